This is an optimization exercise on Yosys and OpenROAD, whose aim is small area, not a production implementation. RTL that was checked went through simulation tests only; none was proved equivalent to the original. The runs stand in the order in which they began. Some may have run side by side, so a run need not build on the results above it, and the first need not be the original design. Not every run is shown, and edits may drop behaviour that the tests do not exercise. Function not checked in runs 1 to 4 and 11: the RTL went through the layout flow alone. Power figures rest on the tool's default switching activity, not on a simulated workload. The flow treats the clock pin as an ideal source, which a real chip does not have.

`design/flow/design.v`:
```
`timescale 1ns/10ps
`default_nettype none
module axi_mem (
  input  wire        aclk,
  input  wire        arstn,
  input  wire [3:0]  arid,
  input  wire [31:0] araddr,
  input  wire [3:0]  arlen,
  input  wire [2:0]  arsize,
  input  wire        arvalid,
  output wire        arready,
  input  wire [3:0]  awid,
  input  wire [31:0] awaddr,
  input  wire [3:0]  awlen,
  input  wire [2:0]  awsize,
  input  wire        awvalid,
  output wire        awready,
  input  wire [31:0] wdata,
  input  wire [3:0]  wstrb,
  input  wire        wlast,
  input  wire        wvalid,
  output wire        wready,
  output wire [3:0]  rid,
  output wire [31:0] rdata,
  output wire [1:0]  rresp,
  output wire        rlast,
  output wire        rvalid,
  input  wire        rready,
  output wire [3:0]  bid,
  output wire [1:0]  bresp,
  output wire        bvalid,
  input  wire        bready
);
  logic       rd_busy;
  logic [3:0] rd_rem;      
  logic [3:0] rd_id;
  logic [6:0] rd_lo;
  logic [1:0] rd_sz;
  logic       rd_in_hi, rd_wrap_hi;
  logic       rd_hold;
  logic [31:0] rd_hold_q;
  wire ar_hs = arvalid && !rd_busy;
  wire r_hs  = rd_busy && rready;
  wire rd_last = rd_rem == 4'd0;
  wire rd_err  = !rd_in_hi || (rd_sz[0] && rd_lo == 7'h7f) ||
                 (rd_sz[1] && rd_lo[6:2] == 5'h1f && rd_lo[1:0] != 2'b00);
  wire [7:0] rd_next = {1'b0, rd_lo} + (8'd1 << rd_sz);
  always_ff @(posedge aclk or negedge arstn) begin
    if (!arstn) rd_busy <= 1'b0;
    else if (ar_hs) rd_busy <= 1'b1;
    else if (r_hs && rd_last) rd_busy <= 1'b0;
  end
  always_ff @(posedge aclk) begin
    if (ar_hs) begin
      rd_rem     <= arlen;
      rd_id      <= arid;
      rd_lo      <= araddr[6:0];
      rd_sz      <= arsize[1:0];
      rd_in_hi   <= arsize <= 3'd2 && araddr[31:7] == 25'd0;
      rd_wrap_hi <= arsize <= 3'd2 && &araddr[31:7];
    end else if (r_hs && !rd_last) begin
      rd_rem <= rd_rem - 4'd1;
      rd_lo  <= rd_next[6:0];
      if (rd_next[7]) rd_in_hi <= rd_wrap_hi;
    end
  end
  logic       wr_busy;     
  logic       wr_resp;     
  logic [3:0] wr_rem;
  logic [3:0] wr_id;
  logic [6:0] wr_lo;
  logic [1:0] wr_sz;
  logic       wr_in_hi, wr_wrap_hi;
  logic       wr_bad;      
  wire aw_hs = awvalid && !wr_busy && !wr_resp;
  wire w_hs  = wvalid && wr_busy;
  wire b_hs  = wr_resp && bready;
  wire wr_last = wr_rem == 4'd0;
  wire wr_err  = !wr_in_hi || (wr_sz[0] && wr_lo == 7'h7f) ||
                 (wr_sz[1] && wr_lo[6:2] == 5'h1f && wr_lo[1:0] != 2'b00);
  wire [7:0] wr_next = {1'b0, wr_lo} + (8'd1 << wr_sz);
  always_ff @(posedge aclk or negedge arstn) begin
    if (!arstn) begin
      wr_busy <= 1'b0;
      wr_resp <= 1'b0;
    end else begin
      if (aw_hs) wr_busy <= 1'b1;
      else if (w_hs && wr_last) wr_busy <= 1'b0;
      if (w_hs && wr_last) wr_resp <= 1'b1;
      else if (b_hs) wr_resp <= 1'b0;
    end
  end
  always_ff @(posedge aclk) begin
    if (aw_hs) begin
      wr_rem     <= awlen;
      wr_id      <= awid;
      wr_lo      <= awaddr[6:0];
      wr_sz      <= awsize[1:0];
      wr_in_hi   <= awsize <= 3'd2 && awaddr[31:7] == 25'd0;
      wr_wrap_hi <= awsize <= 3'd2 && &awaddr[31:7];
      wr_bad     <= 1'b0;
    end else if (w_hs) begin
      wr_bad <= wr_bad || wr_err || (wlast != wr_last);
      if (!wr_last) begin
        wr_rem <= wr_rem - 4'd1;
        wr_lo  <= wr_next[6:0];
        if (wr_next[7]) wr_in_hi <= wr_wrap_hi;
      end
    end
  end
  logic [3:0] wr_size_mask, wr_lanes;
  always_comb begin
    case (wr_sz)
      2'd0:    wr_size_mask = 4'b0001;
      2'd1:    wr_size_mask = 4'b0011;
      default: wr_size_mask = 4'b1111;
    endcase
  end
  assign wr_lanes = wr_size_mask << wr_lo[1:0];
  wire [3:0] wr_be = {4{w_hs && !wr_err}} & wr_lanes & wstrb;
  logic [31:0] rd_or [33];
  always_ff @(posedge aclk) begin
    rd_hold   <= rd_busy && !rready;
    rd_hold_q <= rdata;
  end
  wire rd_live = !rd_hold && !rd_err;
  assign rd_or[0] = {32{rd_hold}} & rd_hold_q;
  for (genvar j = 0; j < 32; j++) begin : g_word
    wire wsel = wr_lo[6:2] == j;
    wire rsel = rd_live && rd_lo[6:2] == j;
    logic [31:0] word;
    for (genvar i = 0; i < 4; i++) begin : g_lane
      always_ff @(posedge aclk) begin
        if (wsel && wr_be[i]) word[8*i +: 8] <= wdata[8*i +: 8];
      end
    end
    assign rd_or[j+1] = rd_or[j] | ({32{rsel}} & word);
  end
  assign arready = !rd_busy;
  assign rvalid  = rd_busy;
  assign rid     = rd_id;
  assign rdata   = rd_or[32];
  assign rresp   = {rd_err, 1'b0};
  assign rlast   = rd_last;
  assign awready = !wr_busy && !wr_resp;
  assign wready  = wr_busy;
  assign bvalid  = wr_resp;
  assign bid     = wr_id;
  assign bresp   = {wr_bad, 1'b0};
endmodule
`default_nettype wire
```
`design/flow/run.sh`:
```
#!/bin/bash
# synth_recipe.tcl (not shown) runs the flow's synth.tcl, then flattens the netlist and writes it again
# the make line also repeats each setting of config.mk as NAME=value (left out here)
make -C /OpenROAD-flow-scripts/flow DESIGN_CONFIG=/design/flow/config.mk WORK_HOME=/design/flow/orfs CLKGATE_MAP_FILE= SYNTH_SCRIPT=/design/flow/synth_recipe.tcl finish
```
`design/flow/config.mk`:
```
export PLATFORM = sky130hd
export DESIGN_NAME = axi_mem
export DESIGN_NICKNAME = axi_mem
export VERILOG_FILES = /design/flow/design.v
export SDC_FILE = /design/flow/constraint.sdc
export NUM_CORES = 4
export LEC_CHECK = 0
export CAP_MARGIN = 20
export CORE_MARGIN = 2
export CORE_UTILIZATION = 40
export SLEW_MARGIN = 20
```
`design/flow/constraint.sdc`:
```
create_clock -name core_clock -period 6.0 [get_ports {aclk}]
set_input_delay 1.2000 -clock core_clock [delete_from_list [all_inputs] [get_ports {aclk}]]
set_output_delay 1.2000 -clock core_clock [all_outputs]
set_load 0.01 [all_outputs]
```
==> flow_summary.json, run 1 <==
{
  "period_share_pct": 101,
  "start_util_pct": 40.5,
  "fin_skew_ps": 30.7,
  "outcome": "finished with violations",
  "io-pin-count": 180,
  "clockRootBuffer": "clkbuf_16",
  "syn2layout_area_growth_pct": 17.1,
  "violations": "setup timing",
  "synth.area.top_cells": "edfxtp_1 (75%), mux2i_1 (3.6%), a22oi_1 (3.2%), nor2_1 (2.1%), dfxtp_1 (1.6%)",
  "crit_slowest_cell": "nand3_1",
  "worstPathMaxFanout": 21,
  "final_nets": 3064,
  "async_flop_share_pct": 0.273,
  "wl_per_cell_um": 32.5,
  "num_rows": 119,
  "synth_area_leader_cell": "edfxtp_1",
  "vias_per_cell": 6.20,
  "synth_flop_cell": "edfxtp_1",
  "required_ps": 4800,
  "rr_worst_depth": 7,
  "gp_congestion": 0.994,
  "hold_violations": 0,
  "htree_levels": 3,
  "dieArea_mm2": 0.109,
  "cp.depth": 6,
  "final_common_cell": "edfxtp_1",
  "track_usage_pct": 25.9,
  "pwr-share-comb_pct": 23.0,
  "crit_chain": "nor2b_1 > nand3_1 > o21ai_0 > nor4_1 > nand4_1 > clkdlybuf4s50_1",
  "layout_setup_ws_ps": -43.6,
  "startpoint_type": "flop",
  "power_density_mw_per_mm2": 406,
  "critPathTopFamily": "simple AND/OR/NAND/NOR gates",
  "netlist_area_mm2": 0.0427,
  "cts_buffers": 108,
  "cpPeakStageDelay_ps": 870,
  "syn_inst": 2655,
  "clock.fmax_ghz": 0.165,
  "cts_tree": "done",
  "ant_nets": 0,
  "grt_pass1_vias": 26800,
  "fillCellCount": 8888,
  "overflow": 0,
  "drive_gt1_share_pct": 12.2,
  "whs_path_depth": 2,
  "synth_seq_cells": 1099,
  "clock_latency_ps": 690,
  "drc": 0,
  "dr.pass1.iters": 8,
  "p_sw_mw": 6.22,
  "rsz0062_at_grt": "no",
  "place_hpwl_um": 97600,
  "fin_cells": 4406,
  "slew_headroom_pct": 18.1,
  "timing.critical_path.buf_inv": 1,
  "clockPowerShare_pct": 32.8,
  "dpl.cell_count": 4201,
  "endpoint_kind": "output pin",
  "setup-violations-final": 1,
  "maxCapViolations": 0,
  "synth_top_area_share_pct": 74.6,
  "internal_power_mw": 14.1,
  "yosys_warnings": 2,
  "tightest_slew_ps": 1220,
  "final_cell_mix": "edfxtp_1 (1,062), nor2_1 (219), a22oi_1 (182), clkdlybuf4s50_1 (164), mux2i_1 (152)",
  "core_area_mm2": 0.106,
  "antenna_found_initial": 7,
  "dp_slack_ps": 824,
  "cp.arrival_ps": 4840,
  "die_h_um": 331,
  "cts_sinks": 1099,
  "syn_avg_cell_area_um2": 16.1,
  "clkSlewWorstSetupHoldPaths_ps": 60,
  "portBuffers": 177,
  "holdCritPathClass": "reg2reg",
  "clock_path_buffers": 3,
  "crit_type": "reg2out",
  "p_leak_nw": 16.0,
  "grt_first_pass_wirelength_um": 198000,
  "postRouteWirelength_um": 143000,
  "p_sw_share_pct": 30.6,
  "fp.dieW_um": 331,
  "grt_max_degree": 51,
  "synth_cell_types": 77,
  "drtIter0Drc": 3920,
  "power_frac_seq_pct": 44.2,
  "ir_worst_vdd_uv": 256,
  "period_minus_slack_ps": 6040,
  "ys_seq_area_share_pct": 76.4,
  "synth_edf_count": 1062,
  "drv_slew": 0,
  "tns_ps": -43.6,
  "vias": 27300,
  "power_mw": 20.3
}
[cell families after synthesis]
family,share of synthesized area [%]
muxes,4.03
AOI/OAI and AO/OA,10.4
other,0.00877
DFF,76.4
buffers and inverters,1.90
and+or+nand+nor,6.63
xor gates and xnor gates,0.307
adders and majority gates,0.386
[final timing paths]
kind / start / end / slack (ps)
worst max register to register: wr_lo[6]$_DFFE_PP_ / g_word[28].word[0]$_DFFE_PP_ / 1810
max in group asynchronous: arstn / rd_busy$_DFFE_PN0P_ / 4870
min in group asynchronous: arstn / wr_resp$_DFFE_PN0P_ / 820
worst min-delay path: wr_bad$_SDFFE_PP0P_ / wr_bad$_SDFFE_PP0P_ / 500
worst max-delay path: rd_in_hi$_DFFE_PP_ / rdata[22] / -40
worst min register to register: wr_bad$_SDFFE_PP0P_ / wr_bad$_SDFFE_PP0P_ / 500
[worst min-delay path: stages (launching register included)]
cell     delay (ps)
dfxtp_1         340
a31oi_1          50
nor2_1           80
[final cells by class]
type	instances	area, um2	share of cell area [%]
clock inverters	66	567	1.13
inverters	15	60.1	0.120
flip-flops and latches	1099	32600	65.2
well taps	1391	1740	3.48
clock buffers	135	2910	5.81
repair buffers	309	2730	5.44
diodes	2	5.00	0.0100
multi-input cells	1389	9410	18.8
[power by group through the flow]
stage	Clock, mW	Sequential [mW]	Combinational, mW
6_report	6.66	9.00	4.68
3_5_place_dp	0	9.14	4.53
4_1_cts	6.70	8.98	4.56
2_1_floorplan	0	8.99	2.54
3_3_place_gp	0	9.13	4.48
5_1_grt	6.98	9.01	4.81
[state kept, by name, summed over array words and instances (netlist names), 4 cells and up]
register	cells
rd_id	4
rd_rem	4
wr_lo	7
rd_hold_q	32
wr_rem	4
wr_id	4
g_word.word	1024
rd_lo	7
[cell usage after synthesis (all sizes together) (21+ instances only)]
| cell | number |
|---|---|
| nor4 | 23 |
| o21ai | 48 |
| dfxtp | 34 |
| a22o | 35 |
| a2111oi | 21 |
| nand4 | 33 |
| a21oi | 81 |
| nand2 | 122 |
| nor2 | 240 |
| o22ai | 53 |
| a32oi | 25 |
| buf | 87 |
| nand3 | 47 |
| nor2b | 22 |
| mux2i | 152 |
| a22oi | 182 |
| o2bb2ai | 23 |
| nor3 | 23 |
| clkbuf | 66 |
| a221oi | 27 |
| edfxtp | 1062 |
[layer usage]
metal,track usage [%],routed length [um]
met1,32.8,52200
met2,41.0,66400
met3,6.89,16600
met4,13.0,7770
met5,0,26
[metrics by stage]
stage	instance area (um2)	hold slack (ps)	util, %
3_5_place_dp	46600	492	44.1
6_report	50100	502	47.4
2_1_floorplan	42700	438	-
4_1_cts	50000	512	47.4
3_3_place_gp	46600	459	44.1
5_1_grt	50100	541	47.4
[timing repair]
item	in CTS	in global routing
hold buffers	0	0
setup buffers	0	0
gates resized for setup	0	3
endpoints found under the setup margin	0	7
==> inputs of run 2 (changes only) <==
--- a/design/flow/design.v
+++ b/design/flow/design.v
@@ -39,2 +39,4 @@
   logic       rd_in_hi, rd_wrap_hi;
+  logic       rd_err;      
+  logic [31:0] rd_sel;     
   logic       rd_hold;
@@ -44,5 +46,11 @@
   wire rd_last = rd_rem == 4'd0;
-  wire rd_err  = !rd_in_hi || (rd_sz[0] && rd_lo == 7'h7f) ||
-                 (rd_sz[1] && rd_lo[6:2] == 5'h1f && rd_lo[1:0] != 2'b00);
-  wire [7:0] rd_next = {1'b0, rd_lo} + (8'd1 << rd_sz);
+  wire rd_adv  = r_hs && !rd_last;
+  wire [7:0] rd_sum   = {1'b0, rd_lo} + (8'd1 << rd_sz);
+  wire [6:0] rd_lo_n  = ar_hs ? araddr[6:0] : rd_sum[6:0];
+  wire [1:0] rd_sz_n  = ar_hs ? arsize[1:0] : rd_sz;
+  wire       rd_ok_sz = arsize <= 3'd2;
+  wire       rd_in_n  = ar_hs ? rd_ok_sz && araddr[31:7] == 25'd0 :
+                        rd_sum[7] ? rd_wrap_hi : rd_in_hi;
+  wire       rd_err_n = !rd_in_n || (rd_sz_n[0] && rd_lo_n == 7'h7f) ||
+                        (rd_sz_n[1] && rd_lo_n[6:2] == 5'h1f && rd_lo_n[1:0] != 2'b00);
   always_ff @(posedge aclk or negedge arstn) begin
@@ -56,10 +64,16 @@
       rd_id      <= arid;
-      rd_lo      <= araddr[6:0];
       rd_sz      <= arsize[1:0];
-      rd_in_hi   <= arsize <= 3'd2 && araddr[31:7] == 25'd0;
-      rd_wrap_hi <= arsize <= 3'd2 && &araddr[31:7];
-    end else if (r_hs && !rd_last) begin
+      rd_wrap_hi <= rd_ok_sz && &araddr[31:7];
+    end else if (rd_adv) begin
       rd_rem <= rd_rem - 4'd1;
-      rd_lo  <= rd_next[6:0];
-      if (rd_next[7]) rd_in_hi <= rd_wrap_hi;
+    end
+    if (ar_hs || rd_adv) begin
+      rd_lo    <= rd_lo_n;
+      rd_in_hi <= rd_in_n;
+      rd_err   <= rd_err_n;
+    end
+  end
+  for (genvar j = 0; j < 32; j++) begin : g_rsel
+    always_ff @(posedge aclk) begin
+      rd_sel[j] <= (ar_hs || rd_adv) && !rd_err_n && rd_lo_n[6:2] == j;
     end
@@ -125,3 +139,2 @@
   end
-  wire rd_live = !rd_hold && !rd_err;
   assign rd_or[0] = {32{rd_hold}} & rd_hold_q;
@@ -129,3 +142,2 @@
     wire wsel = wr_lo[6:2] == j;
-    wire rsel = rd_live && rd_lo[6:2] == j;
     logic [31:0] word;
@@ -136,3 +148,3 @@
     end
-    assign rd_or[j+1] = rd_or[j] | ({32{rsel}} & word);
+    assign rd_or[j+1] = rd_or[j] | ({32{rd_sel[j]}} & word);
   end
==> design/flow/flow/run.sh (new file) <==
#!/bin/bash
# Standard ORFS layout with smaller port buffers and a clock tree without dummy loads.
set -euo pipefail
export BUFFER_PORTS_ARGS="-buffer_cell sky130_fd_sc_hd__buf_1"
export CTS_ARGS="-sink_clustering_enable -repair_clock_nets -dont_use_dummy_load"
bash standard.sh > standard.log 2>&1
==> design/flow/standard.sh (new file) <==
#!/bin/bash
# synth_recipe.tcl (not shown) runs the flow's synth.tcl, then flattens the netlist and writes it again
# the make line also repeats each setting of config.mk as NAME=value (left out here)
make -C /OpenROAD-flow-scripts/flow DESIGN_CONFIG=/design/flow/config.mk WORK_HOME=/design/flow/orfs CLKGATE_MAP_FILE= SYNTH_SCRIPT=/design/flow/synth_recipe.tcl "${@:-finish}"
removed: design/flow/run.sh
==> flow_summary.json, run 2 <==
{
  "synth.area.top_cells": "edfxtp_1 (77%), a22oi_1 (4.1%), dfxtp_1 (3.3%), a221oi_1 (2.7%), a22o_1 (2.7%)",
  "dpl.cell_count": 3857,
  "die_h_um": 326,
  "final_nets": 2731,
  "postRouteWirelength_um": 134000,
  "syn_inst": 2389,
  "grt_first_pass_wirelength_um": 187000,
  "slew_headroom_pct": 17.7,
  "holdCritPathClass": "in2async",
  "clkSlewWorstSetupHoldPaths_ps": 60,
  "worstPathMaxFanout": 32,
  "grt_pass1_vias": 25100,
  "top_register": "g_word.word",
  "power_density_mw_per_mm2": 423,
  "final_common_cell": "edfxtp_1",
  "setup-violations-final": 0,
  "period_minus_slack_ps": 4440,
  "rsz0062_at_grt": "no",
  "p_sw_mw": 6.16,
  "final_util_pct": 45.0,
  "holdBufCountCts": 0,
  "synth_area_leader_cell": "edfxtp_1",
  "dp_slack_ps": 2150,
  "synth_cell_types": 71,
  "num_rows": 118,
  "cts_buffers": 109,
  "crit_slowest_cell": "dfxtp_2",
  "clockPowerShare_pct": 29.6,
  "yosys_warnings": 2,
  "core_area_mm2": 0.103,
  "power_frac_seq_pct": 48.6,
  "largest_reg_flops": 1024,
  "clock.fmax_ghz": 0.225,
  "ir_worst_vdd_uv": 265,
  "startpoint_type": "flop",
  "outcome": "finished clean",
  "p_sw_share_pct": 31.4,
  "dr.pass1.iters": 7,
  "period_share_pct": 74.1,
  "fp.dieW_um": 326,
  "syn2layout_area_growth_pct": 11.9,
  "place_hpwl_um": 83500,
  "top_regs": "g_word.word: 1024 flops, rd_hold_q: 32 flops, rd_sel: 32 flops",
  "netlist_area_mm2": 0.0415,
  "portBuffers": 177,
  "pwr-share-comb_pct": 21.8,
  "antenna_found_initial": 0,
  "wl_per_cell_um": 33.7,
  "gp_congestion": 0.900,
  "yosysMostFrequentCell": "edfxtp_1",
  "internal_power_mw": 13.5,
  "endpoint_kind": "output pin",
  "tns_ps": 0,
  "overflow": 0,
  "cts_sinks": 1132,
  "fillCellCount": 8805,
  "antenna_cells": 0,
  "clock_path_buffers": 3,
  "grt_max_degree": 33,
  "ant_nets": 0,
  "cts_tree": "done",
  "crit_chain": "a22o_1 > a221oi_1 > nand4_1 > nor3_1 > nand2_1 > buf_1",
  "layout_setup_ws_ps": 1560,
  "htree_levels": 3,
  "cpPeakStageDelay_ps": 680,
  "drv_slew": 0,
  "synth_flop_cell": "edfxtp_1",
  "drc": 0,
  "ys_seq_area_share_pct": 80.3,
  "vias_per_cell": 6.40,
  "io-pin-count": 180,
  "final_cell_mix": "edfxtp_1 (1,061), a22oi_1 (224), buf_1 (161), a22o_1 (128), a221oi_1 (128)",
  "tightest_slew_ps": 1240,
  "maxCapViolations": 0,
  "synth_top_area_share_pct": 76.8,
  "clock_latency_ps": 690,
  "cp.arrival_ps": 3240,
  "hold_violations": 0,
  "vias": 25400,
  "synth_edf_count": 1061,
  "synth_common_cells": "edfxtp_1 (1,061), a22oi_1 (224), nor2_1 (129), a221oi_1 (128), a22o_1 (128)",
  "required_ps": 4800,
  "drive_gt1_share_pct": 9.86,
  "fin_skew_ps": 69.2,
  "syn_avg_cell_area_um2": 17.4,
  "start_util_pct": 40.2,
  "cts_resized": 0,
  "dieArea_mm2": 0.106,
  "drtIter0Drc": 4213,
  "p_leak_nw": 14.2,
  "clockRootBuffer": "clkbuf_16",
  "crit_type": "reg2out",
  "track_usage_pct": 24.6,
  "cts_setup_buffers": 0,
  "synth_seq_cells": 1132,
  "fin_cells": 3967,
  "async_flop_share_pct": 0.265
}
==> run 2: area by class of cell <==
cell class                      instances  area [um2]  area share (%)
Multi-Input combinational cell       1109        7540            16.2
Timing Repair Buffer                  222        1020            2.20
Sequential cell                      1132       33300            71.8
Clock buffer                          109        2730            5.88
Inverter                               15        56.3           0.121
Tap cell                             1380        1730            3.72
==> run 2: path summary, 6_finish.rpt <==
path | slack (ps) | to | cells after the start | from
max reg2reg | 2330 | g_word[14].word[10]$_DFFE_PP_ | 5 | wr_lo[4]$_DFFE_PP_
min in group core_clock | 480 | rd_hold_q[31]$_DFF_P_ | 2 | rd_hold_q[31]$_DFF_P_
max in group asynchronous | 5290 | rd_busy$_DFFE_PN0P_ | 1 | arstn
min | 400 | wr_resp$_DFFE_PN0P_ | 1 | arstn
max | 1560 | rdata[4] | 6 | rd_sel[27]$_DFF_P_
min reg2reg | 480 | rd_hold_q[31]$_DFF_P_ | 2 | rd_hold_q[31]$_DFF_P_
==> run 2: metrics by stage <==
stage / total power, mW / hold WS (ps) / cell area [um2]
floorplan: 11.8 / 438 / 41500
global placement: 13.9 / 462 / 43700
detailed placement: 13.9 / 463 / 43700
CTS: 19.6 / 441 / 46400
global route: 20.2 / 433 / 46400
finish: 19.6 / 397 / 46400
==> run 2: power by group through the flow <==
stage	Clock [mW]	Combinational, mW	Sequential, mW
finish	5.80	4.28	9.55
global route	6.11	4.57	9.55
CTS	5.82	4.28	9.52
detailed placement	0	4.25	9.68
global placement	0	4.21	9.66
floorplan	0	2.52	9.32
==> run 2: worst max-delay path: cells and delay by family, from the launching register on <==
| family | cells | cell delay [ps] |
|---|---|---|
| buffers and inverters | 1 | 180 |
| DFF | 1 | 680 |
| and+or+nand+nor | 3 | 850 |
| AOI/OAI and AO/OA | 2 | 890 |
==> run 2: logic make-up after synthesis <==
logic type                 share of synthesized area [%]
buffers and inverters                               1.59
xor gates and xnor gates                           0.275
muxes                                              0.130
adders and majority gates                          0.398
DFF                                                 80.3
and+or+nand+nor                                     5.96
AOI/OAI and AO/OA                                   11.4
other                                            0.00904
==> run 2: layer usage <==
metal | up-vias | GRT usage (%) | routed length [um]
met3 | 284 | 5.33 | 15500
li1 | 10200 | - | -
met1 | 13000 | 33.5 | 50800
met2 | 1854 | 39.0 | 62300
met5 | - | 0 | 0
met4 | 0 | 9.15 | 5330
==> inputs of run 3 (changes only) <==
==> design/flow/flow/run.sh (replaced) <==
#!/bin/bash
# Standard ORFS layout with buf_1 port buffers and a clock tree of larger
# sink clusters without dummy loads.
set -euo pipefail
export BUFFER_PORTS_ARGS="-buffer_cell sky130_fd_sc_hd__buf_1"
export CTS_ARGS="-sink_clustering_enable -repair_clock_nets -dont_use_dummy_load -sink_clustering_size 32 -sink_clustering_max_diameter 100"
bash standard.sh > standard.log 2>&1
--- a/design/flow/config.mk
+++ b/design/flow/config.mk
@@ -9,3 +9,4 @@
 export CORE_MARGIN = 2
-export CORE_UTILIZATION = 40
+export CORE_UTILIZATION = 60
+export PLACE_DENSITY = 0.7
 export SLEW_MARGIN = 20
==> flow_summary.json, run 3 <==
{
  "startpoint_type": "flop",
  "clockRootBuffer": "clkbuf_16",
  "synth-xor-area-share_pct": 0.275,
  "num_rows": 96,
  "track_usage_pct": 36.3,
  "start_util_pct": 60.6,
  "final_nets": 2644,
  "cp.arrival_ps": 3230,
  "vias": 25400,
  "portBuffers": 177,
  "timing.critical_path.buf_inv": 2,
  "ant_nets": 0,
  "synth-compound-area-share_pct": 11.4,
  "async_flop_share_pct": 0.265,
  "synth.area.top_cells": "edfxtp_1 (77%), a22oi_1 (4.1%), dfxtp_1 (3.3%), a221oi_1 (2.7%), a22o_1 (2.7%)",
  "postRouteWirelength_um": 129000,
  "top_regs": "g_word.word: 1024 flops, rd_hold_q: 32 flops, rd_sel: 32 flops",
  "overflow": 0,
  "cts_buffers": 41,
  "grt_first_pass_wirelength_um": 180000,
  "cts_resized": 0,
  "synth_edf_count": 1061,
  "largest_reg_flops": 1024,
  "top_register": "g_word.word",
  "cts_sinks": 1132,
  "clock.fmax_ghz": 0.226,
  "setup-violations-final": 0,
  "cpPeakStageDelay_ps": 600,
  "synth_top_area_share_pct": 76.8,
  "crit_chain": "buf_4 > a22o_1 > a221oi_1 > nand4_1 > nor3_1 > nand2_1 > buf_1",
  "crit_slowest_cell": "a221oi_1",
  "io-pin-count": 180,
  "antenna_cells": 0,
  "crit_type": "reg2out",
  "endpoint_kind": "output pin",
  "required_ps": 4800,
  "final_common_cell": "edfxtp_1",
  "cts_tree": "done",
  "startpoint": "rd_sel[12]$_DFF_P_",
  "synth_common_cells": "edfxtp_1 (1,061), a22oi_1 (224), nor2_1 (129), a221oi_1 (128), a22o_1 (128)",
  "maxCapViolations": 0,
  "synth_area_leader_cell": "edfxtp_1",
  "tns_ps": 0,
  "vias_per_cell": 7.52,
  "gp_congestion": 0.974,
  "ys_seq_area_share_pct": 80.3,
  "synth_cell_types": 71,
  "drc": 0,
  "syn_inst": 2389,
  "clock_latency_ps": 650,
  "holdBufCountCts": 0,
  "hold_violations": 0,
  "drv_slew": 0,
  "antenna_found_initial": 1,
  "yosys_warnings": 2,
  "grt_pass1_vias": 24200,
  "wl_per_cell_um": 38.2,
  "muxShareOfSynthArea_pct": 0.130,
  "final_cell_mix": "edfxtp_1 (1,061), a22oi_1 (224), buf_1 (146)",
  "critPathTopFamily": "compound AO/OA/AOI/OAI gates",
  "htree_levels": 2,
  "die_h_um": 267,
  "netlist_area_mm2": 0.0415,
  "ir_worst_vdd_uv": 274,
  "yosysMostFrequentCell": "edfxtp_1",
  "clock_path_buffers": 3,
  "drive_gt1_share_pct": 7.20,
  "r2r_start": "wr_lo[4]$_DFFE_PP_",
  "outcome": "finished clean",
  "grt_max_degree": 33,
  "synth_seq_cells": 1132,
  "clkSlewWorstSetupHoldPaths_ps": 120,
  "tightest_slew_ps": 1260,
  "syn_avg_cell_area_um2": 17.4,
  "period_minus_slack_ps": 4430,
  "rsz0062_at_grt": "no",
  "power_mw": 17.2,
  "core_area_mm2": 0.0685,
  "syn2layout_area_growth_pct": 5.99,
  "p_leak_nw": 13.3,
  "power_density_mw_per_mm2": 391,
  "fin_skew_ps": 64.7,
  "slew_headroom_pct": 15.8,
  "synthAdderAreaFrac_pct": 0.398,
  "fillCellCount": 4742,
  "worstPathMaxFanout": 32,
  "drtIter0Drc": 4955,
  "place_hpwl_um": 80400,
  "fp.dieW_um": 267,
  "period_share_pct": 73.8,
  "synth_flop_cell": "edfxtp_1",
  "holdCritPathClass": "in2async",
  "dr.pass1.iters": 9,
  "synth_comb_area_leader": "compound AO/OA/AOI/OAI gates",
  "yosys.area_share.simple_pct": 5.96,
  "cts_setup_buffers": 0,
  "dieArea_mm2": 0.0712
}
-- run 3: cell types whose count changed in the layout (fill, tap and decap cells not counted), sizes merged --
cell    change
clkbuf     -53
buf        -34
-- run 3: worst paths after layout --
| path | slack, ps | cells past startpoint | end |
|---|---|---|---|
| worst max register to register | 2560 | 5 | g_word[1].word[8]$_DFFE_PP_ |
| worst min-delay path | 370 | 1 | wr_busy$_DFFE_PN0P_ |
| max in group asynchronous | 5430 | 1 | rd_busy$_DFFE_PN0P_ |
| worst min register to register | 490 | 2 | rd_hold_q[8]$_DFF_P_ |
| worst max-delay path | 1570 | 7 | rdata[28] |
| min in group core_clock | 490 | 2 | rd_hold_q[8]$_DFF_P_ |
-- run 3: cell type report --
class	instances	area, um2	share of cell area, %
Tap cell	882	1100	2.51
Timing Repair Buffer	203	911	2.07
Inverter	15	56.3	0.128
Sequential cell	1132	33300	75.8
Clock buffer	41	1030	2.33
Multi-Input combinational cell	1109	7530	17.1
-- run 3: cell families (layout without fill, tap and decap cells) --
family | count (synthesis) | after routing
xor+xnor | 13 | 13
buf+inv | 149 | 259
other cells | 1 | 2
mux | 5 | 5
fa+ha+maj | 12 | 12
flops | 1132 | 1132
simple gates | 498 | 498
compound gates | 579 | 579
-- run 3: report_power, final --
part	internal [mW]	switching (mW)	total (mW)
Combinational	1.27	2.98	4.25
Sequential	9.02	0.471	9.49
Clock	1.25	2.22	3.47
-- run 3: routing by layer --
metal	vias to the layer above	part of all wire, %	global-route usage (%)
met4	0	5.7	17.3
met3	388	15	8.88
met5	-	0	0
met1	12600	35	51.0
li1	10000	-	-
met2	2453	45	54.1
-- run 3: through the flow --
stage                     area (um2)  instances  util (%)  setup slack (ps)  hold slack, ps
after CTS                      43900       3380      64.2              1760             378
final                          44000       3382      64.2              1570             369
after global routing           44000       3382      64.2              1580             389
after detailed placement       42900       3339      62.7              2270             464
after global placement         42900       3339      62.7              2320             462
after floorplan                41500       2390         -              3190             438
-- run 3: worst register-to-register path, stage by stage (launching register included) --
cell,delay (ps)
edfxtp_1,480
and2_1,380
nand2_8,250
o2111ai_2,180
or3_2,910
nor2_1,870
==> inputs of run 4 (changes only) <==
--- a/design/flow/config.mk
+++ b/design/flow/config.mk
@@ -9,4 +9,4 @@
 export CORE_MARGIN = 2
-export CORE_UTILIZATION = 60
-export PLACE_DENSITY = 0.7
+export CORE_UTILIZATION = 75
+export PLACE_DENSITY = 0.85
 export SLEW_MARGIN = 20
==> flow_summary.json, run 4 <==
{
  "grt_pass1_vias": 25100,
  "hold_violations": 0,
  "final_util_pct": 79.8,
  "synth_cell_types": 71,
  "syn_inst": 2389,
  "yosys_warnings": 2,
  "track_usage_pct": 44.0,
  "portBuffers": 177,
  "cts_setup_buffers": 0,
  "startpoint_type": "flop",
  "tns_ps": 0,
  "synth_area_leader_cell": "edfxtp_1",
  "vias_per_cell": 8.20,
  "top_regs": "g_word.word: 1024 flops, rd_hold_q: 32 flops, rd_sel: 32 flops",
  "final_nets": 2649,
  "htree_levels": 2,
  "design_area_mm2": 0.0438,
  "dieArea_mm2": 0.0572,
  "synth_common_cells": "edfxtp_1 (1,061), a22oi_1 (224), nor2_1 (129), a221oi_1 (128), a22o_1 (128)",
  "period_share_pct": 76.6,
  "largest_reg_flops": 1024,
  "crit_chain": "a22o_1 > a221oi_1 > nand4_1 > nor3_1 > nand2_1 > buf_1",
  "netlist_area_mm2": 0.0415,
  "worstPathMaxFanout": 32,
  "ys_seq_area_share_pct": 80.3,
  "clock.fmax_ghz": 0.218,
  "dr.pass1.iters": 7,
  "io-pin-count": 180,
  "power_mw": 17.1,
  "synth_seq_cells": 1132,
  "power_density_mw_per_mm2": 392,
  "synth_edf_count": 1061,
  "ant_nets": 0,
  "dpl_cell_area_mm2": 0.0427,
  "cp.arrival_ps": 3400,
  "drive_gt1_share_pct": 7.11,
  "drtIter0Drc": 5513,
  "syn_avg_cell_area_um2": 17.4,
  "grt_max_degree": 33,
  "maxCapViolations": 0,
  "clkSlewWorstSetupHoldPaths_ps": 100,
  "cts_buffers": 41,
  "fp.dieW_um": 239,
  "cts_resized": 0,
  "start_util_pct": 75.6,
  "top_register": "g_word.word",
  "holdBufCountCts": 0,
  "rr_worst_depth": 6,
  "fin_skew_ps": 41.5,
  "p_leak_nw": 13.4,
  "cts_sinks": 1132,
  "syn2layout_area_growth_pct": 5.54,
  "async_flop_share_pct": 0.265,
  "vias": 26300,
  "clock_path_buffers": 3,
  "crit_slowest_cell": "a221oi_1",
  "grt_first_pass_wirelength_um": 174000,
  "drv_slew": 0,
  "antenna_found_initial": 4,
  "num_rows": 86,
  "ir_worst_vdd_uv": 423,
  "cpPeakStageDelay_ps": 790,
  "final_common_cell": "edfxtp_1",
  "place_hpwl_um": 75500,
  "die_h_um": 239,
  "setup-violations-final": 0,
  "endpoint_kind": "output pin",
  "outcome": "finished clean",
  "synth.area.top_cells": "edfxtp_1 (77%), a22oi_1 (4.1%), dfxtp_1 (3.3%), a221oi_1 (2.7%), a22o_1 (2.7%)",
  "postRouteWirelength_um": 124000,
  "crit_type": "reg2out",
  "synth_flop_cell": "edfxtp_1",
  "gp_congestion": 0.987,
  "cts_tree": "done",
  "tightest_slew_ps": 1330,
  "required_ps": 4800,
  "clockRootBuffer": "clkbuf_16",
  "yosysMostFrequentCell": "edfxtp_1",
  "synth_top_area_share_pct": 76.8,
  "core_area_mm2": 0.0549,
  "final_cell_mix": "edfxtp_1 (1,061), a22oi_1 (224), buf_1 (145), a22o_1 (128), a221oi_1 (128)",
  "rsz0062_at_grt": "no",
  "clock_latency_ps": 640,
  "slew_headroom_pct": 11.5,
  "period_minus_slack_ps": 4600,
  "overflow": 0,
  "holdCritPathClass": "in2async",
  "wl_per_cell_um": 38.6,
  "drc": 0,
  "fillCellCount": 2786
}
## run 4: cell types whose count changed in the layout (fill, tap and decap cells not counted), moves of 2 or more
| cell | change |
|---|---|
| dfxtp_2 | -12 |
| diode_2 | +2 |
| nor2_2 | +5 |
| buf_4 | +5 |
| dfxtp_1 | +11 |
| nor2_1 | -5 |
## run 4: area by class of cell
cell class	count	area, um2	area share, %
diodes	2	5.00	0.0114
clock buffers	41	1030	2.34
inverters	15	56.3	0.129
multi-input cells	1109	7540	17.2
flip-flops and latches	1132	33300	76.1
well taps	704	881	2.01
repair buffers	208	941	2.15
## run 4: path summary, 6_finish.rpt
path | startpoint | end | slack (ps)
worst max-delay path | rd_sel[22]$_DFF_P_ | rdata[12] | 1400
worst min-delay path | arstn | rd_busy$_DFFE_PN0P_ | 360
worst max register to register | wr_lo[4]$_DFFE_PP_ | g_word[28].word[0]$_DFFE_PP_ | 2580
worst min register to register | rd_hold_q[10]$_DFF_P_ | rd_hold_q[10]$_DFF_P_ | 500
max in group asynchronous | arstn | wr_resp$_DFFE_PN0P_ | 5480
min in group core_clock | rd_hold_q[10]$_DFF_P_ | rd_hold_q[10]$_DFF_P_ | 500
## run 4: worst max-delay path: cells and delay by family, from the launching register on
kind / cells / cell delay, ps
flip-flops: 1 / 720
buffers and inverters: 1 / 150
AND/OR/NAND/NOR: 3 / 650
AO/OA/AOI/OAI: 2 / 1230
## run 4: logic make-up (layout without fill, tap and decap cells)
family	after synthesis	in the layout	synth area share, %
flops	1132	1132	80.3
compound gates	579	579	11.4
simple gates	498	498	5.96
buf+inv	149	264	1.59
xor+xnor	13	13	0.275
fa+ha+maj	12	12	0.398
mux	5	5	0.130
other cells	1	4	0.00904
## run 4: metrics by stage
step | std cells | setup WS (ps) | hold WS (ps)
finish | 3211 | 1400 | 364
global route | 3209 | 1510 | 355
CTS | 3207 | 1740 | 353
detailed placement | 3166 | 2030 | 475
global placement | 3166 | 2150 | 456
floorplan | 2390 | 3190 | 438
## run 4: layer usage
layer / track usage, % / wire, um
met2: 64.2 / 53700
met1: 58.8 / 37700
met4: 23.3 / 8570
met3: 16.4 / 23800
met5: 0.260 / 82
## run 4: power by group
group          switching, mW  total (mW)  leakage (nW)  internal (mW)
sequential             0.444        9.46          10.2           9.02
combinational           3.00        4.27          2.71           1.27
clock                   2.17        3.42         0.505           1.24
==> inputs of run 5 (changes only) <==
--- a/design/flow/design.v
+++ b/design/flow/design.v
@@ -40,3 +40,2 @@
   logic       rd_err;      
-  logic [31:0] rd_sel;     
   logic       rd_hold;
@@ -73,7 +72,2 @@
       rd_err   <= rd_err_n;
-    end
-  end
-  for (genvar j = 0; j < 32; j++) begin : g_rsel
-    always_ff @(posedge aclk) begin
-      rd_sel[j] <= (ar_hs || rd_adv) && !rd_err_n && rd_lo_n[6:2] == j;
     end
@@ -134,3 +128,5 @@
   wire [3:0] wr_be = {4{w_hs && !wr_err}} & wr_lanes & wstrb;
-  logic [31:0] rd_or [33];
+  logic [31:0] src [33];
+  logic [32:0] src_sel;
+  logic [31:0] grp_n [11];
   always_ff @(posedge aclk) begin
@@ -139,3 +135,5 @@
   end
-  assign rd_or[0] = {32{rd_hold}} & rd_hold_q;
+  wire rd_live = !rd_hold && !rd_err;
+  assign src[32]     = rd_hold_q;
+  assign src_sel[32] = rd_hold;
   for (genvar j = 0; j < 32; j++) begin : g_word
@@ -148,3 +146,18 @@
     end
-    assign rd_or[j+1] = rd_or[j] | ({32{rd_sel[j]}} & word);
+    assign src[j]     = word;
+    assign src_sel[j] = rd_live && rd_lo[6:2] == j;
+  end
+  for (genvar g = 0; g < 11; g++) begin : g_grp
+    for (genvar b = 0; b < 32; b++) begin : g_bit
+      axi_mem_aoi222 u_aoi (
+        .s (src_sel[3*g +: 3]),
+        .d ({src[3*g+2][b], src[3*g+1][b], src[3*g][b]}),
+        .y_n (grp_n[g][b])
+      );
+    end
+  end
+  logic [31:0] rd_word;
+  always_comb begin
+    rd_word = '0;
+    for (int g = 0; g < 11; g++) rd_word = rd_word | ~grp_n[g];
   end
@@ -153,3 +166,3 @@
   assign rid     = rd_id;
-  assign rdata   = rd_or[32];
+  assign rdata   = rd_word;
   assign rresp   = {rd_err, 1'b0};
@@ -162,2 +175,9 @@
 endmodule
+module axi_mem_aoi222 (
+  input  wire [2:0] s,
+  input  wire [2:0] d,
+  output wire       y_n
+);
+  assign y_n = ~|(s & d);
+endmodule
 `default_nettype wire
==> design/flow/flow/run.sh (replaced) <==
#!/bin/bash
# Standard ORFS layout with buf_1 port buffers and a clock tree of larger
# sink clusters without dummy loads.
set -euo pipefail
export BUFFER_PORTS_ARGS="-buffer_cell sky130_fd_sc_hd__buf_1"
export CTS_ARGS="-sink_clustering_enable -repair_clock_nets -dont_use_dummy_load -sink_clustering_size 24 -sink_clustering_max_diameter 80"
bash standard.sh > standard.log 2>&1
--- a/design/flow/config.mk
+++ b/design/flow/config.mk
@@ -9,4 +9,5 @@
 export CORE_MARGIN = 2
-export CORE_UTILIZATION = 75
-export PLACE_DENSITY = 0.85
+export CORE_UTILIZATION = 60
+export PLACE_DENSITY = 0.7
 export SLEW_MARGIN = 20
+export SYNTH_HIERARCHICAL = 1
==> flow_summary.json, run 5 <==
{
  "top_regs": "g_word.word: 1024 flops, rd_hold_q: 32 flops",
  "wl_per_cell_um": 32.5,
  "final_util_pct": 66.2,
  "drtIter0Drc": 4838,
  "fillCellCount": 4290,
  "cts_setup_buffers": 0,
  "crit_type": "reg2out",
  "cpMostUsedCell": "nand4_1",
  "fp.dieW_um": 260,
  "worstPathMaxFanout": 19,
  "holdCritPathClass": "in2async",
  "synth_seq_cells": 1100,
  "synth_flop_cell": "edfxtp_1",
  "p_leak_nw": 12.8,
  "synth_cell_types": 53,
  "die_h_um": 260,
  "core_area_mm2": 0.0647,
  "vias_per_cell": 7.24,
  "synth_area_leader_cell": "edfxtp_1",
  "tns_ps": 0,
  "htree_levels": 2,
  "portBuffers": 177,
  "crit_chain": "nor3b_1 > nand3_1 > nor2_2 > buf_4 > a222oi_1 > nand4_1 > nor2_1 > nand4_1 > buf_1",
  "design_area_mm2": 0.0428,
  "postRouteWirelength_um": 103000,
  "holdWs_ps": 475,
  "endpoint_kind": "output pin",
  "slew_headroom_pct": 22.5,
  "io-pin-count": 180,
  "cts_sinks": 1100,
  "maxCapViolations": 0,
  "gp_congestion": 0.892,
  "seq_area_mm2": 0.0327,
  "setup-violations-final": 0,
  "num_rows": 93,
  "crit_slowest_cell": "nor2_2",
  "clock.fmax_ghz": 0.183,
  "clkSlewWorstSetupHoldPaths_ps": 90,
  "cts_buffers": 53,
  "cpPeakStageDelay_ps": 800,
  "holdBufCountCts": 0,
  "ir_worst_vdd_uv": 320,
  "clockRootBuffer": "clkbuf_16",
  "startpoint_type": "flop",
  "async_flop_share_pct": 0.273,
  "grt_first_pass_wirelength_um": 147000,
  "top_register": "g_word.word",
  "clock_latency_ps": 650,
  "antenna_cells": 0,
  "period_share_pct": 91.2,
  "clock_path_buffers": 3,
  "tightest_slew_ps": 1160,
  "required_ps": 4800,
  "dpl_cell_area_mm2": 0.0415,
  "syn_inst": 2039,
  "synth.area.top_cells": "edfxtp_1 (81%), a222oi_1 (9.0%), nor2_1 (2.1%), dfxtp_1 (1.8%), nand4_1 (1.8%)",
  "final_nets": 2456,
  "fin_skew_ps": 61.5,
  "drv_slew": 0,
  "syn2layout_area_growth_pct": 8.86,
  "cp.arrival_ps": 4270,
  "synth_edf_count": 1061,
  "track_usage_pct": 30.4,
  "synth_top_area_share_pct": 81.0,
  "grt_max_degree": 33,
  "timing.critical_path.buf_inv": 2,
  "largest_reg_flops": 1024,
  "yosys_warnings": 10,
  "netlist_area_mm2": 0.0393,
  "start_util_pct": 60.8,
  "cts_resized": 0,
  "syn_avg_cell_area_um2": 19.3,
  "power_density_mw_per_mm2": 352,
  "ant_nets": 0,
  "place_hpwl_um": 65700,
  "rsz0062_at_grt": "no",
  "outcome": "finished clean",
  "hold_violations": 0,
  "cts_tree": "done",
  "critPathTopFamily": "simple AND/OR/NAND/NOR gates",
  "overflow": 0,
  "multiInputGateArea_mm2": 0.00651,
  "period_minus_slack_ps": 5470,
  "synth_common_cells": "edfxtp_1 (1,061), a222oi_1 (352), nor2_1 (224), nand4_1 (112), nand2_1 (51)",
  "ys_seq_area_share_pct": 83.0,
  "vias": 22900,
  "antenna_found_initial": 0,
  "drc": 0,
  "grt_pass1_vias": 21800,
  "yosysMostFrequentCell": "edfxtp_1",
  "final_common_cell": "edfxtp_1",
  "dieArea_mm2": 0.0676,
  "final_cell_mix": "edfxtp_1 (1,061), a222oi_1 (352), nor2_1 (191), buf_1 (177), nand4_1 (112)",
  "drive_gt1_share_pct": 7.44,
  "dr.pass1.iters": 10
}
[run 5: cell count changes in the layout (fill, tap and decap cells not counted), sizes merged, moves of 7 or more]
cell / before / now
nor4: 21 / 12
a221oi: 128 / 0
nor2b: 6 / 13
nor2: 159 / 226
a222oi: 32 / 352
a22o: 128 / 0
nand4: 80 / 114
nand3: 39 / 15
buf: 176 / 249
clkbuf: 73 / 53
nand2: 101 / 51
a22oi: 225 / 1
dfxtp: 68 / 36
nor3: 62 / 7
[run 5: power breakdown]
| group | total (mW) | internal [mW] | leakage, nW | switching, mW |
|---|---|---|---|---|
| Sequential | 8.95 | 8.73 | 9.88 | 0.220 |
| Clock | 3.73 | 1.57 | 0.653 | 2.15 |
| Combinational | 2.39 | 0.720 | 2.28 | 1.67 |
| Total | 15.1 | 11.0 | 12.8 | 4.04 |
[run 5: final timing paths]
kind                            slack [ps]              from  cells past startpoint                     to
worst max-delay path                   530   rd_hold$_DFF_P_                      9              rdata[30]
worst max register to register        2470   rd_hold$_DFF_P_                      8  rd_hold_q[30]$_DFF_P_
worst min register to register         530  rd_sz[1]$_DFF_P_                      2       rd_sz[1]$_DFF_P_
worst min-delay path                   470             arstn                      1    wr_busy$_DFFE_PN0P_
max in group asynchronous             5230             arstn                      1    wr_resp$_DFFE_PN0P_
min in group core_clock                530  rd_sz[1]$_DFF_P_                      2       rd_sz[1]$_DFF_P_
[run 5: cell type report]
class	count	area share [%]
flip-flops and latches	1100	76.2
multi-input cells	893	15.2
clock buffers	53	3.10
repair buffers	249	2.83
well taps	855	2.50
inverters	17	0.149
[run 5: cells by family (layout without fill, tap and decap cells)]
| logic type | after synthesis | in the layout | share of synthesized area, % |
|---|---|---|---|
| flops | 1100 | 1100 | 83.0 |
| mux | 4 | 4 | 0.108 |
| xor+xnor | 14 | 14 | 0.312 |
| compound gates | 401 | 401 | 9.78 |
| other cells | 1 | 2 | 0.00953 |
| buf+inv | 47 | 319 | 0.731 |
| simple gates | 460 | 460 | 5.65 |
| fa+ha+maj | 12 | 12 | 0.420 |
[run 5: per-module statistics from Yosys, one instance, submodules excluded]
module	cells	times used	flip-flops and latches	cell area (um2)
axi_mem	1687	1	1100	35800
axi_mem_aoi222	1	352	0	10.0
[run 5: per-layer routing]
layer	share of wire, %	GRT usage (%)	vias up
met4	4.3	11.9	2
met5	0.030	0.356	-
met1	36	43.2	11400
met3	13	6.53	225
met2	46	46.8	1773
li1	-	-	9517
[run 5: through the flow]
step | power [mW] | instances | setup slack [ps]
3_5_place_dp | 11.4 | 3113 | 1280
4_1_cts | 15.0 | 3166 | 593
6_report | 15.1 | 3167 | 527
3_3_place_gp | 11.4 | 3113 | 1450
5_1_grt | 15.5 | 3167 | 360
2_1_floorplan | 10.4 | 2040 | 2070
==> inputs of run 6 (changes only) <==
==> design/flow/flow/run.sh (replaced) <==
#!/bin/bash
# Standard ORFS layout with buf_1 port buffers and a clock tree of larger
# sink clusters without dummy loads.
set -euo pipefail
export BUFFER_PORTS_ARGS="-buffer_cell sky130_fd_sc_hd__buf_1"
export CTS_ARGS="-sink_clustering_enable -repair_clock_nets -dont_use_dummy_load -sink_clustering_size 28 -sink_clustering_max_diameter 80"
bash standard.sh > standard.log 2>&1
==> flow_summary.json, run 6 <==
{
  "layout_setup_ws_ps": 495,
  "required_ps": 4800,
  "postRouteWirelength_um": 103000,
  "drtIter0Drc": 4932,
  "portBuffers": 177,
  "grt_max_degree": 33,
  "fin_skew_ps": 40.5,
  "ir_worst_vdd_uv": 258,
  "drv_slew": 0,
  "slew_headroom_pct": 23.5,
  "tns_ps": 0,
  "antenna_cells": 0,
  "startpoint_type": "flop",
  "clock_path_buffers": 3,
  "crit_type": "reg2out",
  "synth_common_cells": "edfxtp_1 (1,061), a222oi_1 (352), nor2_1 (224), nand4_1 (112), nand2_1 (51)",
  "synth.area.top_cells": "edfxtp_1 (81%), a222oi_1 (9.0%), nor2_1 (2.1%), dfxtp_1 (1.8%), nand4_1 (1.8%)",
  "overflow": 0,
  "synth_area_leader_cell": "edfxtp_1",
  "io-pin-count": 180,
  "gp_congestion": 0.892,
  "grt_first_pass_wirelength_um": 147000,
  "synth_edf_count": 1061,
  "synth_cell_types": 53,
  "dieArea_mm2": 0.0676,
  "top_register": "g_word.word",
  "synth_top_area_share_pct": 81.0,
  "fillCellCount": 4305,
  "syn2layout_area_growth_pct": 8.48,
  "syn_inst": 2039,
  "antenna_found_initial": 0,
  "holdBufCountCts": 0,
  "final_nets": 2450,
  "clkSlewWorstSetupHoldPaths_ps": 100,
  "yosys_warnings": 10,
  "clock_latency_ps": 640,
  "cts_setup_buffers": 0,
  "endpoint_kind": "output pin",
  "period_minus_slack_ps": 5510,
  "hold_violations": 0,
  "period_share_pct": 91.8,
  "vias": 22800,
  "cts_resized": 0,
  "top_regs": "g_word.word: 1024 flops, rd_hold_q: 32 flops",
  "cts_sinks": 1100,
  "rr_worst_depth": 8,
  "clock.fmax_ghz": 0.182,
  "seq_area_mm2": 0.0327,
  "clockRootBuffer": "clkbuf_16",
  "core_area_mm2": 0.0647,
  "ant_nets": 0,
  "setup-violations-final": 0,
  "num_rows": 93,
  "place_hpwl_um": 65700,
  "drc": 0,
  "worstPathMaxFanout": 19,
  "r2r_start": "rd_hold$_DFF_P_",
  "multiInputGateArea_mm2": 0.00651,
  "largest_reg_flops": 1024,
  "grt_pass1_vias": 21800,
  "final_util_pct": 66.0,
  "htree_levels": 2,
  "start_util_pct": 60.8,
  "drive_gt1_share_pct": 7.20,
  "cts_tree": "done",
  "holdCritPathClass": "in2async",
  "async_flop_share_pct": 0.273,
  "fp.dieW_um": 260,
  "cts_buffers": 47,
  "worstReg2RegEnd": "rd_hold_q[31]$_DFF_P_",
  "tightest_slew_ps": 1140,
  "outcome": "finished clean",
  "vias_per_cell": 7.21,
  "final_common_cell": "edfxtp_1",
  "die_h_um": 260,
  "yosysMostFrequentCell": "edfxtp_1",
  "synth_flop_cell": "edfxtp_1",
  "dp_slack_ps": 1280,
  "rrSetupSlack_ps": 2430,
  "synth_seq_cells": 1100,
  "wl_per_cell_um": 32.5,
  "cp.arrival_ps": 4310,
  "netlist_area_mm2": 0.0393,
  "maxCapViolations": 0,
  "ys_seq_area_share_pct": 83.0,
  "final_cell_mix": "edfxtp_1 (1,061), a222oi_1 (352), nor2_1 (191), buf_1 (177), nand4_1 (112)",
  "track_usage_pct": 30.3,
  "power_density_mw_per_mm2": 348,
  "dr.pass1.iters": 10,
  "p_leak_nw": 12.7,
  "syn_avg_cell_area_um2": 19.3,
  "rsz0062_at_grt": "no"
}
[run 6: per-module statistics from Yosys, one instance, submodules excluded]
module	cells inside	times used	flops+latches
axi_mem_aoi222	1	352	0
axi_mem	1687	1	1100
[run 6: stage by stage]
| stage | area (um2) | power, mW | cells | hold WS, ps |
|---|---|---|---|---|
| after global placement | 41500 | 11.4 | 3113 | 456 |
| after detailed placement | 41500 | 11.4 | 3113 | 506 |
| after CTS | 42700 | 14.8 | 3160 | 472 |
| after global routing | 42700 | 15.3 | 3161 | 471 |
| final | 42700 | 14.9 | 3161 | 463 |
| after floorplan | 39400 | 10.4 | 2040 | 442 |
[run 6: area by class of cell]
class | instances | area share, %
sequential | 1100 | 76.5
multi-input combinational | 893 | 15.2
clock buffer | 47 | 2.76
tap | 855 | 2.51
timing repair buffer | 249 | 2.84
inverter | 17 | 0.149
[run 6: cells by family after synthesis]
logic type	after synthesis	synth area share, %
muxes	4	0.108
and+or+nand+nor	460	5.65
other	1	0.00953
AOI/OAI and AO/OA	401	9.78
buffers and inverters	47	0.731
xor gates and xnor gates	14	0.312
adders and majority gates	12	0.420
DFF	1100	83.0
[run 6: worst max-delay path: stages, from the launching register on]
cell	delay, ps
dfxtp_1	650
nor3b_1	570
nand3_1	310
nor2_2	830
buf_4	480
a222oi_1	200
nand4_1	170
nor2_1	60
nand4_1	120
buf_1	230
[run 6: power by group]
part | internal [mW] | switching (mW)
combinational | 0.719 | 1.67
sequential | 8.73 | 0.220
clock | 1.41 | 2.11
[run 6: how the worst max path moves through the flow]
stage	from	end	slack [ps]
floorplan	rd_hold$_DFF_P_	rdata[0]	2070
global placement	rd_hold$_DFF_P_	rdata[28]	1450
global route	rd_hold$_DFF_P_	rdata[6]	350
CTS	rd_hold$_DFF_P_	rdata[3]	590
finish	rd_hold$_DFF_P_	rdata[28]	490
detailed placement	rd_hold$_DFF_P_	rdata[27]	1280
[run 6: layer usage]
layer  wire length, um  share of wire [%]  track usage (%)
met1             37200                 36             42.4
met2             48000                 47             47.3
met3             13200                 13             6.77
met4              4170                4.1             11.3
met5                 0                  0            0.356
==> inputs of run 7 (changes only) <==
--- a/design/flow/config.mk
+++ b/design/flow/config.mk
@@ -9,4 +9,4 @@
 export CORE_MARGIN = 2
-export CORE_UTILIZATION = 60
-export PLACE_DENSITY = 0.7
+export CORE_UTILIZATION = 50
+export PLACE_DENSITY = 0.6
 export SLEW_MARGIN = 20
==> flow_summary.json, run 7 <==
{
  "outcome": "finished clean",
  "fillCellCount": 5959,
  "startpoint_type": "flop",
  "endpoint_kind": "output pin",
  "vias_per_cell": 6.77,
  "cts_tree": "done",
  "drc": 0,
  "synth_edf_count": 1061,
  "cts_buffers": 48,
  "clock_latency_ps": 630,
  "largest_reg_flops": 1024,
  "drtIter0Drc": 4211,
  "synth_cell_types": 53,
  "r2r_start": "wr_lo[6]$_DFFE_PP_",
  "cts_setup_buffers": 0,
  "yosysMostFrequentCell": "edfxtp_1",
  "rsz0062_at_grt": "no",
  "final_cell_mix": "edfxtp_1 (1,061), a222oi_1 (352), nor2_1 (188), buf_1 (177), nand4_1 (112)",
  "rrSetupSlack_ps": 2470,
  "clockRootBuffer": "clkbuf_16",
  "portBuffers": 177,
  "clock_path_buffers": 3,
  "gp_congestion": 0.852,
  "min-delay-start": "wr_bad$_SDFFE_PP0P_",
  "async_flop_share_pct": 0.273,
  "syn2layout_area_growth_pct": 9.44,
  "setup-violations-final": 0,
  "cts_resized": 0,
  "dr.pass1.iters": 10,
  "ir_worst_vdd_uv": 196,
  "tns_ps": 0,
  "postRouteWirelength_um": 107000,
  "worstReg2RegEnd": "g_word[20].word[12]$_DFFE_PP_",
  "crit_type": "reg2out",
  "die_h_um": 285,
  "tightest_slew_ps": 1190,
  "io-pin-count": 180,
  "synth.area.top_cells": "edfxtp_1 (81%), a222oi_1 (9.0%), nor2_1 (2.1%), dfxtp_1 (1.8%), nand4_1 (1.8%)",
  "holdPathEnd": "wr_bad$_SDFFE_PP0P_",
  "ys_seq_area_share_pct": 83.0,
  "antenna_cells": 0,
  "dieArea_mm2": 0.0810,
  "yosys_warnings": 10,
  "core_area_mm2": 0.0777,
  "hold_violations": 0,
  "drive_gt1_share_pct": 7.17,
  "ant_nets": 0,
  "grt_max_degree": 35,
  "num_rows": 102,
  "whs_path_depth": 2,
  "final_nets": 2445,
  "synth_area_leader_cell": "edfxtp_1",
  "worstPathMaxFanout": 34,
  "grt_pass1_vias": 22100,
  "top_register": "g_word.word",
  "required_ps": 4800,
  "track_usage_pct": 26.2,
  "vias": 22600,
  "netlist_area_mm2": 0.0393,
  "synth_flop_cell": "edfxtp_1",
  "period_minus_slack_ps": 5410,
  "holdBufCountCts": 0,
  "top_regs": "g_word.word: 1024 flops, rd_hold_q: 32 flops",
  "syn_inst": 2039,
  "clkSlewWorstSetupHoldPaths_ps": 100,
  "dpl_cell_area_mm2": 0.0419,
  "synth_common_cells": "edfxtp_1 (1,061), a222oi_1 (352), nor2_1 (224), nand4_1 (112), nand2_1 (51)",
  "synth_seq_cells": 1100,
  "grt_first_pass_wirelength_um": 153000,
  "cp.arrival_ps": 4210,
  "htree_levels": 2,
  "power_density_mw_per_mm2": 347,
  "final_common_cell": "edfxtp_1",
  "period_share_pct": 90.1,
  "holdCritPathClass": "reg2reg",
  "clock.fmax_ghz": 0.185,
  "drv_slew": 0,
  "synth_top_area_share_pct": 81.0,
  "rr_worst_depth": 6,
  "maxCapViolations": 0,
  "cts_sinks": 1100,
  "syn_avg_cell_area_um2": 19.3,
  "design_area_mm2": 0.0431,
  "fin_skew_ps": 45.5,
  "overflow": 0,
  "wl_per_cell_um": 32.0,
  "start_util_pct": 50.6,
  "antenna_found_initial": 0,
  "place_hpwl_um": 69600,
  "fp.dieW_um": 285,
  "p_leak_nw": 12.8,
  "slew_headroom_pct": 20.6
}
[run 7: cell type report]
type                    instances  area (um2)  area share, %
clock buffers                  48        1200           2.79
well taps                    1040        1300           3.02
repair buffers                243        1280           2.97
flip-flops and latches       1100       32700           75.8
multi-input cells             893        6560           15.2
inverters                      17        63.8          0.148
[run 7: per-module statistics from Yosys, one instance, submodules excluded]
module	copies in the design	cells
axi_mem_aoi222	352	1
axi_mem	1	1687
[run 7: logic make-up (layout without fill, tap and decap cells)]
| kind of cell | count (synthesis) | after routing | share of synthesized area, % |
|---|---|---|---|
| XOR/XNOR | 14 | 14 | 0.312 |
| buffers and inverters | 47 | 308 | 0.731 |
| other | 1 | 2 | 0.00953 |
| multiplexers | 4 | 4 | 0.108 |
| adder cells (fa/ha/maj) | 12 | 12 | 0.420 |
| AO/OA/AOI/OAI | 401 | 401 | 9.78 |
| flip-flops | 1100 | 1100 | 83.0 |
| AND/OR/NAND/NOR | 460 | 460 | 5.65 |
[run 7: power breakdown]
part / switching, mW / internal (mW)
clock: 2.16 / 1.44
combinational: 1.64 / 0.723
sequential: 0.234 / 8.73
total: 4.03 / 10.9
[run 7: how the worst max path moves through the flow]
stage               slack [ps]             from  cells after the start         to
finish                     590  rd_hold$_DFF_P_                      8   rdata[2]
global route               480  rd_hold$_DFF_P_                      8  rdata[13]
CTS                        650  rd_hold$_DFF_P_                      9  rdata[28]
detailed placement        1330  rd_hold$_DFF_P_                      9  rdata[28]
global placement          1430  rd_hold$_DFF_P_                      9  rdata[16]
floorplan                 2070  rd_hold$_DFF_P_                      7   rdata[0]
[run 7: through the flow]
step / utilization, % / hold slack (ps) / total power, mW / cells / setup slack, ps
4_1_cts: 55.4 / 490 / 15.0 / 3341 / 645
5_1_grt: 55.4 / 490 / 15.4 / 3341 / 479
3_3_place_gp: 53.6 / 457 / 11.4 / 3287 / 1430
3_5_place_dp: 53.8 / 472 / 11.5 / 3293 / 1330
2_1_floorplan: - / 442 / 10.4 / 2040 / 2070
6_report: 55.4 / 485 / 14.9 / 3341 / 591
[run 7: critical path, cell delays in order (launching register included)]
cell	delay [ps]
dfxtp_2	630
nor3b_1	580
nand3_1	430
nor2_4	970
a222oi_1	350
nand4_1	200
nor2_1	110
nand4_1	130
buf_1	170
[run 7: layer usage]
layer	GRT usage, %	wire length (um)	vias up
li1	-	-	9493
met1	36.3	41000	11600
met2	42.8	51700	1361
met3	4.86	11000	163
met4	7.41	3320	0
met5	0	0	-
==> inputs of run 8 (changes only) <==
--- a/design/flow/config.mk
+++ b/design/flow/config.mk
@@ -9,4 +9,4 @@
 export CORE_MARGIN = 2
-export CORE_UTILIZATION = 50
-export PLACE_DENSITY = 0.6
+export CORE_UTILIZATION = 70
+export PLACE_DENSITY = 0.8
 export SLEW_MARGIN = 20
==> flow_summary.json, run 8 <==
{
  "postRouteWirelength_um": 103000,
  "critPathTopFamily": "simple AND/OR/NAND/NOR gates",
  "synth_flop_cell": "edfxtp_1",
  "synth_edf_count": 1061,
  "portBuffers": 177,
  "clock.fmax_ghz": 0.188,
  "power_density_mw_per_mm2": 348,
  "core_area_mm2": 0.0553,
  "die_h_um": 241,
  "tightest_slew_ps": 1190,
  "drv_slew": 0,
  "synth_seq_cells": 1100,
  "clockRootBuffer": "clkbuf_16",
  "cts_sinks": 1100,
  "yosysMostFrequentCell": "edfxtp_1",
  "largest_reg_flops": 1024,
  "antenna_cells": 0,
  "rsz0062_at_grt": "no",
  "required_ps": 4800,
  "seq_area_mm2": 0.0327,
  "crit_chain": "buf_4 > nor3_1 > nand3_1 > nor2_2 > buf_4 > a222oi_1 > nand4_1 > nor2_1 > nand4_1 > buf_1",
  "multiInputGateArea_mm2": 0.00652,
  "antenna_found_initial": 1,
  "period_minus_slack_ps": 5320,
  "holdBufCountCts": 0,
  "synth_cell_types": 53,
  "cp.arrival_ps": 4120,
  "drtIter0Drc": 5838,
  "cts_resized": 0,
  "period_share_pct": 88.7,
  "grt_pass1_vias": 22300,
  "synth_area_leader_cell": "edfxtp_1",
  "outcome": "finished clean",
  "grt_max_degree": 35,
  "vias": 23400,
  "final_nets": 2445,
  "drc": 0,
  "crit_type": "reg2out",
  "ys_seq_area_share_pct": 83.0,
  "dpl_cell_area_mm2": 0.0413,
  "async_flop_share_pct": 0.273,
  "startpoint_type": "flop",
  "cts_tree": "done",
  "dieArea_mm2": 0.0581,
  "synth_top_area_share_pct": 81.0,
  "syn_inst": 2039,
  "fin_skew_ps": 58.2,
  "gp_congestion": 0.871,
  "place_hpwl_um": 65900,
  "hold_violations": 0,
  "wl_per_cell_um": 33.7,
  "synth.area.top_cells": "edfxtp_1 (81%), a222oi_1 (9.0%), nor2_1 (2.1%), dfxtp_1 (1.8%), nand4_1 (1.8%)",
  "slew_headroom_pct": 20.8,
  "overflow": 0,
  "syn_avg_cell_area_um2": 19.3,
  "clkSlewWorstSetupHoldPaths_ps": 100,
  "design_area_mm2": 0.0425,
  "io-pin-count": 180,
  "final_common_cell": "edfxtp_1",
  "clock_path_buffers": 3,
  "p_leak_nw": 12.7,
  "ir_worst_vdd_uv": 281,
  "htree_levels": 2,
  "dr.pass1.iters": 16,
  "top_regs": "g_word.word: 1024 flops, rd_hold_q: 32 flops",
  "worstPathMaxFanout": 34,
  "top_register": "g_word.word",
  "crit_slowest_cell": "nor2_2",
  "cts_buffers": 45,
  "ant_nets": 0,
  "track_usage_pct": 35.6,
  "cpPeakStageDelay_ps": 880,
  "fillCellCount": 3013,
  "synth_common_cells": "edfxtp_1 (1,061), a222oi_1 (352), nor2_1 (224), nand4_1 (112), nand2_1 (51)",
  "timing.critical_path.buf_inv": 3,
  "syn2layout_area_growth_pct": 8.00,
  "endpoint_kind": "output pin",
  "maxCapViolations": 0,
  "vias_per_cell": 7.68,
  "num_rows": 86,
  "yosys_warnings": 10,
  "grt_first_pass_wirelength_um": 147000,
  "netlist_area_mm2": 0.0393,
  "drive_gt1_share_pct": 7.00,
  "setup-violations-final": 0,
  "start_util_pct": 71.1,
  "holdCritPathClass": "in2async",
  "cts_setup_buffers": 0,
  "clock_latency_ps": 630,
  "tns_ps": 0,
  "final_cell_mix": "edfxtp_1 (1,061), a222oi_1 (352), nor2_1 (191), buf_1 (177), nand4_1 (112)",
  "fp.dieW_um": 241
}
-- run 8: power by group --
group	switching (mW)	leakage [nW]	internal [mW]
clock network	2.10	0.555	1.35
registers	0.229	9.88	8.73
logic	1.63	2.26	0.720
total	3.96	12.7	10.8
-- run 8: final timing paths --
path	endpoint	slack (ps)	start	cells after the start
setup reg to reg	g_word[24].word[21]$_DFFE_PP_	2250	wr_lo[6]$_DFFE_PP_	7
setup / recovery	rdata[9]	680	rd_hold$_DFF_P_	10
hold / removal	rd_busy$_DFFE_PN0P_	490	arstn	1
hold reg to reg	wr_bad$_SDFFE_PP0P_	500	wr_bad$_SDFFE_PP0P_	2
min in group core_clock	wr_bad$_SDFFE_PP0P_	500	wr_bad$_SDFFE_PP0P_	2
max in group asynchronous	wr_busy$_DFFE_PN0P_	5200	arstn	1
-- run 8: layout make-up --
cell class,count,area share [%]
flip-flops and latches,1100,76.8
multi-input cells,893,15.3
repair buffers,246,2.81
clock buffers,45,2.65
well taps,748,2.20
inverters,17,0.150
-- run 8: per-layer routing --
| metal | up-vias | part of all wire, % | global-route usage, % |
|---|---|---|---|
| met3 | 309 | 15 | 8.19 |
| met1 | 11500 | 33 | 49.6 |
| met4 | 2 | 5.0 | 14.9 |
| met2 | 2152 | 47 | 55.4 |
| met5 | - | 0.015 | 0 |
| li1 | 9489 | - | - |
-- run 8: logic make-up (layout without fill, tap and decap cells) --
| kind of cell | after synthesis | after routing | synth area share [%] |
|---|---|---|---|
| muxes | 4 | 4 | 0.108 |
| DFF | 1100 | 1100 | 83.0 |
| AOI/OAI and AO/OA | 401 | 401 | 9.78 |
| adders and majority gates | 12 | 12 | 0.420 |
| other | 1 | 2 | 0.00953 |
| and+or+nand+nor | 460 | 460 | 5.65 |
| buffers and inverters | 47 | 308 | 0.731 |
| xor gates and xnor gates | 14 | 14 | 0.312 |
-- run 8: modules after synthesis, one instance, submodules excluded --
module | flops+latches | area, um2 | times used | cells inside
axi_mem | 1100 | 35800 | 1 | 1687
axi_mem_aoi222 | 0 | 10.0 | 352 | 1
-- run 8: worst reg2reg max path: stages, from the launching register on --
cell and delay (ps):
edfxtp_1 720, and3_4 320, nand3_4 220, o21a_1 220
and2b_4 250, o2111ai_4 420, buf_8 350, nor2_1 810
-- run 8: metrics by stage --
step	power, mW	setup WS, ps	instances	util, %	hold WS (ps)
6_report	14.8	678	3049	76.8	487
2_1_floorplan	10.4	2070	2040	-	442
3_3_place_gp	11.3	1610	3002	74.7	457
3_5_place_dp	11.4	1490	3002	74.7	477
4_1_cts	14.7	794	3047	76.8	482
5_1_grt	15.1	589	3049	76.8	475
==> inputs of run 9 (changes only) <==
--- a/design/flow/config.mk
+++ b/design/flow/config.mk
@@ -9,4 +9,5 @@
 export CORE_MARGIN = 2
-export CORE_UTILIZATION = 70
-export PLACE_DENSITY = 0.8
+export CORE_UTILIZATION = 60
+export GPL_TIMING_DRIVEN = 0
+export PLACE_DENSITY = 0.7
 export SLEW_MARGIN = 20
==> flow_summary.json, run 9 <==
{
  "outcome": "finished clean",
  "power_mw": 15.0,
  "grt_pass1_vias": 21800,
  "clkSlewWorstSetupHoldPaths_ps": 100,
  "yosysMostFrequentCell": "edfxtp_1",
  "top_regs": "g_word.word: 1024 flops, rd_hold_q: 32 flops",
  "worstPathMaxFanout": 17,
  "crit_type": "reg2out",
  "gp_congestion": 0.829,
  "io-pin-count": 180,
  "cts_sinks": 1100,
  "rr_worst_depth": 8,
  "multiInputGateArea_mm2": 0.00665,
  "setup-violations-final": 0,
  "dp_slack_ps": 1540,
  "rrSetupSlack_ps": 2650,
  "yosys_warnings": 10,
  "ir_worst_vdd_uv": 218,
  "crit_end": "rdata[28]",
  "drive_gt1_share_pct": 7.87,
  "grt_max_degree": 33,
  "postRouteWirelength_um": 99200,
  "synth.area.top_cells": "edfxtp_1 (81%), a222oi_1 (9.0%), nor2_1 (2.1%), dfxtp_1 (1.8%), nand4_1 (1.8%)",
  "overflow": 0,
  "die_h_um": 260,
  "num_rows": 93,
  "maxCapViolations": 0,
  "synth_flop_cell": "edfxtp_1",
  "wl_met3_um": 11200,
  "final_cell_mix": "edfxtp_1 (1,061), a222oi_1 (352), nor2_1 (191), buf_1 (151), nand4_1 (112)",
  "p_leak_nw": 13.0,
  "required_ps": 4800,
  "wl_per_cell_um": 31.4,
  "synth_cell_types": 53,
  "track_usage_pct": 29.5,
  "clockRootBuffer": "clkbuf_16",
  "cts_resized": 0,
  "synth_top_area_share_pct": 81.0,
  "grt_first_pass_wirelength_um": 143000,
  "drc": 0,
  "slew_headroom_pct": 32.3,
  "clock.fmax_ghz": 0.193,
  "worstReg2RegEnd": "rd_hold_q[28]$_DFF_P_",
  "r2r_start": "rd_lo[3]$_DFFE_PP_",
  "htree_levels": 2,
  "power_density_mw_per_mm2": 345,
  "fin_skew_ps": 43.6,
  "cp.arrival_ps": 3980,
  "portBuffers": 177,
  "startpoint_type": "flop",
  "core_area_mm2": 0.0647,
  "async_flop_share_pct": 0.273,
  "synth_seq_cells": 1100,
  "cts_setup_buffers": 0,
  "drtIter0Drc": 4256,
  "largest_reg_flops": 1024,
  "antenna_found_initial": 1,
  "m1WireLength_um": 36100,
  "start_util_pct": 60.8,
  "tns_ps": 0,
  "syn_inst": 2039,
  "antenna_cells": 0,
  "period_minus_slack_ps": 5180,
  "cts_tree": "done",
  "startpoint": "rd_lo[3]$_DFFE_PP_",
  "final_util_pct": 67.2,
  "dr.max_layer_used": "met4",
  "period_share_pct": 86.4,
  "final_common_cell": "edfxtp_1",
  "syn2layout_area_growth_pct": 10.5,
  "top_register": "g_word.word",
  "vias_per_cell": 7.14,
  "fp.dieW_um": 260,
  "holdBufCountCts": 0,
  "synth_area_leader_cell": "edfxtp_1",
  "seq_area_mm2": 0.0327,
  "synth_edf_count": 1061,
  "ant_nets": 0,
  "ys_seq_area_share_pct": 83.0,
  "drv_slew": 0,
  "clock_latency_ps": 630,
  "final_nets": 2445,
  "endpoint_kind": "output pin",
  "layout_setup_ws_ps": 817,
  "wl_met2_um": 48200,
  "holdCritPathClass": "in2async",
  "synth_common_cells": "edfxtp_1 (1,061), a222oi_1 (352), nor2_1 (224), nand4_1 (112), nand2_1 (51)",
  "clock_path_buffers": 3,
  "place_hpwl_um": 66500,
  "rsz0062_at_grt": "no",
  "dieArea_mm2": 0.0676,
  "fillCellCount": 4213,
  "netlist_area_mm2": 0.0393,
  "tightest_slew_ps": 1020,
  "cts_buffers": 47,
  "dr.pass1.iters": 9,
  "hold_violations": 0,
  "syn_avg_cell_area_um2": 19.3,
  "vias": 22500
}
run 9: per-module statistics from Yosys, one instance, submodules excluded:
module | cell area, um2 | copies in the design | cells inside
axi_mem | 35800 | 1 | 1687
axi_mem_aoi222 | 10.0 | 352 | 1
run 9: routing by layer:
layer / track usage, % / vias to the layer above
li1: - / 9501
met1: 40.2 / 11400
met2: 48.2 / 1492
met3: 5.86 / 176
met4: 9.83 / 0
met5: 0 / -
run 9: worst max-delay path: stages (launching register included):
cell and delay [ps]:
edfxtp_1 460, nand2b_1 110, clkbuf_1 760, nor2_4 320, buf_16 260, a222oi_1 540, nand4_1 290, nor2_1 170
nand4_1 220, buf_1 200
run 9: metrics by stage:
| stage | instances | hold slack, ps | cell area, um2 |
|---|---|---|---|
| final | 3156 | 489 | 43500 |
| after global routing | 3156 | 500 | 43500 |
| after CTS | 3156 | 496 | 43500 |
| after detailed placement | 3109 | 490 | 42300 |
| after global placement | 3072 | 458 | 41100 |
| after floorplan | 2040 | 442 | 39400 |
run 9: cell families after synthesis:
| group | after synthesis | share of synthesized area [%] |
|---|---|---|
| fa+ha+maj | 12 | 0.420 |
| mux | 4 | 0.108 |
| simple gates | 460 | 5.65 |
| xor+xnor | 14 | 0.312 |
| other cells | 1 | 0.00953 |
| flops | 1100 | 83.0 |
| buf+inv | 47 | 0.731 |
| compound gates | 401 | 9.78 |
run 9: area by class of cell:
class                      count  area share [%]
clock buffer                  47            2.70
buffer                        30           0.515
timing repair buffer         214            3.81
tap                          855            2.46
multi-input combinational    893            15.3
sequential                  1100            75.1
inverter                      17           0.147
run 9: how the worst min path moves through the flow:
stage	end	slack, ps
after floorplan	wr_bad$_SDFFE_PP0P_	440
after global placement	wr_bad$_SDFFE_PP0P_	460
after detailed placement	wr_bad$_SDFFE_PP0P_	490
after CTS	rd_busy$_DFFE_PN0P_	500
after global routing	wr_busy$_DFFE_PN0P_	500
final	rd_busy$_DFFE_PN0P_	490
run 9: report_power, final:
group / switching, mW / total [mW] / internal [mW]
clock: 2.12 / 3.52 / 1.41
sequential: 0.149 / 8.88 / 8.73
combinational: 1.79 / 2.60 / 0.803
==> inputs of run 10 (changes only) <==
--- a/design/flow/design.v
+++ b/design/flow/design.v
@@ -128,2 +128,6 @@
   wire [3:0] wr_be = {4{w_hs && !wr_err}} & wr_lanes & wstrb;
+  logic [3:0] wr_be_hi_n [8];
+  for (genvar k = 0; k < 8; k++) begin : g_be_hi
+    assign wr_be_hi_n[k] = ~({4{wr_lo[6:4] == k}} & wr_be);
+  end
   logic [31:0] src [33];
@@ -139,3 +143,7 @@
   for (genvar j = 0; j < 32; j++) begin : g_word
-    wire wsel = wr_lo[6:2] == j;
+    wire wsel_n = wr_lo[3:2] != j % 4;
+    logic [3:0] we;
+    for (genvar i = 0; i < 4; i++) begin : g_we
+      axi_mem_nor2 u_we (.a_n (wsel_n), .b_n (wr_be_hi_n[j/4][i]), .y (we[i]));
+    end
     logic [31:0] word;
@@ -143,3 +151,3 @@
       always_ff @(posedge aclk) begin
-        if (wsel && wr_be[i]) word[8*i +: 8] <= wdata[8*i +: 8];
+        if (we[i]) word[8*i +: 8] <= wdata[8*i +: 8];
       end
@@ -182,2 +190,9 @@
 endmodule
+module axi_mem_nor2 (
+  input  wire a_n,
+  input  wire b_n,
+  output wire y
+);
+  assign y = ~(a_n | b_n);
+endmodule
 `default_nettype wire
--- a/design/flow/config.mk
+++ b/design/flow/config.mk
@@ -10,3 +10,2 @@
 export CORE_UTILIZATION = 60
-export GPL_TIMING_DRIVEN = 0
 export PLACE_DENSITY = 0.7
==> flow_summary.json, run 10 <==
{
  "final_cell_mix": "edfxtp_1 (1,061), a222oi_1 (352), nor2_1 (189), buf_1 (177), nand4_1 (112)",
  "synth.area.top_cells": "edfxtp_1 (81%), a222oi_1 (9.0%), nor2_1 (2.1%), dfxtp_1 (1.8%), nand4_1 (1.8%)",
  "holdBufCountCts": 0,
  "drive_gt1_share_pct": 7.13,
  "power_mw": 14.9,
  "layout_setup_ws_ps": 448,
  "grt_max_degree": 35,
  "synth_top_area_share_pct": 81.3,
  "clockPowerShare_pct": 23.3,
  "synth_area_leader_cell": "edfxtp_1",
  "final_nets": 2445,
  "period_share_pct": 92.5,
  "grt_first_pass_wirelength_um": 144000,
  "hold_violations": 0,
  "vias_per_cell": 7.17,
  "endpoint_kind": "output pin",
  "ant_nets": 0,
  "maxCapViolations": 0,
  "portBuffers": 177,
  "pwr-share-comb_pct": 16.6,
  "num_rows": 93,
  "syn2layout_area_growth_pct": 8.96,
  "cts_tree": "done",
  "synth_seq_cells": 1100,
  "tns_ps": 0,
  "vias": 22600,
  "holdPathEnd": "wr_bad$_SDFFE_PP0P_",
  "crit_type": "reg2out",
  "dpl.cell_count": 3110,
  "r2r_start": "rd_hold$_DFF_P_",
  "fp.dieW_um": 259,
  "ir_worst_vdd_uv": 373,
  "min-delay-start": "wr_bad$_SDFFE_PP0P_",
  "syn_avg_cell_area_um2": 19.4,
  "final_common_cell": "edfxtp_1",
  "cp.arrival_ps": 4350,
  "synth_cell_types": 51,
  "rr_worst_depth": 8,
  "cts_buffers": 46,
  "cts_resized": 0,
  "dp_slack_ps": 1290,
  "whs_path_depth": 1,
  "async_flop_share_pct": 0.273,
  "syn_inst": 2024,
  "tightest_slew_ps": 1270,
  "holdWs_ps": 492,
  "worstPathMaxFanout": 34,
  "seq_area_mm2": 0.0327,
  "largest_reg_flops": 1024,
  "htree_levels": 2,
  "top_regs": "g_word.word: 1024 flops, rd_hold_q: 32 flops",
  "drtIter0Drc": 4638,
  "track_usage_pct": 29.4,
  "overflow": 0,
  "power_frac_seq_pct": 60.1,
  "clock_path_buffers": 3,
  "synth_common_cells": "edfxtp_1 (1,061), a222oi_1 (352), nor2_1 (222), nand4_1 (112), nand2_1 (61)",
  "power_density_mw_per_mm2": 350,
  "clockRootBuffer": "clkbuf_16",
  "place_hpwl_um": 63200,
  "p_sw_mw": 4.07,
  "outcome": "finished clean",
  "io-pin-count": 180,
  "yosysMostFrequentCell": "edfxtp_1",
  "yosys_warnings": 12,
  "grt_pass1_vias": 21900,
  "top_register": "g_word.word",
  "dr.pass1.iters": 9,
  "clock_latency_ps": 640,
  "clkSlewWorstSetupHoldPaths_ps": 110,
  "gp_congestion": 0.856,
  "multiInputGateArea_mm2": 0.00650,
  "p_leak_nw": 12.8,
  "synth_edf_count": 1061,
  "slew_headroom_pct": 14.9,
  "cts_sinks": 1100,
  "drv_slew": 0,
  "start_util_pct": 60.8,
  "startpoint_type": "flop",
  "die_h_um": 259,
  "worstReg2RegEnd": "rd_hold_q[16]$_DFF_P_",
  "rsz0062_at_grt": "no",
  "fin_skew_ps": 52.5,
  "dieArea_mm2": 0.0673,
  "netlist_area_mm2": 0.0392,
  "required_ps": 4800,
  "core_area_mm2": 0.0645,
  "rrSetupSlack_ps": 2390,
  "postRouteWirelength_um": 98400,
  "antenna_found_initial": 0,
  "synth_flop_cell": "edfxtp_1",
  "cts_setup_buffers": 0,
  "fillCellCount": 4316,
  "ys_seq_area_share_pct": 83.4,
  "period_minus_slack_ps": 5550,
  "wl_per_cell_um": 31.1,
  "drc": 0,
  "p_sw_share_pct": 27.3,
  "clock.fmax_ghz": 0.180,
  "fin_cells": 3158,
  "setup-violations-final": 0,
  "holdCritPathClass": "reg2reg",
  "internal_power_mw": 10.8
}
run 10: cell type report:
class | count | share of cell area [%]
Timing Repair Buffer | 247 | 2.88
Multi-Input combinational cell | 892 | 15.2
Sequential cell | 1100 | 76.5
Clock buffer | 46 | 2.70
Tap cell | 855 | 2.51
Antenna cell | 2 | 0.0117
Inverter | 16 | 0.141
run 10: Yosys stat by module, one instance, submodules excluded:
module	cells	cell area, um2	flops+latches
axi_mem_nor2	1	3.75	0
axi_mem	1544	35200	1100
axi_mem_aoi222	1	10.0	0
run 10: power groups by stage:
stage | logic (mW) | registers, mW | clock network (mW)
after detailed placement | 2.43 | 9.14 | 0
after floorplan | 1.33 | 9.01 | 0
after global routing | 2.63 | 8.99 | 3.75
after global placement | 2.38 | 9.13 | 0
after CTS | 2.44 | 8.96 | 3.50
final | 2.48 | 8.97 | 3.47
run 10: metrics by stage:
step           util [%]  cell area [um2]
3_3_place_gp       64.3            41400
6_report           66.2            42700
2_1_floorplan         -            39200
5_1_grt            66.2            42700
4_1_cts            66.2            42700
3_5_place_dp       64.4            41500
run 10: kinds of logic (layout without fill, tap and decap cells):
group           Yosys count  count (layout)  share of synthesized area [%]
mux                       4               4                          0.105
xor+xnor                 14              14                          0.313
buf+inv                  33             309                          0.387
fa+ha+maj                12              12                          0.422
flops                  1100            1100                           83.4
simple gates            459             459                           5.64
other cells               1               4                        0.00957
compound gates          401             401                           9.74
run 10: how the worst max path moves through the flow:
stage | start | endpoint | cells after the start
2_1_floorplan | rd_hold$_DFF_P_ | rdata[0] | 7
3_3_place_gp | rd_hold$_DFF_P_ | rdata[4] | 9
3_5_place_dp | rd_hold$_DFF_P_ | rdata[16] | 9
4_1_cts | rd_hold$_DFF_P_ | rdata[16] | 9
5_1_grt | rd_hold$_DFF_P_ | rdata[7] | 9
6_report | rd_hold$_DFF_P_ | rdata[7] | 9
run 10: worst max-delay path, cell delays in order, from the launching register on:
cell	delay (ps)
dfxtp_2	650
nor3b_1	560
nand2_1	320
nor2_2	900
buf_4	440
a222oi_1	140
nand4_1	200
nor2_1	110
nand4_1	150
buf_1	200
run 10: metal layers:
metal / wire length, um / vias to the layer above / track usage [%]
li1: - / 9480 / -
met1: 37100 / 11400 / 43.0
met2: 46400 / 1630 / 46.1
met3: 12000 / 154 / 5.15
met4: 2840 / 0 / 8.60
met5: 0 / - / 0
==> inputs of run 11 (changes only) <==
--- a/design/flow/design.v
+++ b/design/flow/design.v
@@ -133,3 +133,3 @@
   logic [31:0] src [33];
-  logic [32:0] src_sel;
+  logic [32:0] src_sel [2];    
   logic [31:0] grp_n [11];
@@ -141,3 +141,11 @@
   assign src[32]     = rd_hold_q;
-  assign src_sel[32] = rd_hold;
+  assign src_sel[0][32] = rd_hold;
+  assign src_sel[1][32] = rd_hold;
+  for (genvar h = 0; h < 2; h++) begin : g_rsel
+    axi_mem_dec32 u_dec (
+      .en  (rd_live),
+      .idx (rd_lo[6:2]),
+      .sel (src_sel[h][31:0])
+    );
+  end
   for (genvar j = 0; j < 32; j++) begin : g_word
@@ -155,3 +163,2 @@
     assign src[j]     = word;
-    assign src_sel[j] = rd_live && rd_lo[6:2] == j;
   end
@@ -160,3 +167,3 @@
       axi_mem_aoi222 u_aoi (
-        .s (src_sel[3*g +: 3]),
+        .s (src_sel[b / 16][3*g +: 3]),
         .d ({src[3*g+2][b], src[3*g+1][b], src[3*g][b]}),
@@ -190,2 +197,9 @@
 endmodule
+module axi_mem_dec32 (
+  input  wire        en,
+  input  wire [4:0]  idx,
+  output wire [31:0] sel
+);
+  assign sel = {31'd0, en} << idx;
+endmodule
 module axi_mem_nor2 (
==> flow_summary.json, run 11 <==
{
  "fp.dieW_um": 260,
  "synth_common_cells": "edfxtp_1 (1,061), a222oi_1 (352), nor2_1 (255), nand4_1 (114), nand2_1 (56)",
  "clock_latency_ps": 650,
  "clockRootBuffer": "clkbuf_16",
  "final_util_pct": 66.4,
  "top_register": "g_word.word",
  "r2r_start": "wr_lo[5]$_DFFE_PP_",
  "synth.area.top_cells": "edfxtp_1 (81%), a222oi_1 (8.9%), nor2_1 (2.4%), dfxtp_1 (1.8%), nand4_1 (1.8%)",
  "timing.critical_path.buf_inv": 2,
  "dr.pass1.iters": 13,
  "slew_headroom_pct": 31.9,
  "worstPathMaxFanout": 33,
  "htree_levels": 2,
  "clock_path_buffers": 3,
  "netlist_area_mm2": 0.0394,
  "gp_congestion": 0.881,
  "async_flop_share_pct": 0.273,
  "ir_worst_vdd_uv": 272,
  "ant_nets": 0,
  "ys_seq_area_share_pct": 82.9,
  "syn2layout_area_growth_pct": 8.97,
  "postRouteWirelength_um": 95700,
  "yosysMostFrequentCell": "edfxtp_1",
  "power_mw": 15.1,
  "cpPeakStageDelay_ps": 610,
  "final_cell_mix": "edfxtp_1 (1,061), a222oi_1 (352), nor2_1 (233), buf_1 (177), nand4_1 (114)",
  "synth_edf_count": 1061,
  "synth_area_leader_cell": "edfxtp_1",
  "worstReg2RegEnd": "g_word[9].word[3]$_DFFE_PP_",
  "drc": 0,
  "dpl.cell_count": 3160,
  "fin_skew_ps": 57.1,
  "synth_flop_cell": "edfxtp_1",
  "cts_setup_buffers": 0,
  "cts_resized": 0,
  "p_leak_nw": 12.9,
  "rrSetupSlack_ps": 2370,
  "die_h_um": 260,
  "startpoint_type": "flop",
  "cts_sinks": 1100,
  "final_common_cell": "edfxtp_1",
  "drtIter0Drc": 4429,
  "yosys_warnings": 14,
  "cts_tree": "done",
  "overflow": 0,
  "period_share_pct": 86.4,
  "place_hpwl_um": 63100,
  "portBuffers": 177,
  "hold_violations": 0,
  "drive_gt1_share_pct": 7.13,
  "endpoint_kind": "output pin",
  "syn_avg_cell_area_um2": 19.1,
  "dieArea_mm2": 0.0678,
  "period_minus_slack_ps": 5180,
  "cts_buffers": 48,
  "critPathTopFamily": "simple AND/OR/NAND/NOR gates",
  "maxCapViolations": 0,
  "syn_inst": 2065,
  "synth_cell_types": 53,
  "setup-violations-final": 0,
  "num_rows": 93,
  "wl_per_cell_um": 29.8,
  "synth_top_area_share_pct": 80.8,
  "synth_seq_cells": 1100,
  "holdBufCountCts": 0,
  "drv_slew": 0,
  "tns_ps": 0,
  "core_area_mm2": 0.0647,
  "startpoint": "rd_hold$_DFF_P_",
  "crit_slowest_cell": "nor2_2",
  "antenna_cells": 0,
  "cp.arrival_ps": 3980,
  "grt_max_degree": 34,
  "antenna_found_initial": 0,
  "clkSlewWorstSetupHoldPaths_ps": 100,
  "vias_per_cell": 7.02,
  "grt_pass1_vias": 22100,
  "holdCritPathClass": "in2async",
  "fin_cells": 3210,
  "start_util_pct": 60.9,
  "crit_type": "reg2out",
  "vias": 22500,
  "clock.fmax_ghz": 0.193,
  "track_usage_pct": 28.3,
  "outcome": "finished clean",
  "rsz0062_at_grt": "no",
  "final_nets": 2499,
  "required_ps": 4800,
  "power_density_mw_per_mm2": 351,
  "grt_first_pass_wirelength_um": 140000,
  "largest_reg_flops": 1024,
  "io-pin-count": 180,
  "top_regs": "g_word.word: 1024 flops, rd_hold_q: 32 flops",
  "tightest_slew_ps": 1020,
  "rr_worst_depth": 6,
  "crit_chain": "buf_4 > nor2_2 > or4b_4 > nor2_2 > a222oi_1 > nand4_1 > nor2_1 > nand4_1 > buf_1"
}
run 11: changes by cell type in the layout (fill, tap and decap cells not counted), sizes merged, moves of 2 or more:
cell and change:
buf +12, or4b +2, nor2 +32, nand4 +2
nand3 -2, clkbuf +2, nand4b +6, nand2b +2
diode -2, nor2b -2, nand4bb +6, nand2 -5
run 11: where the power goes:
| group | switching [mW] | total [mW] | internal [mW] | leakage (nW) |
|---|---|---|---|---|
| combinational | 1.78 | 2.54 | 0.760 | 2.42 |
| clock | 2.10 | 3.53 | 1.43 | 0.592 |
| sequential | 0.275 | 9.01 | 8.73 | 9.88 |
| total | 4.15 | 15.1 | 10.9 | 12.9 |
run 11: through the flow:
step / hold slack, ps / setup slack, ps / instance area, um2
after floorplan: 442 / 2080 / 39400
after global placement: 445 / 998 / 41700
after detailed placement: 478 / 844 / 41700
after CTS: 365 / 135 / 42900
after global routing: 387 / 666 / 42900
final: 391 / 819 / 42900
run 11: per-module statistics from Yosys (local to each module, per instance):
module | cells inside | flip-flops and latches
axi_mem_dec32 | 47 | 0
axi_mem_aoi222 | 1 | 0
axi_mem | 1491 | 1100
axi_mem_nor2 | 1 | 0
run 11: kinds of logic (layout without fill, tap and decap cells):
kind of cell / count (synthesis) / in the layout / share of synthesized area [%]
other cells: 1 / 2 / 0.00952
fa+ha+maj: 12 / 12 / 0.419
xor+xnor: 14 / 14 / 0.311
simple gates: 499 / 499 / 6.23
buf+inv: 34 / 323 / 0.387
flops: 1100 / 1100 / 82.9
compound gates: 401 / 401 / 9.68
mux: 4 / 4 / 0.105
run 11: area by class of cell:
| type | count | area (um2) |
|---|---|---|
| Clock buffer | 48 | 1200 |
| Fill cell | 4361 | 21800 |
| Inverter | 16 | 60.1 |
| Multi-Input combinational cell | 932 | 6670 |
| Sequential cell | 1100 | 32700 |
| Tap cell | 855 | 1070 |
| Timing Repair Buffer | 259 | 1280 |
run 11: per-layer routing:
metal	GRT usage, %	part of all wire, %	vias to the layer above
met5	0	0	-
met4	11.4	4.2	0
met2	48.7	51	1341
li1	-	-	9657
met1	36.9	36	11400
met3	3.67	9.1	200
run 11: how the worst max path moves through the flow:
stage	to	cells past startpoint	slack, ps
6_report	rdata[20]	9	820
5_1_grt	rdata[29]	9	670
2_1_floorplan	rdata[31]	7	2080
4_1_cts	rdata[20]	9	140
3_5_place_dp	rdata[29]	9	840
3_3_place_gp	rdata[22]	9	1000
==> inputs of run 12 (changes only) <==
--- a/design/flow/design.v
+++ b/design/flow/design.v
@@ -133,3 +133,3 @@
   logic [31:0] src [33];
-  logic [32:0] src_sel [2];    
+  logic [32:0] src_sel;
   logic [31:0] grp_n [11];
@@ -141,11 +141,3 @@
   assign src[32]     = rd_hold_q;
-  assign src_sel[0][32] = rd_hold;
-  assign src_sel[1][32] = rd_hold;
-  for (genvar h = 0; h < 2; h++) begin : g_rsel
-    axi_mem_dec32 u_dec (
-      .en  (rd_live),
-      .idx (rd_lo[6:2]),
-      .sel (src_sel[h][31:0])
-    );
-  end
+  assign src_sel[32] = rd_hold;
   for (genvar j = 0; j < 32; j++) begin : g_word
@@ -156,9 +148,16 @@
     end
-    logic [31:0] word;
-    for (genvar i = 0; i < 4; i++) begin : g_lane
-      always_ff @(posedge aclk) begin
-        if (we[i]) word[8*i +: 8] <= wdata[8*i +: 8];
-      end
-    end
+    wire [3:0] we_n = ~we;
+    logic [31:0] word, word_d;
+    for (genvar b = 0; b < 32; b++) begin : g_bit
+      axi_mem_a22o u_next (
+        .q    (word[b]),
+        .keep (we_n[b/8]),
+        .d    (wdata[b]),
+        .load (we[b/8]),
+        .y    (word_d[b])
+      );
+    end
+    always_ff @(posedge aclk) word <= word_d;
     assign src[j]     = word;
+    assign src_sel[j] = rd_live && rd_lo[6:2] == j;
   end
@@ -167,3 +166,3 @@
       axi_mem_aoi222 u_aoi (
-        .s (src_sel[b / 16][3*g +: 3]),
+        .s (src_sel[3*g +: 3]),
         .d ({src[3*g+2][b], src[3*g+1][b], src[3*g][b]}),
@@ -197,8 +196,10 @@
 endmodule
-module axi_mem_dec32 (
-  input  wire        en,
-  input  wire [4:0]  idx,
-  output wire [31:0] sel
-);
-  assign sel = {31'd0, en} << idx;
+module axi_mem_a22o (
+  input  wire q,
+  input  wire keep,
+  input  wire d,
+  input  wire load,
+  output wire y
+);
+  assign y = (q & keep) | (d & load);
 endmodule
==> flow_summary.json, run 12 <==
{
  "syn_inst": 3176,
  "track_usage_pct": 36.3,
  "period_minus_slack_ps": 5330,
  "core_area_mm2": 0.0632,
  "startpoint_type": "flop",
  "use_met3_pct": 6.83,
  "required_ps": 4800,
  "yosys_warnings": 12,
  "synth.area.top_cells": "dfxtp_1 (55%), a22o_1 (23%), a222oi_1 (9.2%), edfxtp_1 (2.9%), nor2_1 (2.2%)",
  "p_leak_nw": 15.1,
  "cts_tree": "done",
  "gp_congestion": 0.954,
  "tns_ps": 0,
  "use_met1_pct": 51.3,
  "pwr-share-comb_pct": 20.0,
  "vias": 32200,
  "drtIter0Drc": 5551,
  "start_util_pct": 60.7,
  "antenna_cells": 0,
  "power_density_mw_per_mm2": 417,
  "final_util_pct": 66.1,
  "clock_path_buffers": 3,
  "synth_flop_cell": "dfxtp_1",
  "drc": 0,
  "top_regs": "g_word.word: 1024 flops, rd_hold_q: 32 flops",
  "antenna_found_initial": 0,
  "setup-violations-final": 0,
  "dr.pass1.iters": 8,
  "vias_per_cell": 7.49,
  "crit_type": "reg2out",
  "cts_buffers": 46,
  "cts_resized": 0,
  "die_h_um": 257,
  "cpPeakStageDelay_ps": 810,
  "p_sw_mw": 5.11,
  "synth_common_cells": "dfxtp_1 (1,060), a22o_1 (1,024), a222oi_1 (352), nor2_1 (223), inv_1 (143)",
  "rsz0062_at_grt": "no",
  "crit_chain": "buf_4 > nor3b_1 > nand3_1 > nor2_2 > buf_4 > a222oi_1 > nand4_1 > nor2_1 > nand4_1 > buf_1",
  "wl_per_cell_um": 29.1,
  "maxCapViolations": 0,
  "crit_slowest_cell": "nor2_2",
  "holdBufCountCts": 0,
  "async_flop_share_pct": 0.273,
  "largest_reg_flops": 1024,
  "final_nets": 3590,
  "worstPathMaxFanout": 34,
  "num_rows": 92,
  "grt_max_degree": 35,
  "synth_cell_types": 51,
  "grt_busiest_layer": "met2",
  "synth_area_leader_cell": "dfxtp_1",
  "ant_nets": 0,
  "htree_levels": 2,
  "clock_latency_ps": 630,
  "final_common_cell": "dfxtp_1",
  "io-pin-count": 180,
  "hold_violations": 0,
  "ys_seq_area_share_pct": 58.4,
  "tightest_slew_ps": 1180,
  "outcome": "finished clean",
  "fp.dieW_um": 257,
  "p_sw_share_pct": 29.3,
  "slew_headroom_pct": 20.9,
  "syn2layout_area_growth_pct": 8.95,
  "final_cell_mix": "dfxtp_1 (1,060), a22o_1 (1,024), a222oi_1 (352), nor2_1 (191), buf_1 (155)",
  "top_register": "g_word.word",
  "grt_pass1_vias": 30900,
  "overflow": 0,
  "grt.met2_usage_pct": 54.2,
  "portBuffers": 177,
  "drv_slew": 0,
  "synth_top_area_share_pct": 55.3,
  "clockPowerShare_pct": 20.4,
  "dieArea_mm2": 0.0660,
  "clock.fmax_ghz": 0.188,
  "postRouteWirelength_um": 125000,
  "power_frac_seq_pct": 59.6,
  "ir_worst_vdd_uv": 294,
  "clockRootBuffer": "clkbuf_16",
  "internal_power_mw": 12.3,
  "grt_first_pass_wirelength_um": 188000,
  "endpoint_kind": "output pin",
  "synth_seq_cells": 1100,
  "syn_avg_cell_area_um2": 12.1,
  "period_share_pct": 88.8,
  "yosysMostFrequentCell": "dfxtp_1",
  "cts_sinks": 1100,
  "rrSetupSlack_ps": 2050,
  "synth_edf_count": 37,
  "place_hpwl_um": 81500,
  "drive_gt1_share_pct": 5.11,
  "clkSlewWorstSetupHoldPaths_ps": 110,
  "cts_setup_buffers": 0,
  "holdCritPathClass": "in2async",
  "netlist_area_mm2": 0.0384,
  "fin_skew_ps": 47.3,
  "cp.arrival_ps": 4130
}
run 12: cell count changes after synthesis, moves of 5 or more:
cell	delta
nand2_1	+5
inv_1	+128
a22o_1	+1024
edfxtp_1	-1024
dfxtp_1	+1024
nand4b_1	-6
nand4bb_1	-6
nor2_1	-32
run 12: routing by layer:
metal,wire length [um],up-vias
li1,-,13900
met1,49900,15800
met2,53900,2193
met3,15200,319
met4,5860,0
met5,0,-
run 12: cell type report:
class	instances	area (um2)
multi-input combinational	1916	15500
inverter	144	541
timing repair buffer	240	1180
clock buffer	46	1150
tap	846	1060
fill	4879	21400
sequential	1100	22400
run 12: logic make-up (layout without fill, tap and decap cells):
kind of cell,after synthesis,in the layout,share of synthesized area [%]
and+or+nand+nor,459,459,5.76
xor gates and xnor gates,14,14,0.320
DFF,1100,1100,58.4
AOI/OAI and AO/OA,1425,1425,33.3
muxes,4,4,0.108
adders and majority gates,12,12,0.431
buffers and inverters,161,430,1.65
other,1,2,0.00978
run 12: metrics by stage:
| stage | worst slack, ps | hold WS [ps] | std cells | instance area, um2 | power (mW) |
|---|---|---|---|---|---|
| 2_1_floorplan | 2070 | 442 | 3177 | 38400 | 12.5 |
| 3_3_place_gp | 1590 | 463 | 4245 | 40600 | 13.7 |
| 3_5_place_dp | 1530 | 456 | 4245 | 40600 | 13.9 |
| 4_1_cts | 846 | 374 | 4291 | 41800 | 17.4 |
| 5_1_grt | 614 | 391 | 4292 | 41800 | 18.1 |
| 6_report | 670 | 396 | 4292 | 41800 | 17.4 |
run 12: power groups by stage:
stage,Clock (mW),Combinational [mW],Sequential (mW)
floorplan,0,2.42,10.0
global placement,0,3.29,10.4
detailed placement,0,3.42,10.5
CTS,3.59,3.43,10.3
global route,3.85,3.71,10.5
finish,3.56,3.49,10.4
run 12: critical path, delay by kind of cell, from the launching register on:
| family | cells | cell delay [ps] |
|---|---|---|
| simple gates | 6 | 2040 |
| buf+inv | 3 | 950 |
| flops | 1 | 310 |
| compound gates | 1 | 190 |
run 12: path summary, 6_finish.rpt:
kind,from,end,depth (start not counted)
worst min register to register,wr_bad$_SDFFE_PP0P_,wr_bad$_SDFFE_PP0P_,1
min in group core_clock,wr_bad$_SDFFE_PP0P_,wr_bad$_SDFFE_PP0P_,1
max in group asynchronous,arstn,wr_busy$_DFFE_PN0P_,1
worst max register to register,wr_lo[4]$_DFFE_PP_,g_word[30].word[0]$_DFF_P_,8
worst max-delay path,rd_hold$_DFF_P_,rdata[1],10
worst min-delay path,arstn,rd_busy$_DFFE_PN0P_,1
run 12: per-module statistics from Yosys (local to each module, per instance):
module | cells inside | flip-flops and latches | times used | cell area, um2
axi_mem | 1672 | 1100 | 1 | 25400
axi_mem_aoi222 | 1 | 0 | 352 | 10.0
axi_mem_a22o | 1 | 0 | 1024 | 8.76
axi_mem_nor2 | 1 | 0 | 128 | 3.75
==> inputs of run 13 (changes only) <==
--- a/design/flow/config.mk
+++ b/design/flow/config.mk
@@ -9,4 +9,4 @@
 export CORE_MARGIN = 2
-export CORE_UTILIZATION = 60
-export PLACE_DENSITY = 0.7
+export CORE_UTILIZATION = 70
+export PLACE_DENSITY = 0.8
 export SLEW_MARGIN = 20
==> flow_summary.json, run 13 <==
{
  "outcome": "finished clean",
  "cts_tree": "done",
  "ant_nets": 0,
  "drc": 0,
  "holdCritPathClass": "in2async",
  "synth_cell_types": 51,
  "yosysMostFrequentCell": "dfxtp_1",
  "dr.pass1.iters": 14,
  "drv_slew": 0,
  "synth_top_area_share_pct": 55.3,
  "ir_worst_vdd_uv": 315,
  "p_sw_share_pct": 29.7,
  "drive_gt1_share_pct": 4.79,
  "clockPowerShare_pct": 20.1,
  "clkSlewWorstSetupHoldPaths_ps": 100,
  "final_nets": 3588,
  "power_frac_seq_pct": 59.9,
  "htree_levels": 2,
  "dp_slack_ps": 1340,
  "antenna_found_initial": 1,
  "fin_skew_ps": 39.5,
  "p_leak_nw": 15.1,
  "netlist_area_mm2": 0.0384,
  "wl_per_cell_um": 29.8,
  "rr_worst_depth": 8,
  "place_hpwl_um": 82000,
  "cts_resized": 0,
  "top_register": "g_word.word",
  "synth.area.top_cells": "dfxtp_1 (55%), a22o_1 (23%), a222oi_1 (9.2%), edfxtp_1 (2.9%), nor2_1 (2.2%)",
  "clock_latency_ps": 640,
  "startpoint_type": "flop",
  "tns_ps": 0,
  "gp_congestion": 0.988,
  "grt_first_pass_wirelength_um": 186000,
  "io-pin-count": 180,
  "layout_setup_ws_ps": 359,
  "num_rows": 85,
  "hold_violations": 0,
  "final_common_cell": "dfxtp_1",
  "cts_buffers": 45,
  "overflow": 0,
  "holdBufCountCts": 0,
  "syn_inst": 3176,
  "vias": 32800,
  "largest_reg_flops": 1024,
  "grt_max_degree": 33,
  "synth_common_cells": "dfxtp_1 (1,060), a22o_1 (1,024), a222oi_1 (352), nor2_1 (223), inv_1 (143)",
  "synth_edf_count": 37,
  "pwr-share-comb_pct": 20.0,
  "worstPathMaxFanout": 18,
  "p_sw_mw": 5.19,
  "yosys_warnings": 12,
  "final_cell_mix": "dfxtp_1 (1,060), a22o_1 (1,024), a222oi_1 (352), nor2_1 (191), buf_1 (166)",
  "async_flop_share_pct": 0.273,
  "start_util_pct": 71.0,
  "internal_power_mw": 12.3,
  "dpl.cell_count": 4094,
  "endpoint_kind": "output pin",
  "postRouteWirelength_um": 124000,
  "ys_seq_area_share_pct": 58.4,
  "slew_headroom_pct": 14.0,
  "tightest_slew_ps": 1290,
  "maxCapViolations": 0,
  "period_share_pct": 94.0,
  "power_density_mw_per_mm2": 421,
  "drtIter0Drc": 6311,
  "grt_pass1_vias": 30900,
  "track_usage_pct": 42.1,
  "cts_setup_buffers": 0,
  "syn2layout_area_growth_pct": 8.38,
  "cp.arrival_ps": 4440,
  "required_ps": 4800,
  "fin_cells": 4141,
  "clockRootBuffer": "clkbuf_16",
  "fp.dieW_um": 238,
  "setup-violations-final": 0,
  "cts_sinks": 1100,
  "clock_path_buffers": 3,
  "synth_flop_cell": "dfxtp_1",
  "die_h_um": 238,
  "portBuffers": 177,
  "rsz0062_at_grt": "no",
  "core_area_mm2": 0.0540,
  "power_mw": 17.5,
  "synth_area_leader_cell": "dfxtp_1",
  "synth_seq_cells": 1100,
  "syn_avg_cell_area_um2": 12.1,
  "holdWs_ps": 400,
  "top_regs": "g_word.word: 1024 flops, rd_hold_q: 32 flops",
  "vias_per_cell": 7.91,
  "period_minus_slack_ps": 5640,
  "dieArea_mm2": 0.0567,
  "crit_type": "reg2out",
  "clock.fmax_ghz": 0.177
}
[run 13: per-module statistics from Yosys, one instance, submodules excluded]
module	times used	cells inside
axi_mem	1	1672
axi_mem_a22o	1024	1
axi_mem_aoi222	352	1
axi_mem_nor2	128	1
[run 13: path summary, 6_finish.rpt]
check	startpoint	endpoint	slack [ps]
worst max-delay path	rd_hold$_DFF_P_	rdata[1]	360
worst min-delay path	arstn	wr_busy$_DFFE_PN0P_	400
worst max register to register	wr_lo[4]$_DFFE_PP_	g_word[11].word[15]$_DFF_P_	2200
worst min register to register	wr_bad$_SDFFE_PP0P_	wr_bad$_SDFFE_PP0P_	490
max in group asynchronous	arstn	rd_busy$_DFFE_PN0P_	5400
min in group core_clock	wr_bad$_SDFFE_PP0P_	wr_bad$_SDFFE_PP0P_	490
[run 13: power groups by stage]
| stage | Clock [mW] | Combinational (mW) | Sequential [mW] |
|---|---|---|---|
| CTS | 3.50 | 3.40 | 10.4 |
| global route | 3.78 | 3.70 | 10.6 |
| global placement | 0 | 3.22 | 10.5 |
| finish | 3.52 | 3.51 | 10.5 |
| floorplan | 0 | 2.42 | 10.0 |
| detailed placement | 0 | 3.38 | 10.5 |
[run 13: critical path, stage by stage, from the launching register on]
cell,delay (ps)
dfxtp_1,640
buf_4,400
nor3b_1,460
nand3_1,290
nor2_2,900
buf_4,430
a222oi_1,120
nand4_1,150
nor2_1,70
nand4_1,170
buf_1,170
[run 13: final cells by class]
type,count,area [um2]
antenna,1,2.50
timing repair buffer,239,1190
multi-input combinational,1916,15400
clock buffer,45,1130
inverter,144,541
fill,3562,12500
tap,696,871
sequential,1100,22400
[run 13: logic make-up (layout without fill, tap and decap cells)]
| logic type | count (synthesis) | in the layout | share of synthesized area [%] |
|---|---|---|---|
| muxes | 4 | 4 | 0.108 |
| DFF | 1100 | 1100 | 58.4 |
| buffers and inverters | 161 | 428 | 1.65 |
| AOI/OAI and AO/OA | 1425 | 1425 | 33.3 |
| adders and majority gates | 12 | 12 | 0.431 |
| and+or+nand+nor | 459 | 459 | 5.76 |
| other | 1 | 3 | 0.00978 |
| xor gates and xnor gates | 14 | 14 | 0.320 |
[run 13: routing by layer]
metal  part of all wire [%]  vias up  GRT usage, %
li1                       -    13900             -
met1                     37    15700          55.9
met2                     43     2671          64.2
met3                     13      518          9.39
met4                    6.3        4          23.5
met5                  0.030        -             0
[run 13: through the flow]
stage / instance area (um2) / utilization, %
4_1_cts: 41500 / 76.9
2_1_floorplan: 38400 / -
5_1_grt: 41600 / 77.0
3_3_place_gp: 40400 / 74.8
3_5_place_dp: 40400 / 74.8
6_report: 41600 / 77.0
==> inputs of run 14 (changes only) <==
--- a/design/flow/design.v
+++ b/design/flow/design.v
@@ -41,3 +41,2 @@
   logic       rd_hold;
-  logic [31:0] rd_hold_q;
   wire ar_hs = arvalid && !rd_busy;
@@ -132,2 +131,5 @@
   end
+  logic mem_phase;
+  always_ff @(posedge aclk) mem_phase <= !mem_phase;
+  wire [31:0] wdata_p = wdata ^ {32{mem_phase}};
   logic [31:0] src [33];
@@ -135,9 +137,11 @@
   logic [31:0] grp_n [11];
+  logic [31:0] rd_raw;
+  logic [31:0] rd_raw_q;
   always_ff @(posedge aclk) begin
-    rd_hold   <= rd_busy && !rready;
-    rd_hold_q <= rdata;
+    rd_hold  <= rd_busy && !rready;
+    rd_raw_q <= rd_raw;
   end
   wire rd_live = !rd_hold && !rd_err;
-  assign src[32]     = rd_hold_q;
-  assign src_sel[32] = rd_hold;
+  assign src[32]     = ~rd_raw_q;
+  assign src_sel[32] = rd_hold && !rd_err;
   for (genvar j = 0; j < 32; j++) begin : g_word
@@ -151,7 +155,7 @@
     for (genvar b = 0; b < 32; b++) begin : g_bit
-      axi_mem_a22o u_next (
+      axi_mem_o22ai u_next (
         .q    (word[b]),
+        .load (we[b/8]),
         .keep (we_n[b/8]),
-        .d    (wdata[b]),
-        .load (we[b/8]),
+        .d    (wdata_p[b]),
         .y    (word_d[b])
@@ -172,7 +176,7 @@
   end
-  logic [31:0] rd_word;
   always_comb begin
-    rd_word = '0;
-    for (int g = 0; g < 11; g++) rd_word = rd_word | ~grp_n[g];
-  end
+    rd_raw = '0;
+    for (int g = 0; g < 11; g++) rd_raw = rd_raw | ~grp_n[g];
+  end
+  wire [31:0] rd_word = rd_raw ^ {32{mem_phase && !rd_err}};
   assign arready = !rd_busy;
@@ -196,10 +200,10 @@
 endmodule
-module axi_mem_a22o (
+module axi_mem_o22ai (
   input  wire q,
+  input  wire load,
   input  wire keep,
   input  wire d,
-  input  wire load,
   output wire y
 );
-  assign y = (q & keep) | (d & load);
+  assign y = ~((q | load) & (keep | d));
 endmodule
--- a/design/flow/config.mk
+++ b/design/flow/config.mk
@@ -9,4 +9,4 @@
 export CORE_MARGIN = 2
-export CORE_UTILIZATION = 70
-export PLACE_DENSITY = 0.8
+export CORE_UTILIZATION = 60
+export PLACE_DENSITY = 0.7
 export SLEW_MARGIN = 20
==> flow_summary.json, run 14 <==
{
  "core_area_mm2": 0.0604,
  "dieArea_mm2": 0.0631,
  "tns_ps": 0,
  "synth_cell_types": 59,
  "final_cell_mix": "dfxtp_1 (1,060), o22ai_1 (1,024), a222oi_1 (352), nor2_1 (190), inv_1 (179)",
  "overflow": 0,
  "num_rows": 90,
  "gp_congestion": 1.05,
  "p_leak_nw": 13.9,
  "fp.dieW_um": 251,
  "period_minus_slack_ps": 5260,
  "power_density_mw_per_mm2": 481,
  "track_usage_pct": 37.6,
  "crit_type": "reg2out",
  "postRouteWirelength_um": 123000,
  "outcome": "finished clean",
  "drc": 0,
  "syn_avg_cell_area_um2": 11.1,
  "dr.pass1.iters": 13,
  "yosys_warnings": 12,
  "ys_seq_area_share_pct": 61.2,
  "htree_levels": 2,
  "vias": 32600,
  "vias_per_cell": 7.49,
  "synth_common_cells": "dfxtp_1 (1,061), o22ai_1 (1,024), a222oi_1 (352), nor2_1 (224), inv_1 (179)",
  "seq_area_mm2": 0.0224,
  "timing.critical_path.buf_inv": 2,
  "cts_buffers": 45,
  "syn2layout_area_growth_pct": 9.88,
  "final_util_pct": 66.7,
  "crit_slowest_cell": "nor2_2",
  "cts_tree": "done",
  "antenna_found_initial": 4,
  "place_hpwl_um": 82400,
  "synth_area_leader_cell": "dfxtp_1",
  "worstPathMaxFanout": 17,
  "clock_path_buffers": 3,
  "hold_violations": 0,
  "period_share_pct": 87.7,
  "yosysMostFrequentCell": "dfxtp_1",
  "clockRootBuffer": "clkbuf_16",
  "drtIter0Drc": 6602,
  "top_register": "g_word.word",
  "ant_nets": 0,
  "grt_max_degree": 33,
  "fin_skew_ps": 65.5,
  "endpoint_kind": "output pin",
  "synth_flop_cell": "dfxtp_1",
  "rsz0062_at_grt": "no",
  "slew_headroom_pct": 19.4,
  "netlist_area_mm2": 0.0366,
  "clkSlewWorstSetupHoldPaths_ps": 110,
  "startpoint_type": "flop",
  "tightest_slew_ps": 1210,
  "fillCellCount": 4692,
  "multiInputGateArea_mm2": 0.0138,
  "portBuffers": 177,
  "synth_top_area_share_pct": 58.0,
  "syn_inst": 3292,
  "synth.area.top_cells": "dfxtp_1 (58%), o22ai_1 (17%), a222oi_1 (9.6%), edfxtp_1 (3.0%), nor2_1 (2.3%)",
  "grt_first_pass_wirelength_um": 184000,
  "holdCritPathClass": "in2async",
  "die_h_um": 251,
  "io-pin-count": 180,
  "wl_per_cell_um": 28.3,
  "maxCapViolations": 0,
  "top_regs": "g_word.word: 1024 flops, rd_raw_q: 32 flops",
  "dp_slack_ps": 1590,
  "holdBufCountCts": 0,
  "final_common_cell": "dfxtp_1",
  "cts_resized": 0,
  "antenna_cells": 0,
  "layout_setup_ws_ps": 735,
  "drv_slew": 0,
  "holdWs_ps": 378,
  "clock_latency_ps": 650,
  "drive_gt1_share_pct": 5.83,
  "cts_sinks": 1101,
  "async_flop_share_pct": 0.272,
  "largest_reg_flops": 1024,
  "ir_worst_vdd_uv": 372,
  "synth_edf_count": 37,
  "cts_setup_buffers": 0,
  "start_util_pct": 60.7,
  "clock.fmax_ghz": 0.190,
  "crit_chain": "nor3b_1 > nand2_1 > nor2_2 > buf_4 > a222oi_1 > nand4_1 > nor2_1 > nand4_1 > xor2_1 > buf_1",
  "cp.arrival_ps": 4060,
  "setup-violations-final": 0,
  "grt_pass1_vias": 30400,
  "required_ps": 4800,
  "final_nets": 3711,
  "cpMostUsedCell": "nand4_1",
  "synth_seq_cells": 1101,
  "cpPeakStageDelay_ps": 800,
  "critPathTopFamily": "simple AND/OR/NAND/NOR gates"
}
run 14: changes by cell type after synthesis, sizes merged, moves of 3 or more:
cell   change
a22o    -1024
o22ai   +1024
xor2      +59
inv       +36
buf        +8
and2       +3
nor3b      -3
run 14: through the flow:
stage                     total power [mW]  instances  cell area, um2
after floorplan                       13.9       3293           36700
after global placement                15.5       4302           39100
after detailed placement              15.8       4304           39100
after CTS                             19.2       4349           40300
after global routing                  20.1       4349           40300
final                                 19.4       4349           40300
run 14: power by group:
group          internal (mW)  leakage [nW]  switching, mW
registers               10.0          9.99           1.65
clock network           1.35         0.555           2.17
logic                   1.73          3.40           2.47
total                   13.1          13.9           6.29
run 14: kinds of logic (layout without fill, tap and decap cells):
| group | count (synthesis) | count (layout) | share of synthesized area [%] |
|---|---|---|---|
| compound gates | 1430 | 1430 | 28.1 |
| xor+xnor | 74 | 74 | 1.77 |
| fa+ha+maj | 12 | 12 | 0.451 |
| buf+inv | 205 | 479 | 2.23 |
| flops | 1101 | 1101 | 61.2 |
| mux | 6 | 6 | 0.184 |
| other cells | 1 | 2 | 0.0102 |
| simple gates | 463 | 463 | 6.08 |
run 14: metal layers:
metal | GRT usage, % | wire [um]
met1 | 52.1 | 48100
met2 | 57.0 | 53600
met3 | 8.69 | 15800
met4 | 15.7 | 5660
met5 | 0 | 35
run 14: path summary, 6_finish.rpt:
kind / start / to / slack, ps / cells after the start
min in group core_clock: g_word[12].word[25]$_DFF_P_ / g_word[12].word[25]$_DFF_P_ / 450 / 1
max in group asynchronous: arstn / rd_busy$_DFFE_PN0P_ / 5460 / 1
max reg2reg: wr_sz[1]$_DFFE_PP_ / g_word[15].word[9]$_DFF_P_ / 2660 / 8
min: arstn / wr_resp$_DFFE_PN0P_ / 380 / 1
min reg2reg: g_word[12].word[25]$_DFF_P_ / g_word[12].word[25]$_DFF_P_ / 450 / 1
max: rd_lo[6]$_DFFE_PP_ / rdata[0] / 740 / 10
run 14: final cells by class:
class	instances	share of cell area (%)
flip-flops and latches	1101	55.7
multi-input cells	1987	34.2
repair buffers	254	3.15
clock buffers	45	2.80
well taps	782	2.43
inverters	180	1.68
run 14: modules after synthesis, one instance, submodules excluded:
| module | times used | flops+latches | area (um2) |
|---|---|---|---|
| axi_mem_aoi222 | 352 | 0 | 10.0 |
| axi_mem_nor2 | 128 | 0 | 3.75 |
| axi_mem | 1 | 1101 | 26200 |
| axi_mem_o22ai | 1024 | 0 | 6.26 |
==> inputs of run 15 (changes only) <==
--- a/design/flow/design.v
+++ b/design/flow/design.v
@@ -138,9 +138,9 @@
   logic [31:0] rd_raw;
-  logic [31:0] rd_raw_q;
+  logic [31:0] rd_raw_q;      
   always_ff @(posedge aclk) begin
     rd_hold  <= rd_busy && !rready;
-    rd_raw_q <= rd_raw;
+    rd_raw_q <= ~rd_raw;
   end
   wire rd_live = !rd_hold && !rd_err;
-  assign src[32]     = ~rd_raw_q;
+  assign src[32]     = rd_raw_q;
   assign src_sel[32] = rd_hold && !rd_err;
==> flow_summary.json, run 15 <==
{
  "synth_common_cells": "dfxtp_1 (1,061), o22ai_1 (1,024), a222oi_1 (352), nor2_1 (192), inv_1 (147)",
  "clock.fmax_ghz": 0.197,
  "synth_top_area_share_pct": 58.2,
  "period_share_pct": 84.6,
  "fin_skew_ps": 51.0,
  "portBuffers": 177,
  "htree_levels": 2,
  "startpoint": "rd_lo[6]$_DFFE_PP_",
  "holdCritPathClass": "in2async",
  "dieArea_mm2": 0.0629,
  "cp.arrival_ps": 3880,
  "cts_sinks": 1101,
  "antenna_cells": 0,
  "drtIter0Drc": 5017,
  "core_area_mm2": 0.0602,
  "holdBufCountCts": 0,
  "start_util_pct": 60.6,
  "clkSlewWorstSetupHoldPaths_ps": 110,
  "hold_violations": 0,
  "setup-violations-final": 0,
  "async_flop_share_pct": 0.272,
  "fp.dieW_um": 251,
  "antenna_found_initial": 1,
  "clock_path_buffers": 3,
  "ir_worst_vdd_uv": 329,
  "r2r_start": "wr_lo[2]$_DFFE_PP_",
  "cts_setup_buffers": 0,
  "drv_slew": 0,
  "tightest_slew_ps": 1320,
  "synth_area_leader_cell": "dfxtp_1",
  "vias_per_cell": 7.46,
  "ys_seq_area_share_pct": 61.4,
  "syn_avg_cell_area_um2": 11.2,
  "largest_reg_flops": 1024,
  "final_nets": 3679,
  "top_register": "g_word.word",
  "drc": 0,
  "num_rows": 90,
  "required_ps": 4800,
  "syn_inst": 3260,
  "top_regs": "g_word.word: 1024 flops, rd_raw_q: 32 flops",
  "place_hpwl_um": 79900,
  "synth_edf_count": 37,
  "die_h_um": 251,
  "power_density_mw_per_mm2": 480,
  "tns_ps": 0,
  "netlist_area_mm2": 0.0365,
  "clockRootBuffer": "clkbuf_16",
  "endpoint_kind": "output pin",
  "grt_max_degree": 34,
  "postRouteWirelength_um": 121000,
  "ant_nets": 0,
  "worstPathMaxFanout": 17,
  "grt_first_pass_wirelength_um": 182000,
  "clock_latency_ps": 650,
  "track_usage_pct": 37.1,
  "vias": 32200,
  "rr_worst_depth": 9,
  "yosys_warnings": 12,
  "p_sw_mw": 6.12,
  "p_leak_nw": 13.8,
  "rrSetupSlack_ps": 2140,
  "pwr-share-comb_pct": 21.3,
  "io-pin-count": 180,
  "rsz0062_at_grt": "no",
  "internal_power_mw": 13.2,
  "power_frac_seq_pct": 60.1,
  "cts_tree": "done",
  "synth_cell_types": 59,
  "period_minus_slack_ps": 5080,
  "p_sw_share_pct": 31.8,
  "wl_per_cell_um": 27.9,
  "cts_buffers": 47,
  "crit_type": "reg2out",
  "holdWs_ps": 379,
  "final_cell_mix": "dfxtp_1 (1,060), o22ai_1 (1,024), a222oi_1 (352), buf_1 (177), nor2_1 (158)",
  "grt_pass1_vias": 31000,
  "slew_headroom_pct": 12.0,
  "maxCapViolations": 0,
  "cts_resized": 0,
  "outcome": "finished clean",
  "dr.pass1.iters": 9,
  "startpoint_type": "flop",
  "yosysMostFrequentCell": "dfxtp_1",
  "synth.area.top_cells": "dfxtp_1 (58%), o22ai_1 (18%), a222oi_1 (9.6%), edfxtp_1 (3.0%), nor2_1 (2.0%)",
  "overflow": 0,
  "worstReg2RegEnd": "g_word[29].word[16]$_DFF_P_",
  "gp_congestion": 0.985,
  "drive_gt1_share_pct": 5.88,
  "synth_flop_cell": "dfxtp_1",
  "syn2layout_area_growth_pct": 9.90,
  "synth_seq_cells": 1101,
  "clockPowerShare_pct": 18.6,
  "final_common_cell": "dfxtp_1"
}
## run 15: cell types whose count changed after synthesis, moves of 32 or more
cell     previous run  this run
inv_1             179       147
xor2_1             67        35
nand4_1           111        79
xnor2_1             7        39
nand3_1             3        35
nor2_1            224       192
nor3_1              7        39
## run 15: worst max-delay path: stages, from the launching register on
cell,delay [ps]
edfxtp_1,520
nor3b_1,370
nand2_1,220
nor2_2,780
buf_4,370
a222oi_1,190
nand4_1,170
nor3_1,110
xnor2_1,300
buf_1,210
## run 15: worst max path at each step
stage                      endpoint  slack (ps)
after floorplan           rdata[30]        2170
after global placement     rdata[5]        1820
after detailed placement   rdata[5]        1740
after CTS                  rdata[5]        1040
after global routing       rdata[5]         780
final                      rdata[5]         920
## run 15: logic make-up (layout without fill, tap and decap cells)
family / after synthesis / in the layout / share of synthesized area, %
compound gates: 1430 / 1430 / 28.2
flops: 1101 / 1101 / 61.4
simple gates: 463 / 463 / 6.10
buf+inv: 173 / 447 / 1.90
xor+xnor: 74 / 74 / 1.77
fa+ha+maj: 12 / 12 / 0.452
mux: 6 / 6 / 0.185
other cells: 1 / 2 / 0.0103
## run 15: modules after synthesis (local to each module, per instance)
module          area (um2)  times used  flops+latches  cells inside
axi_mem              26100           1           1101          1756
axi_mem_aoi222        10.0         352              0             1
axi_mem_o22ai         6.26        1024              0             1
axi_mem_nor2          3.75         128              0             1
## run 15: area by class of cell
type                            instances  area, um2
Multi-Input combinational cell       1987      13800
Clock buffer                           47       1180
Sequential cell                      1101      22400
Timing Repair Buffer                  252       1230
Inverter                              148        558
Tap cell                              782        978
Fill cell                            4726      20100
## run 15: through the flow
stage / utilization (%) / cell area (um2) / instances / worst slack, ps / power [mW]
finish: 66.6 / 40100 / 4317 / 922 / 19.3
global placement: 64.7 / 39000 / 4270 / 1820 / 15.4
detailed placement: 64.7 / 39000 / 4270 / 1740 / 15.6
CTS: 66.6 / 40100 / 4317 / 1040 / 19.1
global route: 66.6 / 40100 / 4317 / 778 / 20.0
floorplan: - / 36500 / 3261 / 2170 / 13.9
## run 15: power by group through the flow
stage               logic, mW  clock network, mW  registers, mW
floorplan                2.76                  0           11.1
global placement         3.82                  0           11.6
detailed placement       4.01                  0           11.6
CTS                      4.01               3.61           11.5
global route             4.39               3.84           11.8
finish                   4.10               3.59           11.6
## run 15: routing by layer
| metal | vias up | wire, um | track usage (%) |
|---|---|---|---|
| li1 | 14200 | - | - |
| met1 | 15500 | 47800 | 50.5 |
| met2 | 2154 | 52700 | 57.1 |
| met3 | 353 | 13700 | 7.24 |
| met4 | 0 | 6260 | 18.2 |
| met5 | - | 0 | 0 |
==> inputs of run 16 (changes only) <==
--- a/design/flow/config.mk
+++ b/design/flow/config.mk
@@ -9,4 +9,4 @@
 export CORE_MARGIN = 2
-export CORE_UTILIZATION = 60
-export PLACE_DENSITY = 0.7
+export CORE_UTILIZATION = 70
+export PLACE_DENSITY = 0.8
 export SLEW_MARGIN = 20
==> flow_summary.json, run 16 <==
{
  "synth_flop_cell": "dfxtp_1",
  "tightest_slew_ps": 1180,
  "final_util_pct": 77.8,
  "grt_pass1_vias": 31500,
  "power_mw": 19.3,
  "dpl.cell_count": 4164,
  "slew_headroom_pct": 20.9,
  "rsz0062_at_grt": "no",
  "design_area_mm2": 0.0400,
  "cts_setup_buffers": 0,
  "syn_inst": 3260,
  "die_h_um": 232,
  "fin_cells": 4210,
  "maxCapViolations": 0,
  "p_leak_nw": 13.8,
  "netlist_area_mm2": 0.0365,
  "largest_reg_flops": 1024,
  "cts_resized": 0,
  "multiInputGateArea_mm2": 0.0138,
  "cts_sinks": 1101,
  "synth_edf_count": 37,
  "dieArea_mm2": 0.0540,
  "htree_levels": 2,
  "final_nets": 3674,
  "cts_buffers": 45,
  "fin_skew_ps": 46.0,
  "syn2layout_area_growth_pct": 9.53,
  "drtIter0Drc": 6823,
  "portBuffers": 177,
  "io-pin-count": 180,
  "top_register": "g_word.word",
  "clockRootBuffer": "clkbuf_16",
  "drc": 0,
  "drive_gt1_share_pct": 5.78,
  "seq_area_mm2": 0.0224,
  "synth_top_area_share_pct": 58.2,
  "num_rows": 83,
  "gp_congestion": 1.03,
  "grt_first_pass_wirelength_um": 182000,
  "async_flop_share_pct": 0.272,
  "synth_area_leader_cell": "dfxtp_1",
  "cts_tree": "done",
  "overflow": 0,
  "holdWs_ps": 385,
  "synth.area.top_cells": "dfxtp_1 (58%), o22ai_1 (18%), a222oi_1 (9.6%), edfxtp_1 (3.0%), nor2_1 (2.0%)",
  "antenna_found_initial": 0,
  "required_ps": 4800,
  "synth_seq_cells": 1101,
  "dr.pass1.iters": 17,
  "track_usage_pct": 43.3,
  "setup-violations-final": 0,
  "clkSlewWorstSetupHoldPaths_ps": 110,
  "synth_common_cells": "dfxtp_1 (1,061), o22ai_1 (1,024), a222oi_1 (352), nor2_1 (192), inv_1 (147)",
  "final_common_cell": "dfxtp_1",
  "antenna_cells": 0,
  "vias_per_cell": 7.88,
  "dpl_cell_area_mm2": 0.0388,
  "clock.fmax_ghz": 0.196,
  "holdBufCountCts": 0,
  "tns_ps": 0,
  "clock_path_buffers": 3,
  "core_area_mm2": 0.0514,
  "grt_max_degree": 33,
  "top_regs": "g_word.word: 1024 flops, rd_raw_q: 32 flops",
  "vias": 33200,
  "ant_nets": 0,
  "postRouteWirelength_um": 121000,
  "clock_latency_ps": 630,
  "yosys_warnings": 12,
  "dp_slack_ps": 1720,
  "hold_violations": 0,
  "start_util_pct": 71.1,
  "synth_cell_types": 59,
  "place_hpwl_um": 79700,
  "endpoint_kind": "output pin",
  "ys_seq_area_share_pct": 61.4,
  "drv_slew": 0,
  "outcome": "finished clean",
  "period_share_pct": 85.2,
  "ir_worst_vdd_uv": 484,
  "final_cell_mix": "dfxtp_1 (1,060), o22ai_1 (1,024), a222oi_1 (352), buf_1 (177), nor2_1 (158)",
  "crit_type": "reg2out",
  "worstPathMaxFanout": 17,
  "fillCellCount": 3371,
  "fp.dieW_um": 232,
  "startpoint_type": "flop",
  "syn_avg_cell_area_um2": 11.2,
  "yosysMostFrequentCell": "dfxtp_1",
  "period_minus_slack_ps": 5110,
  "holdCritPathClass": "in2async",
  "cp.arrival_ps": 3910,
  "power_density_mw_per_mm2": 482,
  "layout_setup_ws_ps": 891,
  "wl_per_cell_um": 28.7
}
run 16: cells by family after synthesis:
kind of cell	count (synthesis)	share of synthesized area (%)
xor+xnor	74	1.77
fa+ha+maj	12	0.452
compound gates	1430	28.2
flops	1101	61.4
mux	6	0.185
buf+inv	173	1.90
simple gates	463	6.10
other cells	1	0.0103
run 16: final timing paths:
path	from	end	slack, ps	cells after the start
worst max-delay path	rd_lo[6]$_DFFE_PP_	rdata[7]	890	9
worst min-delay path	arstn	wr_busy$_DFFE_PN0P_	380	1
worst max register to register	wr_lo[0]$_DFFE_PP_	g_word[9].word[9]$_DFF_P_	2570	8
worst min register to register	g_word[25].word[29]$_DFF_P_	g_word[25].word[29]$_DFF_P_	450	1
max in group asynchronous	arstn	rd_busy$_DFFE_PN0P_	5390	1
min in group core_clock	g_word[25].word[29]$_DFF_P_	g_word[25].word[29]$_DFF_P_	450	1
run 16: report_power, final:
part | leakage [nW] | switching (mW) | internal, mW | total, mW
combinational | 3.21 | 2.41 | 1.75 | 4.17
clock | 0.555 | 2.15 | 1.35 | 3.50
sequential | 9.99 | 1.63 | 10.0 | 11.6
total | 13.8 | 6.19 | 13.1 | 19.3
run 16: critical path, cell delays in order, from the launching register on:
cell and delay [ps]:
edfxtp_1 520, nor3b_1 330, nand2_1 270, nor2_2 950, buf_4 460, a222oi_1 120
nand4_1 90, nor3_1 90, xnor2_1 270, buf_1 200
run 16: final cells by class:
type                       count  area share, %
clock buffer                  45           2.81
inverter                     148           1.39
multi-input combinational   1987           34.5
sequential                  1101           56.1
tap                          680           2.13
timing repair buffer         249           3.06
run 16: Yosys stat by module (local to each module, per instance):
| module | cells inside | flops+latches | cell area, um2 | copies in the design |
|---|---|---|---|---|
| axi_mem | 1756 | 1101 | 26100 | 1 |
| axi_mem_aoi222 | 1 | 0 | 10.0 | 352 |
| axi_mem_o22ai | 1 | 0 | 6.26 | 1024 |
| axi_mem_nor2 | 1 | 0 | 3.75 | 128 |
run 16: metal layers:
metal  up-vias  share of wire (%)  track usage [%]  wire (um)
met5         -                  0                0          0
met4         0                5.8             23.2       7060
met3       518                 15             11.0      17800
met2      2818                 42             63.7      51200
met1     15700                 37             58.8      44700
li1      14200                  -                -          -
==> inputs of run 17 (changes only) <==
--- a/design/flow/design.v
+++ b/design/flow/design.v
@@ -133,3 +133,6 @@
   always_ff @(posedge aclk) mem_phase <= !mem_phase;
-  wire [31:0] wdata_p = wdata ^ {32{mem_phase}};
+  wire [31:0] wdata_p;
+  for (genvar i = 0; i < 4; i++) begin : g_wdata_p
+    assign wdata_p[8*i +: 8] = (wdata[8*i +: 8] ^ {8{mem_phase}}) | {8{!wr_be[i]}};
+  end
   logic [31:0] src [33];
@@ -152,3 +155,3 @@
     end
-    wire [3:0] we_n = ~we;
+    wire keep = wr_lo[6:2] != j;
     logic [31:0] word, word_d;
@@ -158,3 +161,3 @@
         .load (we[b/8]),
-        .keep (we_n[b/8]),
+        .keep (keep),
         .d    (wdata_p[b]),
--- a/design/flow/config.mk
+++ b/design/flow/config.mk
@@ -9,4 +9,4 @@
 export CORE_MARGIN = 2
-export CORE_UTILIZATION = 70
-export PLACE_DENSITY = 0.8
+export CORE_UTILIZATION = 60
+export PLACE_DENSITY = 0.7
 export SLEW_MARGIN = 20
==> flow_summary.json, run 17 <==
{
  "drtIter0Drc": 6407,
  "async_flop_share_pct": 0.272,
  "holdBufCountCts": 0,
  "vias": 34000,
  "fin_skew_ps": 57.4,
  "rr_worst_depth": 7,
  "grt_first_pass_wirelength_um": 207000,
  "grt_max_degree": 35,
  "start_util_pct": 60.5,
  "ant_nets": 0,
  "core_area_mm2": 0.0601,
  "cts_buffers": 46,
  "place_hpwl_um": 89500,
  "required_ps": 4800,
  "startpoint_type": "flop",
  "synth.area.top_cells": "dfxtp_1 (58%), o22ai_1 (18%), a222oi_1 (9.7%), edfxtp_1 (3.1%), nor2_1 (2.0%)",
  "final_nets": 3624,
  "tns_ps": 0,
  "synth_common_cells": "dfxtp_1 (1,061), o22ai_1 (1,025), a222oi_1 (352), nor2_1 (193), nand2_1 (123)",
  "setup-violations-final": 0,
  "drv_slew": 0,
  "yosysMostFrequentCell": "dfxtp_1",
  "period_share_pct": 91.3,
  "tightest_slew_ps": 1270,
  "netlist_area_mm2": 0.0364,
  "worstPathMaxFanout": 32,
  "synth_area_leader_cell": "dfxtp_1",
  "ys_seq_area_share_pct": 61.6,
  "crit_chain": "nand2b_1 > nor2_2 > buf_4 > a222oi_1 > nand3_1 > nor3_1 > xnor2_1 > buf_1",
  "syn_avg_cell_area_um2": 11.3,
  "crit_slowest_cell": "nor3_1",
  "largest_reg_flops": 1024,
  "holdCritPathClass": "in2async",
  "portBuffers": 177,
  "crit_type": "reg2out",
  "p_leak_nw": 13.6,
  "synth_seq_cells": 1101,
  "power_mw": 20.1,
  "fp.dieW_um": 250,
  "cts_sinks": 1101,
  "clkSlewWorstSetupHoldPaths_ps": 110,
  "final_common_cell": "dfxtp_1",
  "cts_setup_buffers": 0,
  "grt_pass1_vias": 32500,
  "dieArea_mm2": 0.0626,
  "rsz0062_at_grt": "no",
  "cts_resized": 0,
  "gp_congestion": 0.972,
  "vias_per_cell": 7.97,
  "wl_per_cell_um": 33.3,
  "cp.arrival_ps": 4280,
  "yosys_warnings": 12,
  "power_density_mw_per_mm2": 505,
  "maxCapViolations": 0,
  "synth_edf_count": 37,
  "syn2layout_area_growth_pct": 9.45,
  "die_h_um": 250,
  "num_rows": 90,
  "rrSetupSlack_ps": 1730,
  "clock_latency_ps": 640,
  "worstReg2RegEnd": "g_word[30].word[5]$_DFF_P_",
  "synth_flop_cell": "dfxtp_1",
  "track_usage_pct": 43.7,
  "hold_violations": 0,
  "io-pin-count": 180,
  "endpoint_kind": "output pin",
  "layout_setup_ws_ps": 521,
  "htree_levels": 2,
  "slew_headroom_pct": 14.9,
  "period_minus_slack_ps": 5480,
  "r2r_start": "wr_lo[6]$_DFFE_PP_",
  "syn_inst": 3210,
  "clockRootBuffer": "clkbuf_16",
  "cpPeakStageDelay_ps": 890,
  "drc": 0,
  "final_cell_mix": "dfxtp_1 (1,060), o22ai_1 (1,025), a222oi_1 (352), buf_1 (177), nor2_1 (160)",
  "dp_slack_ps": 1500,
  "dr.pass1.iters": 10,
  "top_regs": "g_word.word: 1024 flops, rd_raw_q: 32 flops",
  "antenna_found_initial": 8,
  "synth_cell_types": 63,
  "outcome": "finished clean",
  "synth_top_area_share_pct": 58.4,
  "drive_gt1_share_pct": 5.66,
  "overflow": 0,
  "ir_worst_vdd_uv": 327,
  "cts_tree": "done",
  "postRouteWirelength_um": 142000,
  "top_register": "g_word.word",
  "clock.fmax_ghz": 0.183,
  "clock_path_buffers": 3
}
## run 17: changes by cell type after synthesis, moves of 5 or more
cell,change
inv_1,-124
xnor2_1,+33
clkbuf_1,+8
xor2_1,-33
buf_2,-5
nand2_1,+64
## run 17: final cells by class
cell class	count	area, um2
multi-input cells	2053	13900
clock buffers	46	1150
diodes	4	10.0
well taps	782	978
flip-flops and latches	1101	22400
fillers	4736	20300
repair buffers	256	1260
inverters	24	90.1
## run 17: metrics by stage
step	instance area, um2	hold slack (ps)	utilization, %	std cells
6_report	39800	397	66.2	4266
5_1_grt	39800	398	66.2	4264
4_1_cts	39800	395	66.2	4262
3_5_place_dp	38700	436	64.3	4216
3_3_place_gp	38600	428	64.2	4214
2_1_floorplan	36400	421	-	3211
## run 17: cells by family (layout without fill, tap and decap cells)
family,after synthesis,after routing,share of synthesized area [%]
compound gates,1432,1432,28.3
xor+xnor,74,74,1.78
fa+ha+maj,12,12,0.454
buf+inv,57,326,0.746
flops,1101,1101,61.6
mux,5,5,0.148
other cells,1,6,0.0103
simple gates,528,528,6.89
## run 17: worst max-delay path by stage
stage | depth (start not counted) | from | end | slack [ps]
6_report | 8 | rd_lo[3]$_DFFE_PP_ | rdata[4] | 520
5_1_grt | 8 | rd_lo[3]$_DFFE_PP_ | rdata[4] | 570
4_1_cts | 8 | rd_lo[3]$_DFFE_PP_ | rdata[6] | 810
3_5_place_dp | 8 | rd_lo[3]$_DFFE_PP_ | rdata[6] | 1500
3_3_place_gp | 8 | rd_lo[3]$_DFFE_PP_ | rdata[6] | 1490
2_1_floorplan | 7 | rd_lo[2]$_DFFE_PP_ | rdata[30] | 2170
## run 17: where the power goes
group          switching (mW)  internal [mW]
Sequential               1.49           10.0
Clock                    2.21           1.38
Combinational            3.09           1.89
## run 17: routing by layer
metal  vias up  global-route usage, %  wire (um)
li1      14200                      -          -
met1     16400                   56.3      50900
met2      2807                   63.9      59200
met3       608                   14.2      21600
met4         4                   26.6      10200
met5         -                  0.232         27
## run 17: per-module statistics from Yosys, one instance, submodules excluded
module / flip-flops and latches / cells inside
axi_mem_o22ai: 0 / 1
axi_mem_nor2: 0 / 1
axi_mem: 1101 / 1706
axi_mem_aoi222: 0 / 1
## run 17: worst max-delay path: cells and delay by family (launching register included)
family                 cells  cell delay [ps]
AO/OA/AOI/OAI              1              560
XOR/XNOR                   1              210
buffers and inverters      2              510
flip-flops                 1              440
AND/OR/NAND/NOR            4             1900

what the ideal ports hide:
The results above use ideal ports. As a check the final layouts listed here were re-extracted and re-timed, cells and wires unchanged.
Step 1 sets driving cells, clkbuf_16 on the clock port and buf_2 on the other inputs (assumed; they add their load-dependent delay and slew).
Step 2, shift: input delay + t, output delay - t, t = (earliest + latest rising clock arrival at the registers) / 2. This alone moves slack from input paths to output paths.
Slacks: ideal ports / drivers / drivers and shift; pairs: ideal ports / drivers.
run	t (ns)	slack for setup (ns)	worst register clock-pin slew, ns	pins driven straight from the clock port
run 1	0.748	-0.044 / -0.110 / 0.637	0.07 / 0.07	1
run 2	0.726	1.556 / 1.486 / 2.057	0.07 / 0.07	1
run 3	0.686	1.574 / 1.506 / 2.192	0.12 / 0.12	1
run 4	0.689	1.403 / 1.336 / 1.930	0.12 / 0.12	1
run 5	0.691	0.527 / 0.462 / 1.153	0.10 / 0.10	1
run 6	0.681	0.495 / 0.427 / 1.108	0.11 / 0.11	1
run 7	0.674	0.591 / 0.521 / 1.196	0.11 / 0.11	1
run 8	0.666	0.678 / 0.618 / 1.284	0.11 / 0.11	1
run 9	0.661	0.817 / 0.758 / 1.420	0.11 / 0.11	1
run 10	0.685	0.448 / 0.381 / 1.067	0.11 / 0.11	1
run 11	0.680	0.819 / 0.755 / 1.435	0.10 / 0.10	1
run 12	0.678	0.670 / 0.603 / 1.281	0.11 / 0.11	1
run 13	0.687	0.359 / 0.290 / 0.977	0.11 / 0.11	1
run 14	0.681	0.735 / 0.671 / 1.353	0.11 / 0.11	1
run 15	0.693	0.922 / 0.855 / 1.548	0.11 / 0.11	1
run 16	0.676	0.891 / 0.826 / 1.502	0.11 / 0.11	1
run 17	0.682	0.521 / 0.451 / 1.133	0.11 / 0.11	1
